From an optimization exercise on the open Yosys and OpenROAD flow, aimed at small area and a short achievable clock period; shortcuts taken in it are not production practice. The RTL was checked by simulation tests, not by an equivalence proof against the original design. Order is by start time. A run may have started before the one above it ended, and the first run may already hold edits. Not every run is shown, and edits may drop behaviour that the tests do not exercise. Power is estimated from default activity; no workload was simulated.

`run.sh`:
```
#!/bin/bash
# synth_recipe.tcl (not shown) runs the flow's synth.tcl, then flattens the netlist and writes it again
# the make line also repeats each setting of config.mk as NAME=value (left out here)
make -C /OpenROAD-flow-scripts/flow DESIGN_CONFIG=/design/flow/config.mk WORK_HOME=/design/flow/orfs CLKGATE_MAP_FILE= SYNTH_SCRIPT=/design/flow/synth_recipe.tcl finish
```
`config.mk`:
```
export PLATFORM = sky130hd
export DESIGN_NAME = l2Cache
export DESIGN_NICKNAME = l2Cache
export VERILOG_FILES = /design/flow/design.v
export SDC_FILE = /design/flow/constraint.sdc
export NUM_CORES = 4
export LEC_CHECK = 0
export CAP_MARGIN = 20
export CORE_MARGIN = 2
export CORE_UTILIZATION = 50
export SETUP_SLACK_MARGIN = 3.5
export SLEW_MARGIN = 20
```
`constraint.sdc`:
```
create_clock -name core_clock -period 6.5 [get_ports {clk}]
set_input_delay 1.3000 -clock core_clock [delete_from_list [all_inputs] [get_ports {clk}]]
set_output_delay 1.3000 -clock core_clock [all_outputs]
set_load 0.01 [all_outputs]
```
`design.v`:
```
package l2CachePkg;
  localparam int ADDR_WIDTH  = 32;
  localparam int OFFSET_BITS = 6;
  localparam int INDEX_BITS  = 4;
  localparam int TAG_BITS    = 22;
  localparam int WAYS        = 4;
  localparam int SETS        = 16;
  localparam int WAY_BITS    = 2;
  localparam logic [1:0] MESI_I = 2'b00;
  localparam logic [1:0] MESI_S = 2'b01;
  localparam logic [1:0] MESI_E = 2'b10;
  localparam logic [1:0] MESI_M = 2'b11;
  localparam logic [1:0] SNOOP_MISS = 2'b00;
  localparam logic [1:0] SNOOP_HIT  = 2'b01;
  localparam logic [1:0] SNOOP_HITM = 2'b10;
  localparam logic OP_READ  = 1'b0;
  localparam logic OP_WRITE = 1'b1;
  localparam logic [1:0] BUS_READ  = 2'b00;
  localparam logic [1:0] BUS_RFO   = 2'b01;
  localparam logic [1:0] BUS_INVAL = 2'b10;
  localparam logic [1:0] BUS_WB    = 2'b11;
  localparam int L1_CREDITS    = 1;
  localparam int SNOOP_CREDITS = 1;
  localparam int BUS_CREDITS   = 2;
  localparam logic [2:0] ST_IDLE    = 3'd0;
  localparam logic [2:0] ST_LOOKUP  = 3'd1;
  localparam logic [2:0] ST_EVICT   = 3'd2;
  localparam logic [2:0] ST_FETCH   = 3'd3;
  localparam logic [2:0] ST_FILL    = 3'd4;
  localparam logic [2:0] ST_UPGRADE = 3'd5;
  localparam logic [2:0] ST_SNOOPWB = 3'd6;
  typedef union packed {
    logic [ADDR_WIDTH-1:0] raw;
    struct packed {
      logic [TAG_BITS-1:0]    tag;
      logic [INDEX_BITS-1:0]  index;
      logic [OFFSET_BITS-1:0] offset;
    } f;
  } cacheAddrT;
endpackage
`timescale 1ns/1ps
import l2CachePkg::*;
module l2Cache (
  input  logic                  clk,
  input  logic                  rstN,
  input  logic                  l1Valid,
  input  logic                  l1Op,
  input  logic [ADDR_WIDTH-1:0] l1Addr,
  input  logic                  snoopValid,
  input  logic [1:0]            snoopOp,
  input  logic [ADDR_WIDTH-1:0] snoopAddr,
  input  logic                  busCredit,
  input  logic                  fillValid,
  input  logic                  fillShared,
  output logic                  l1RespValid,
  output logic                  l1RespHit,
  output logic                  l1Credit,
  output logic                  snoopRespValid,
  output logic [1:0]            snoopResult,
  output logic                  snoopCredit,
  output logic                  busValid,
  output logic [1:0]            busOp,
  output logic [ADDR_WIDTH-1:0] busAddr,
  output logic [31:0]           hitCount,
  output logic [31:0]           missCount,
  output logic [31:0]           readCount,
  output logic [31:0]           writeCount
);
  localparam int LINE_BITS = TAG_BITS + INDEX_BITS;
  logic [SETS-1:0][WAYS-1:0][TAG_BITS-1:0] tagMem;
  logic [SETS-1:0][WAYS-1:0][1:0]          stMem;
  logic [SETS-1:0][WAYS-1:0][1:0]          ageMem;
  logic                  stIdle, stLookup, stEvict, stFetch, stFill, stUpgrade, stSnoopWb;
  logic                  l1Pend, l1PendOp;
  logic [LINE_BITS-1:0]  l1PendLine;
  logic                  snPend;
  logic [1:0]            snPendOp;
  logic [LINE_BITS-1:0]  snPendLine;
  logic [TAG_BITS-1:0]   reqTag;
  logic [INDEX_BITS-1:0] reqIdx;
  logic [SETS-1:0]       reqSel;
  logic                  reqSnoop;
  logic [1:0]            reqOp;
  logic [WAY_BITS-1:0]   wayQ;
  logic [TAG_BITS-1:0]   vTag;
  logic [1:0]            busCreditCnt;
  logic                  wbSt, wbTag;
  logic [1:0]            wbState;
  logic                  tch;
  logic                  snReq, l1Req, accept;
  logic [LINE_BITS-1:0]  nextLine;
  logic [1:0]            nextOp;
  assign snReq  = snPend || snoopValid;
  assign l1Req  = l1Pend || l1Valid;
  assign accept = stIdle && (snReq || l1Req);
  always_comb begin
    if (snReq) begin
      nextLine = snPend ? snPendLine : snoopAddr[ADDR_WIDTH-1:OFFSET_BITS];
      nextOp   = snPend ? snPendOp : snoopOp;
    end else begin
      nextLine = l1Pend ? l1PendLine : l1Addr[ADDR_WIDTH-1:OFFSET_BITS];
      nextOp   = {1'b0, l1Pend ? l1PendOp : l1Op};
    end
  end
  always_ff @(posedge clk) begin
    if (l1Valid) begin
      l1PendOp   <= l1Op;
      l1PendLine <= l1Addr[ADDR_WIDTH-1:OFFSET_BITS];
    end
    if (snoopValid) begin
      snPendOp   <= snoopOp;
      snPendLine <= snoopAddr[ADDR_WIDTH-1:OFFSET_BITS];
    end
    if (accept) begin
      reqTag   <= nextLine[LINE_BITS-1:INDEX_BITS];
      reqIdx   <= nextLine[INDEX_BITS-1:0];
      reqOp    <= nextOp;
      reqSnoop <= snReq;
      for (int s = 0; s < SETS; s++)
        reqSel[s] <= nextLine[INDEX_BITS-1:0] == INDEX_BITS'(s);
    end
  end
  logic [WAYS-1:0][TAG_BITS-1:0] rdTag;
  logic [WAYS-1:0][1:0]          rdSt;
  logic [WAYS-1:0][1:0]          rdAge;
  always_comb begin
    rdTag = '0;
    rdSt  = '0;
    rdAge = '0;
    for (int s = 0; s < SETS; s++) begin
      rdTag = rdTag | ({(WAYS*TAG_BITS){reqSel[s]}} & tagMem[s]);
      rdSt  = rdSt  | ({(WAYS*2){reqSel[s]}} & stMem[s]);
      rdAge = rdAge | ({(WAYS*2){reqSel[s]}} & ageMem[s]);
    end
  end
  logic [WAYS-1:0]     eq;
  logic                hit, hitM;
  logic [WAY_BITS-1:0] hitWay;
  logic [1:0]          hitState;
  always_comb begin
    for (int w = 0; w < WAYS; w++)
      eq[w] = rdSt[w] != MESI_I && rdTag[w] == reqTag;
    hit      = |eq;
    hitWay   = {eq[3] | eq[2], eq[3] | eq[1]};
    hitState = '0;
    for (int w = 0; w < WAYS; w++)
      hitState = hitState | ({2{eq[w]}} & rdSt[w]);
  end
  assign hitM = hitState == MESI_M;
  logic                anyInv;
  logic [WAY_BITS-1:0] invWay, lruWay, victimWay;
  logic                victimM;
  always_comb begin
    lruWay = '0;
    for (int w = 0; w < WAYS; w++)
      if (rdAge[w] == WAY_BITS'(WAYS - 1))
        lruWay = WAY_BITS'(w);
    anyInv = 1'b0;
    invWay = '0;
    for (int w = WAYS - 1; w >= 0; w--)
      if (rdSt[w] == MESI_I) begin
        anyInv = 1'b1;
        invWay = WAY_BITS'(w);
      end
  end
  assign victimWay = anyInv ? invWay : lruWay;
  assign victimM   = !anyInv && rdSt[lruWay] == MESI_M;
  logic busIssue;
  assign busIssue = stEvict || stFetch || stUpgrade || stSnoopWb;
  assign busValid = busIssue && busCreditCnt != 2'd0;
  always_ff @(posedge clk or negedge rstN) begin
    if (!rstN) begin
      stIdle         <= 1'b1;
      stLookup       <= 1'b0;
      stEvict        <= 1'b0;
      stFetch        <= 1'b0;
      stFill         <= 1'b0;
      stUpgrade      <= 1'b0;
      stSnoopWb      <= 1'b0;
      l1Pend         <= 1'b0;
      snPend         <= 1'b0;
      busCreditCnt   <= 2'(BUS_CREDITS);
      l1RespValid    <= 1'b0;
      snoopRespValid <= 1'b0;
      wbSt           <= 1'b0;
      wbTag          <= 1'b0;
      tch            <= 1'b0;
    end else begin
      if (l1Valid)
        l1Pend <= 1'b1;
      if (snoopValid)
        snPend <= 1'b1;
      if (accept) begin
        if (snReq) snPend <= 1'b0;
        else       l1Pend <= 1'b0;
      end
      if (busValid && !busCredit)
        busCreditCnt <= busCreditCnt - 1'b1;
      else if (!busValid && busCredit)
        busCreditCnt <= busCreditCnt + 1'b1;
      stIdle    <= (stIdle && !accept) ||
                   (stLookup && (reqSnoop ? !hitM : hit && !(reqOp[0] && hitState == MESI_S))) ||
                   (stFill && fillValid) ||
                   ((stUpgrade || stSnoopWb) && busValid);
      stLookup  <= accept;
      stEvict   <= (stLookup && !reqSnoop && !hit && victimM) ||
                   (stEvict && !busValid);
      stFetch   <= (stLookup && !reqSnoop && !hit && !victimM) ||
                   (stEvict && busValid) ||
                   (stFetch && !busValid);
      stFill    <= (stFetch && busValid) ||
                   (stFill && !fillValid);
      stUpgrade <= (stLookup && !reqSnoop && hit && reqOp[0] && hitState == MESI_S) ||
                   (stUpgrade && !busValid);
      stSnoopWb <= (stLookup && reqSnoop && hitM) ||
                   (stSnoopWb && !busValid);
      l1RespValid    <= (stLookup && !reqSnoop && hit) || (stFill && fillValid);
      snoopRespValid <= stLookup && reqSnoop;
      wbSt  <= (stLookup && hit && (reqSnoop || (reqOp[0] && hitState == MESI_E))) ||
               (stUpgrade && busValid) ||
               (stFill && fillValid);
      wbTag <= stFill && fillValid;
      tch   <= (stLookup && !reqSnoop && hit) || (stFill && fillValid);
    end
  end
  always_ff @(posedge clk) begin
    l1RespHit   <= stLookup;
    snoopResult <= !hit ? SNOOP_MISS : (hitM ? SNOOP_HITM : SNOOP_HIT);
    if (stLookup) begin
      wayQ <= hit ? hitWay : victimWay;
      vTag <= rdTag[victimWay];
    end
    if (stLookup)
      wbState <= reqSnoop ? (reqOp == BUS_READ ? MESI_S : MESI_I) : MESI_M;
    else
      wbState <= (stFill && !reqOp[0]) ? (fillShared ? MESI_S : MESI_E) : MESI_M;
  end
  logic [WAYS-1:0][1:0] newAge;
  always_comb begin
    for (int w = 0; w < WAYS; w++) begin
      if (WAY_BITS'(w) == wayQ)
        newAge[w] = '0;
      else if (rdAge[w] < rdAge[wayQ])
        newAge[w] = rdAge[w] + 1'b1;
      else
        newAge[w] = rdAge[w];
    end
  end
  for (genvar s = 0; s < SETS; s++) begin : gSet
    for (genvar w = 0; w < WAYS; w++) begin : gWay
      logic rowWe;
      assign rowWe = wbSt && reqSel[s] && wayQ == WAY_BITS'(w);
      always_ff @(posedge clk) begin
        if (rowWe && wbTag)
          tagMem[s][w] <= reqTag;
      end
      always_ff @(posedge clk or negedge rstN) begin
        if (!rstN)
          stMem[s][w] <= MESI_I;
        else if (rowWe)
          stMem[s][w] <= wbState;
      end
    end
    always_ff @(posedge clk or negedge rstN) begin
      if (!rstN) begin
        for (int w = 0; w < WAYS; w++)
          ageMem[s][w] <= WAY_BITS'(w);
      end else if (tch && reqSel[s]) begin
        ageMem[s] <= newAge;
      end
    end
  end
  assign busOp   = {!stFetch, stEvict || stSnoopWb || (stFetch && reqOp[0])};
  assign busAddr = {stEvict ? vTag : reqTag, reqIdx, {OFFSET_BITS{1'b0}}};
  assign l1Credit    = l1RespValid;
  assign snoopCredit = (snoopRespValid && snoopResult != SNOOP_HITM) ||
                       (stSnoopWb && busValid);
  always_ff @(posedge clk or negedge rstN) begin
    if (!rstN) begin
      hitCount   <= '0;
      missCount  <= '0;
      readCount  <= '0;
      writeCount <= '0;
    end else begin
      if (stLookup && !reqSnoop && hit)
        hitCount <= hitCount + 1'b1;
      if (stLookup && !reqSnoop && !hit)
        missCount <= missCount + 1'b1;
      if (l1Valid && l1Op == OP_READ)
        readCount <= readCount + 1'b1;
      if (l1Valid && l1Op == OP_WRITE)
        writeCount <= writeCount + 1'b1;
    end
  end
endmodule
```
==> metrics.cfg, run 1 <==
[synth]
synth-compound-area-share=0.115
synthMuxAreaShare=0.0352
syn_area_um2=76400
synth_comb_area_leader=compound AO/OA/AOI/OAI gates
async_reset_ff_frac=0.206
postSynthCellCount=4716
ys_ff_latch=1936
synthSimpleGateAreaFrac=0.0615
yosys.area.top_type=edfxtp_1
synth.avg_cell_area_um2=16.2
ys_seq_area_frac=0.735
synth_xor_area_frac=0.0249
synth-edff-count=1532
synth_area_leaders=edfxtp_1 (60%), dfrtp_1 (11%), a22o_1 (4.6%)
netlist-cell-type-count=63
ys_warn_count=1
synth_top_area_frac=0.602
synth_adder_area_share=0.00196
synthFlopType=edfxtp_1

[power_and_ir_drop]
sw_frac_of_total=0.303
p_int_uw=24500
p_clk_frac=0.320
p_per_area_nw_per_um2=361
p_comb_frac=0.248
leakagePower_uw=0.0350
p_switching_uw=10600
vdd_ir_drop_max_mv=0.323
share_seq_of_total_power=0.431

[detailed_routing]
first_pass_iters=6
wirelength_um=274000
dr_total_vias=51152
vias_per_cell=6.72
ant_nets=0
wire_per_inst_um=36.0
drtIter0Drc=7298
route.detailed.drc=0

[critical_path]
cp-end-kind=register
rr_worst_depth=18
cp.required_ps=7190
r2r_end=missCount[24]
reg2reg_setup_slack_ps=2640
worstPathMaxFanout=12
r2r_start=reqSel[15]
startpoint_type=register
critPathKind=reg -> reg
crit_arrival_ps=4550

[global_routing]
grt_start_max_net_pins=127
first_global_vias=48165
antenna_found_initial=19
track_usage=0.330
overflow=0
grt_pass1_wl_um=365000

[timing]
fin_crit_sh=0.593
clock_skew_ps=38.1
worstMarginPinSlew_ps=1170
worst_slack_ps=2640
slew_headroom=0.216
layout_min_cycle_time_ps=3860
tns_ps=0
final-setup-viol-count=0
rsz0062_at_grt=yes
fmax_mhz=259
hold_viol=0
drv_slew=0

[clocking]
numClockSinks=1936
cts_made_buffers=194
clk_pin_slew_worst_paths_ps=60
root_buffer=clkbuf_16
insertion_delay_ps=840
cts_tree=built
clock_path_buffers=3
cts_max_level=4

[die]
io_pins=244
fp.dieW_um=395
start_util=0.503
die_h_um=395
core_um2=152000
die-area_um2=156000
rows=143

[placed_design]
place_inst=6822
dpl.hpwl_um=126000
io_buffer_count=225
dp_slack_ps=1650
gp_congestion=0.842

[min_path]
min_path_type=reg -> reg
whs_endpoint=hitCount[31]
min_path_cells=1
min_from=hitCount[31]

[finish]
layout.cells.non_filler=7610
fin_util=0.638
fill_cells=10691
layout-area-overhead-vs-synth_pct=26.9
nets=5504
drive_gt1_frac=0.315

[flow_run]
drv_cap=0

[outcome]
outcome=complete, no violations

how the worst max path moves through the flow:
stage               startpoint            end  slack [ps]  depth (start not counted)
floorplan            reqSel[1]    ageMem[105]        3090                         16
global placement     reqSel[4]   hitCount[16]        1700                         11
detailed placement   reqSel[4]   hitCount[28]        1650                         11
CTS                  reqSel[3]   hitCount[25]        2720                         15
global route         reqSel[8]    ageMem[115]        2570                         15
finish              reqSel[15]  missCount[24]        2640                         18
kinds of logic (layout without fill, tap and decap cells):
logic type,count (synthesis),count (layout)
adder cells (fa/ha/maj),12,12
other,1,12
buffers and inverters,365,1205
AO/OA/AOI/OAI,1055,1056
multiplexers,242,242
flip-flops,1936,1936
AND/OR/NAND/NOR,888,900
XOR/XNOR,217,217
stage by stage:
stage | area [um^2] | power [uW] | hold slack [ps]
after global routing | 97000 | 35800 | 478
after CTS | 93900 | 34000 | 468
after detailed placement | 81500 | 21300 | 458
after floorplan | 77000 | 18700 | 449
final | 97000 | 35100 | 468
after global placement | 81500 | 21200 | 455
critical path: stages (launching register included):
cell and delay [ps]:
edfxtp_1 410, buf_6 150, buf_16 180, buf_12 190, buf_4 170, a22o_1 210, a221oi_2 170, and4_4 280
xnor2_2 110, nor3_2 300, nand4_4 270, o22ai_4 340, buf_6 140, buf_6 110, nor4_4 40, buf_6 150
buf_8 130, and3_1 170, xor2_1 140
area by class of cell:
cell class | count | area, um^2 | area share
Timing Repair Buffer | 827 | 9790 | 0.101
Clock buffer | 274 | 5570 | 0.0574
Multi-Input combinational cell | 2433 | 22000 | 0.227
Inverter | 26 | 115 | 0.00119
Sequential cell | 1936 | 56200 | 0.579
Antenna cell | 6 | 15.0 | 0.000155
Tap cell | 2030 | 2540 | 0.0262
Clock inverter | 78 | 739 | 0.00762
flip-flops by register name, summed over array words and instances, names as in the netlist, 4 cells and up:
signal,cells
l1PendLine,26
missCount,32
reqTag,22
vTag,22
reqSel,16
stMem,128
hitCount,32
reqIdx,4
ageMem,128
tagMem,1408
writeCount,32
snPendLine,26
readCount,32
metal layers:
layer  track usage  vias up  share of wire
met4         0.143       16          0.056
li1              -    20431              -
met1         0.451    26312           0.37
met5             0        -        0.00037
met2         0.508     3595           0.45
met3        0.0797      798           0.12
cell usage after synthesis, types with 6 or more instances:
| cell type | count |
|---|---|
| buf_2 | 101 |
| a22o_1 | 404 |
| and2_1 | 15 |
| buf_1 | 47 |
| clkbuf_1 | 118 |
| nand2b_1 | 7 |
| mux2_2 | 191 |
| xnor2_1 | 164 |
| nor4_1 | 31 |
| nand2_1 | 233 |
| nor2b_1 | 6 |
| ha_1 | 12 |
| nor2_4 | 15 |
| dfstp_2 | 66 |
| dfrtp_1 | 333 |
| a221oi_2 | 9 |
| nor4_2 | 10 |
| o31ai_1 | 96 |
| xor2_1 | 53 |
| and3_1 | 41 |
| edfxtp_1 | 1532 |
| nor3_1 | 41 |
| o21ai_0 | 58 |
| a22oi_1 | 29 |
| mux2i_1 | 49 |
| buf_6 | 55 |
| and4_1 | 105 |
| buf_4 | 18 |
| nand4_1 | 44 |
| nand3_1 | 118 |
| nor2_1 | 205 |
| a21oi_1 | 40 |
| inv_1 | 25 |
| a221oi_1 | 393 |
placed cells by master (no fill, tap or decap), types with 26 or more instances in the layout:
master / n
clkbuf_1: 52
a221oi_2: 109
nand4_1: 44
xnor2_1: 133
nand2_1: 219
and3_1: 41
nor2_1: 102
clkinv_1: 33
a21oi_1: 33
nand3_1: 109
clkdlybuf4s50_1: 58
dfrtp_1: 321
mux2_4: 26
xnor2_2: 26
mux2_2: 165
and4_1: 28
buf_4: 328
buf_12: 84
clkbuf_16: 225
nor2_2: 73
a22oi_1: 29
nor2_4: 59
and4_4: 65
o31ai_4: 58
edfxtp_1: 1532
clkinv_2: 26
dfstp_2: 66
a22o_1: 403
xor2_1: 52
mux2i_1: 35
o21ai_0: 30
buf_16: 45
dlygate4sd2_1: 138
buf_6: 118
a221oi_1: 289
power groups by stage:
stage	sequential, uW	combinational (uW)	clock (uW)
final	15100	8710	11200
after global routing	15200	8840	11800
after CTS	15100	7660	11300
after detailed placement	15500	5740	0
after global placement	15500	5680	0
after floorplan	15500	3250	0
repair_timing:
| action | 4_1_cts | 5_1_grt |
|---|---|---|
| setup endpoints to repair | 599 | 704 |
| hold endpoints to repair | 0 | 0 |
| hold buffers | 0 | 0 |
| setup buffers | 248 | 100 |
| resized for setup | 888 | 352 |
| pin swaps | 163 | 150 |
| gates cloned | 56 | 24 |
==> run 2: changes to the inputs <==
--- a/design.v
+++ b/design.v
@@ -83,8 +83,8 @@
   logic [1:0]            reqOp;
-  logic [WAY_BITS-1:0]   wayQ;
-  logic [TAG_BITS-1:0]   vTag;
+  logic [WAYS-1:0][TAG_BITS-1:0] rTag;
+  logic [WAYS-1:0][1:0]          rSt;
+  logic [WAYS-1:0][1:0]          rAge;
+  logic [WAYS-1:0]       wayQ;
+  logic [TAG_BITS-1:0]   busTag;
   logic [1:0]            busCreditCnt;
-  logic                  wbSt, wbTag;
-  logic [1:0]            wbState;
-  logic                  tch;
   logic                  snReq, l1Req, accept;
@@ -92,2 +92,3 @@
   logic [1:0]            nextOp;
+  logic [SETS-1:0]       nextSel;
   assign snReq  = snPend || snoopValid;
@@ -103,2 +104,17 @@
     end
+    for (int s = 0; s < SETS; s++)
+      nextSel[s] = nextLine[INDEX_BITS-1:0] == INDEX_BITS'(s);
+  end
+  logic [WAYS-1:0][TAG_BITS-1:0] rdTag;
+  logic [WAYS-1:0][1:0]          rdSt;
+  logic [WAYS-1:0][1:0]          rdAge;
+  always_comb begin
+    rdTag = '0;
+    rdSt  = '0;
+    rdAge = '0;
+    for (int s = 0; s < SETS; s++) begin
+      rdTag = rdTag | ({(WAYS*TAG_BITS){nextSel[s]}} & tagMem[s]);
+      rdSt  = rdSt  | ({(WAYS*2){nextSel[s]}} & stMem[s]);
+      rdAge = rdAge | ({(WAYS*2){nextSel[s]}} & ageMem[s]);
+    end
   end
@@ -113,59 +129,66 @@
     end
-    if (accept) begin
+    if (stIdle) begin
       reqTag   <= nextLine[LINE_BITS-1:INDEX_BITS];
       reqIdx   <= nextLine[INDEX_BITS-1:0];
+      reqSel   <= nextSel;
       reqOp    <= nextOp;
       reqSnoop <= snReq;
-      for (int s = 0; s < SETS; s++)
-        reqSel[s] <= nextLine[INDEX_BITS-1:0] == INDEX_BITS'(s);
+      rTag     <= rdTag;
+      rSt      <= rdSt;
+      rAge     <= rdAge;
     end
   end
-  logic [WAYS-1:0][TAG_BITS-1:0] rdTag;
-  logic [WAYS-1:0][1:0]          rdSt;
-  logic [WAYS-1:0][1:0]          rdAge;
+  logic [WAYS-1:0] eq;
+  logic            hit, hitM, hitS, hitE;
   always_comb begin
-    rdTag = '0;
-    rdSt  = '0;
-    rdAge = '0;
-    for (int s = 0; s < SETS; s++) begin
-      rdTag = rdTag | ({(WAYS*TAG_BITS){reqSel[s]}} & tagMem[s]);
-      rdSt  = rdSt  | ({(WAYS*2){reqSel[s]}} & stMem[s]);
-      rdAge = rdAge | ({(WAYS*2){reqSel[s]}} & ageMem[s]);
+    for (int w = 0; w < WAYS; w++)
+      eq[w] = rSt[w] != MESI_I && rTag[w] == reqTag;
+    hit  = |eq;
+    hitM = 1'b0;
+    hitS = 1'b0;
+    hitE = 1'b0;
+    for (int w = 0; w < WAYS; w++) begin
+      hitM = hitM | (eq[w] && rSt[w] == MESI_M);
+      hitS = hitS | (eq[w] && rSt[w] == MESI_S);
+      hitE = hitE | (eq[w] && rSt[w] == MESI_E);
     end
   end
-  logic [WAYS-1:0]     eq;
-  logic                hit, hitM;
-  logic [WAY_BITS-1:0] hitWay;
-  logic [1:0]          hitState;
+  logic [WAYS-1:0]     inv, lru, victim;
+  logic                victimM;
+  logic [TAG_BITS-1:0] victimTag;
   always_comb begin
-    for (int w = 0; w < WAYS; w++)
-      eq[w] = rdSt[w] != MESI_I && rdTag[w] == reqTag;
-    hit      = |eq;
-    hitWay   = {eq[3] | eq[2], eq[3] | eq[1]};
-    hitState = '0;
-    for (int w = 0; w < WAYS; w++)
-      hitState = hitState | ({2{eq[w]}} & rdSt[w]);
+    for (int w = 0; w < WAYS; w++) begin
+      inv[w] = rSt[w] == MESI_I;
+      lru[w] = rAge[w] == WAY_BITS'(WAYS - 1);
+    end
+    victim[0] = inv[0] || (inv == 4'b0000 && lru[0]);
+    victim[1] = (inv[1] && !inv[0]) || (inv == 4'b0000 && lru[1]);
+    victim[2] = (inv[2] && inv[1:0] == 2'b00) || (inv == 4'b0000 && lru[2]);
+    victim[3] = (inv[3] && inv[2:0] == 3'b000) || (inv == 4'b0000 && lru[3]);
+    victimM   = 1'b0;
+    victimTag = '0;
+    for (int w = 0; w < WAYS; w++) begin
+      victimM   = victimM | (inv == 4'b0000 && lru[w] && rSt[w] == MESI_M);
+      victimTag = victimTag | ({TAG_BITS{victim[w]}} & rTag[w]);
+    end
   end
-  assign hitM = hitState == MESI_M;
-  logic                anyInv;
-  logic [WAY_BITS-1:0] invWay, lruWay, victimWay;
-  logic                victimM;
+  logic l1Lookup, snLookup;
+  logic evictN, fetchN, upgradeN, snoopWbN, busIssueN;
+  logic [1:0] cntN;
+  logic busValidN;
+  assign l1Lookup = stLookup && !reqSnoop;
+  assign snLookup = stLookup && reqSnoop;
   always_comb begin
-    lruWay = '0;
-    for (int w = 0; w < WAYS; w++)
-      if (rdAge[w] == WAY_BITS'(WAYS - 1))
-        lruWay = WAY_BITS'(w);
-    anyInv = 1'b0;
-    invWay = '0;
-    for (int w = WAYS - 1; w >= 0; w--)
-      if (rdSt[w] == MESI_I) begin
-        anyInv = 1'b1;
-        invWay = WAY_BITS'(w);
-      end
+    evictN    = (l1Lookup && !hit && victimM) || (stEvict && !busValid);
+    fetchN    = (l1Lookup && !hit && !victimM) || (stEvict && busValid) || (stFetch && !busValid);
+    upgradeN  = (l1Lookup && hitS && reqOp[0]) || (stUpgrade && !busValid);
+    snoopWbN  = (snLookup && hitM) || (stSnoopWb && !busValid);
+    busIssueN = evictN || fetchN || upgradeN || snoopWbN;
+    cntN = busCreditCnt;
+    if (busValid && !busCredit)
+      cntN = busCreditCnt - 1'b1;
+    else if (!busValid && busCredit)
+      cntN = busCreditCnt + 1'b1;
+    busValidN = busIssueN && cntN != 2'd0;
   end
-  assign victimWay = anyInv ? invWay : lruWay;
-  assign victimM   = !anyInv && rdSt[lruWay] == MESI_M;
-  logic busIssue;
-  assign busIssue = stEvict || stFetch || stUpgrade || stSnoopWb;
-  assign busValid = busIssue && busCreditCnt != 2'd0;
   always_ff @(posedge clk or negedge rstN) begin
@@ -182,7 +205,6 @@
       busCreditCnt   <= 2'(BUS_CREDITS);
+      busValid       <= 1'b0;
       l1RespValid    <= 1'b0;
       snoopRespValid <= 1'b0;
-      wbSt           <= 1'b0;
-      wbTag          <= 1'b0;
-      tch            <= 1'b0;
+      snoopCredit    <= 1'b0;
     end else begin
@@ -196,8 +218,7 @@
       end
-      if (busValid && !busCredit)
-        busCreditCnt <= busCreditCnt - 1'b1;
-      else if (!busValid && busCredit)
-        busCreditCnt <= busCreditCnt + 1'b1;
+      busCreditCnt <= cntN;
+      busValid     <= busValidN;
       stIdle    <= (stIdle && !accept) ||
-                   (stLookup && (reqSnoop ? !hitM : hit && !(reqOp[0] && hitState == MESI_S))) ||
+                   (snLookup && !hitM) ||
+                   (l1Lookup && hit && !(hitS && reqOp[0])) ||
                    (stFill && fillValid) ||
@@ -205,20 +226,10 @@
       stLookup  <= accept;
-      stEvict   <= (stLookup && !reqSnoop && !hit && victimM) ||
-                   (stEvict && !busValid);
-      stFetch   <= (stLookup && !reqSnoop && !hit && !victimM) ||
-                   (stEvict && busValid) ||
-                   (stFetch && !busValid);
-      stFill    <= (stFetch && busValid) ||
-                   (stFill && !fillValid);
-      stUpgrade <= (stLookup && !reqSnoop && hit && reqOp[0] && hitState == MESI_S) ||
-                   (stUpgrade && !busValid);
-      stSnoopWb <= (stLookup && reqSnoop && hitM) ||
-                   (stSnoopWb && !busValid);
-      l1RespValid    <= (stLookup && !reqSnoop && hit) || (stFill && fillValid);
-      snoopRespValid <= stLookup && reqSnoop;
-      wbSt  <= (stLookup && hit && (reqSnoop || (reqOp[0] && hitState == MESI_E))) ||
-               (stUpgrade && busValid) ||
-               (stFill && fillValid);
-      wbTag <= stFill && fillValid;
-      tch   <= (stLookup && !reqSnoop && hit) || (stFill && fillValid);
+      stEvict   <= evictN;
+      stFetch   <= fetchN;
+      stFill    <= (stFetch && busValid) || (stFill && !fillValid);
+      stUpgrade <= upgradeN;
+      stSnoopWb <= snoopWbN;
+      l1RespValid    <= (l1Lookup && hit) || (stFill && fillValid);
+      snoopRespValid <= snLookup;
+      snoopCredit    <= (snLookup && !hitM) || (snoopWbN && busValidN);
     end
@@ -227,21 +238,43 @@
     l1RespHit   <= stLookup;
-    snoopResult <= !hit ? SNOOP_MISS : (hitM ? SNOOP_HITM : SNOOP_HIT);
-    if (stLookup) begin
-      wayQ <= hit ? hitWay : victimWay;
-      vTag <= rdTag[victimWay];
+    snoopResult <= {hitM, hit && !hitM};
+    busOp       <= {!fetchN, evictN || snoopWbN || (fetchN && reqOp[0])};
+    if (stLookup)
+      wayQ <= hit ? eq : victim;
+    if (!(stEvict && !busValid))
+      busTag <= (l1Lookup && !hit && victimM) ? victimTag : reqTag;
+  end
+  logic [WAYS-1:0] stWeL, stWeQ;
+  logic [1:0]      wrState;
+  logic            fillWe;
+  assign fillWe = stFill && fillValid;
+  always_comb begin
+    for (int w = 0; w < WAYS; w++) begin
+      stWeL[w] = stLookup && eq[w] && (reqSnoop || (reqOp[0] && rSt[w] == MESI_E));
+      stWeQ[w] = ((stUpgrade && busValid) || fillWe) && wayQ[w];
     end
     if (stLookup)
-      wbState <= reqSnoop ? (reqOp == BUS_READ ? MESI_S : MESI_I) : MESI_M;
+      wrState = reqSnoop ? (reqOp == BUS_READ ? MESI_S : MESI_I) : MESI_M;
+    else if (stFill && !reqOp[0])
+      wrState = fillShared ? MESI_S : MESI_E;
     else
-      wbState <= (stFill && !reqOp[0]) ? (fillShared ? MESI_S : MESI_E) : MESI_M;
+      wrState = MESI_M;
   end
+  logic [WAYS-1:0]      tw;
+  logic                 touch;
+  logic [WAYS-1:0]      younger;
   logic [WAYS-1:0][1:0] newAge;
   always_comb begin
+    touch = stLookup || fillWe;
+    tw    = stLookup ? (reqSnoop ? 4'b0000 : eq) : wayQ;
     for (int w = 0; w < WAYS; w++) begin
-      if (WAY_BITS'(w) == wayQ)
+      younger[w] = 1'b0;
+      for (int v = 0; v < WAYS; v++)
+        if (v != w)
+          younger[w] = younger[w] | (tw[v] && rAge[w] < rAge[v]);
+      if (tw[w])
         newAge[w] = '0;
-      else if (rdAge[w] < rdAge[wayQ])
-        newAge[w] = rdAge[w] + 1'b1;
+      else if (younger[w])
+        newAge[w] = rAge[w] + 1'b1;
       else
-        newAge[w] = rdAge[w];
+        newAge[w] = rAge[w];
     end
@@ -250,7 +283,5 @@
     for (genvar w = 0; w < WAYS; w++) begin : gWay
-      logic rowWe;
-      assign rowWe = wbSt && reqSel[s] && wayQ == WAY_BITS'(w);
       always_ff @(posedge clk) begin
-        if (rowWe && wbTag)
-          tagMem[s][w] <= reqTag;
+        if (fillWe && reqSel[s] && wayQ[w])
+          tagMem[s][w] <= busTag;
       end
@@ -259,4 +290,4 @@
           stMem[s][w] <= MESI_I;
-        else if (rowWe)
-          stMem[s][w] <= wbState;
+        else if (reqSel[s] && (stWeL[w] || stWeQ[w]))
+          stMem[s][w] <= wrState;
       end
@@ -267,3 +298,3 @@
           ageMem[s][w] <= WAY_BITS'(w);
-      end else if (tch && reqSel[s]) begin
+      end else if (touch && reqSel[s]) begin
         ageMem[s] <= newAge;
@@ -272,7 +303,4 @@
   end
-  assign busOp   = {!stFetch, stEvict || stSnoopWb || (stFetch && reqOp[0])};
-  assign busAddr = {stEvict ? vTag : reqTag, reqIdx, {OFFSET_BITS{1'b0}}};
-  assign l1Credit    = l1RespValid;
-  assign snoopCredit = (snoopRespValid && snoopResult != SNOOP_HITM) ||
-                       (stSnoopWb && busValid);
+  assign busAddr  = {busTag, reqIdx, {OFFSET_BITS{1'b0}}};
+  assign l1Credit = l1RespValid;
   always_ff @(posedge clk or negedge rstN) begin
@@ -284,5 +312,5 @@
     end else begin
-      if (stLookup && !reqSnoop && hit)
+      if (l1Lookup && hit)
         hitCount <= hitCount + 1'b1;
-      if (stLookup && !reqSnoop && !hit)
+      if (l1Lookup && !hit)
         missCount <= missCount + 1'b1;
==> run 2 against run 1 <==
Via count is 1.7% higher. First-iteration DRC count grew 10%. Wire length rose by 5.2%. Core utilization down 2.1 points. Combinational power rose by 23%. Area after synthesis is 3.5% higher. Largest cell class unchanged. Worst hold slack worse by 11 ps. Non-clock buffer count shrank 108. Sequential power up 17%. Sequential share of layout area is 3.5 points higher. Die area increased by 3.4%.
==> metrics.cfg, run 2 <==
[outcome]
outcome=complete, no violations

[detailed_routing]
wirelength_um=288000  ; +5.2%
wire_per_inst_um=37.4  ; +4.2%
dr_total_vias=52018  ; +1.7%
vias_per_cell=6.76  ; +0.64%
drtIter0Drc=8047  ; +10%
route.detailed.drc=0  ; unchanged
ant_nets=0  ; unchanged
first_pass_iters=8  ; +2

[timing]
fin_crit_sh=0.470  ; -0.123
drv_slew=0  ; unchanged
worst_slack_ps=3440  ; +800 ps
worstMarginPinSlew_ps=1100  ; -72.0 ps
fmax_mhz=327  ; +26%
clock_skew_ps=49.6  ; +11.5 ps
tns_ps=0  ; unchanged
final-setup-viol-count=0  ; unchanged
layout_min_cycle_time_ps=3060  ; -800 ps
rsz0062_at_grt=yes
hold_viol=0  ; unchanged
slew_headroom=0.263  ; +0.0473

[power_and_ir_drop]
p_clk_frac=0.288  ; -0.032
leakagePower_uw=0.0350  ; -0.26%
p_per_area_nw_per_um2=413  ; +14%
p_switching_uw=12800  ; +21%
p_int_uw=27100  ; +11%
share_seq_of_total_power=0.444  ; +0.013
sw_frac_of_total=0.322  ; +0.0190
vdd_ir_drop_max_mv=0.326  ; +0.89%
p_comb_frac=0.268  ; +0.020

[finish]
reg_top3=tagMem: 1408 flops, ageMem: 128 flops, stMem: 128 flops
layout.cells.non_filler=7690  ; +1.1%
layout-area-overhead-vs-synth_pct=22.2
drive_gt1_frac=0.231  ; -0.0839
fill_cells=11540  ; +7.9%
top_register=tagMem
largest_register_ffs=1408  ; unchanged
layout_commonest_cell=edfxtp_1
layout_common_cells=edfxtp_1 (1638), a22o_1 (414), dfrtp_1 (325)
nets=5544  ; +0.73%

[synth]
postSynthCellCount=4831  ; +2.4%
ys_warn_count=1  ; unchanged
synth.avg_cell_area_um2=16.4  ; +1.0%
synthFlopType=edfxtp_1
netlist-cell-type-count=72  ; +14%
synth_top_area_frac=0.622  ; +0.0201
syn_area_um2=79100  ; +3.5%
ys_seq_area_frac=0.751  ; +0.0157
yosys-top-cells-count=edfxtp_1 (1638), a221oi_1 (417), a22o_1 (416)
synth_area_leaders=edfxtp_1 (62%), dfrtp_1 (11%), a221oi_1 (4.6%)
ys_ff_latch=2042  ; +5.5%
yosys.area.top_type=edfxtp_1
synth.most_common_cell=edfxtp_1
async_reset_ff_frac=0.195  ; -0.0107
synth-edff-count=1638  ; +6.9%

[min_path]
whs_endpoint=readCount[31]
min_path_cells=1  ; unchanged
min_from=readCount[31]
min_path_type=reg -> reg

[die]
die_h_um=402  ; +1.7%
die-area_um2=161000  ; +3.4%
io_pins=244  ; unchanged
start_util=0.505  ; +0.00191
rows=145  ; +1.4%
core_um2=157000  ; +3.1%
fp.dieW_um=402  ; +1.7%

[critical_path]
crit_path_max_incr_delay_ps=490  ; +80 ps
startpoint_type=register
r2r_start=reqTag[12]
cp-end-kind=register
crit_arrival_ps=3790  ; -760 ps
r2r_end=stMem[125]
crit_top_cell=buf_12
reg2reg_setup_slack_ps=3440  ; +800 ps
rr_worst_depth=10  ; -8
cp.required_ps=7230  ; +40 ps
cpMaxStageDelayCell=or4_1
crit_chain=buf_12 > xor2_4 > or4_1 > or4_4 > or2_4 > o31ai_4 > buf_6 > buf_12 > nand2_4 > mux2_4
worstPathMaxFanout=8  ; -4
critPathKind=reg -> reg

[placed_design]
place_inst=6996  ; +2.6%
dp_slack_ps=1720  ; +69.8 ps
dpl.hpwl_um=143000  ; +14%
gp_congestion=0.968  ; +15%
io_buffer_count=225  ; unchanged

[clocking]
clock_path_buffers=3  ; unchanged
cts_tree=built
root_buffer=clkbuf_16
clk_pin_slew_worst_paths_ps=60  ; about the same
numClockSinks=2042  ; +5.5%
cts_made_buffers=205  ; +5.7%
holdBufCountCts=0  ; unchanged
cts_max_level=4  ; unchanged
insertion_delay_ps=860  ; +20 ps

[global_routing]
track_usage=0.344  ; +0.0137
grt_pass1_wl_um=386000  ; +6.0%
overflow=0  ; unchanged
first_global_vias=48112  ; -0.11%
antenna_found_initial=19  ; unchanged
grt_start_max_net_pins=140  ; +10%

[flow_run]
drv_cap=0  ; unchanged

==> run 2: cell types whose count changed after synthesis, moves of 39 or more <==
cell,change
nand4_1,+110
nor2_1,-55
buf_6,-54
nand2_1,+49
mux2_2,-51
edfxtp_1,+106
buf_2,-98
clkbuf_1,+112
nor2b_1,+39
nand3_1,-59
and2_1,+55
a21oi_1,+45
and4_1,-90
==> run 2: how the worst max path moves through the flow <==
| stage | slack (ps) | cells after the start | end | from |
|---|---|---|---|---|
| floorplan | 3380 | 9 | rTag[11] | snoopAddr[8] |
| global placement | 1780 | 9 | rAge[5] | snoopAddr[9] |
| detailed placement | 1720 | 9 | rAge[5] | snoopAddr[9] |
| CTS | 3370 | 10 | busTag[13] | reqTag[18] |
| global route | 3380 | 10 | stMem[92] | reqTag[12] |
| finish | 3440 | 10 | stMem[125] | reqTag[12] |
==> run 2: final cells by class <==
| class | count | area (um^2) | share of cell area |
|---|---|---|---|
| Sequential cell | 2042 | 59400 | 0.614 |
| Multi-Input combinational cell | 2456 | 19900 | 0.206 |
| Timing Repair Buffer | 719 | 8200 | 0.0848 |
| Clock buffer | 276 | 5520 | 0.0571 |
| Tap cell | 2058 | 2570 | 0.0266 |
| Clock inverter | 101 | 912 | 0.00944 |
| Inverter | 26 | 97.6 | 0.00101 |
| Antenna cell | 12 | 30.0 | 0.000311 |
==> run 2: stage by stage <==
| step | util | instance area (um^2) | total power (uW) | hold WS, ps |
|---|---|---|---|---|
| finish | 0.617 | 96600 | 39900 | 457 |
| global route | 0.617 | 96600 | 40900 | 490 |
| CTS | 0.607 | 95100 | 39100 | 463 |
| detailed placement | 0.541 | 84600 | 26100 | 458 |
| global placement | 0.541 | 84600 | 25900 | 458 |
| floorplan | - | 79600 | 22400 | 449 |
==> run 2: timing repair <==
item | CTS | global route
resized for setup | 460 | 155
cloned | 44 | 13
setup buffers | 198 | 50
pin swaps | 47 | 40
setup endpoints to repair | 736 | 345
endpoints found under the hold margin | 0 | 0
==> run 2: metal layers <==
| layer | track usage | wire length (um) |
|---|---|---|
| met5 | 0 | 166 |
| met1 | 0.486 | 111000 |
| met3 | 0.0896 | 36700 |
| met4 | 0.145 | 13500 |
| met2 | 0.506 | 127000 |
==> run 2: critical path, delay by kind of cell, from the launching register on <==
kind	cells	cell delay (ps)
multiplexers	1	320
flip-flops	1	410
AND/OR/NAND/NOR	4	1310
buffers and inverters	3	520
XOR/XNOR	1	180
AO/OA/AOI/OAI	1	190
==> run 2: cells by family after synthesis <==
family	share of synthesized area
DFF	0.751
AOI/OAI and AO/OA	0.116
and+or+nand+nor	0.0588
buffers and inverters	0.0197
xor gates and xnor gates	0.0242
muxes	0.0277
adders and majority gates	0.00317
other	0.0000474
==> run 2: power groups by stage <==
stage / clock network, uW / logic (uW) / registers (uW)
after floorplan: 0 / 4540 / 17800
after global placement: 0 / 7870 / 18100
after detailed placement: 0 / 7980 / 18100
after CTS: 11500 / 9870 / 17700
after global routing: 12100 / 11000 / 17800
final: 11500 / 10700 / 17700
==> run 3: changes to the inputs <==
--- a/design.v
+++ b/design.v
@@ -88,2 +88,3 @@
   logic [TAG_BITS-1:0]   busTag;
+  logic [TAG_BITS-1:0]   fillTag;
   logic [1:0]            busCreditCnt;
@@ -240,4 +241,6 @@
     busOp       <= {!fetchN, evictN || snoopWbN || (fetchN && reqOp[0])};
-    if (stLookup)
-      wayQ <= hit ? eq : victim;
+    if (stLookup) begin
+      wayQ    <= hit ? eq : victim;
+      fillTag <= reqTag;
+    end
     if (!(stEvict && !busValid))
@@ -285,3 +288,3 @@
         if (fillWe && reqSel[s] && wayQ[w])
-          tagMem[s][w] <= busTag;
+          tagMem[s][w] <= fillTag;
       end
==> run 3 against run 2 <==
Critical path depth rose by 1. Count of clock-buffer cells in the layout did not move. Worst hold slack improved by 6.3 ps. Synthesized cell count rose by 0.14%. Area after synthesis rose by 0.78%. Cell area fell by 1.3%. Core utilization fell by 1.5 points. Via count fell by 3.1%. Largest power group unchanged. Highest routed layer unchanged.
==> metrics.cfg, run 3 <==
[outcome]
outcome=complete, no violations

[timing]
fin_crit_sh=0.479  ; +0.00858
layout_min_cycle_time_ps=3110  ; +55.8 ps
rsz0062_at_grt=yes
worstMarginPinSlew_ps=1190  ; +92.8 ps
drv_slew=0  ; unchanged
hold_viol=0  ; unchanged
worst_slack_ps=3390  ; -55.8 ps
final-setup-viol-count=0  ; unchanged
slew_headroom=0.204  ; -0.0593
clock_skew_ps=61.9  ; +12.3 ps
fmax_mhz=321  ; -1.8%
whs_ps=463  ; +6.31 ps
tns_ps=0  ; unchanged

[global_routing]
grt_start_max_net_pins=161  ; +15%
overflow=0  ; unchanged
track_usage=0.320  ; -0.0233
first_global_vias=47832  ; -0.58%
grt_pass1_wl_um=368000  ; -4.9%
antenna_found_initial=17  ; -2

[critical_path]
cp.required_ps=7010  ; -220 ps
cp-end-kind=register
crit_family=compound AO/OA/AOI/OAI gates
cpMaxStageDelayCell=mux2_4
crit_chain=clkdlybuf4s15_1 > mux2_4 > nand3b_1 > o31a_4 > nor2_4 > buf_12 > buf_4 > buf_8 > a22o_1 > a221oi_2 > nand4_1
startpoint_type=input port
crit_arrival_ps=3620  ; -170 ps
critPathKind=in -> reg
crit_path_max_incr_delay_ps=340  ; -150 ps
crit_buf_inv=4  ; +1
worstPathMaxFanout=6  ; -2
reg2reg_setup_slack_ps=3400  ; -40 ps

[die]
io_pins=244  ; unchanged
start_util=0.503  ; -0.00189
die-area_um2=163000  ; +0.77%
die_h_um=403  ; +0.38%
rows=146  ; +0.69%
fp.dieW_um=403  ; +0.38%
core_um2=158000  ; +1.2%

[synth]
synth.most_common_cell=edfxtp_1
synth_area_leaders=edfxtp_1 (63%), dfrtp_1 (10%), a221oi_1 (4.6%)
synth_top_area_frac=0.626  ; +0.00348
yosys-top-cells-count=edfxtp_1 (1660), a221oi_1 (418), a22o_1 (416)
yosys.area.top_type=edfxtp_1
ys_seq_area_frac=0.753  ; +0.00249
synthFlopType=edfxtp_1
ys_warn_count=1  ; unchanged
syn_area_um2=79700  ; +0.78%
ys_ff_latch=2064  ; +1.1%
synth.avg_cell_area_um2=16.5  ; +0.63%
netlist-cell-type-count=82  ; +14%
synth-edff-count=1660  ; +1.3%
async_reset_ff_frac=0.193  ; -0.00208
postSynthCellCount=4838  ; +0.14%

[finish]
layout_commonest_cell=edfxtp_1
stdcell_area_um2=95400  ; -1.3%
nets=5441  ; -1.9%
largest_register_ffs=1408  ; unchanged
layout_common_cells=edfxtp_1 (1660), a22o_1 (415), dfrtp_1 (316)
drive_gt1_frac=0.211  ; -0.0195
top_register=tagMem
reg_top3=tagMem: 1408 flops, ageMem: 128 flops, stMem: 128 flops
layout.cells.non_filler=7596  ; -1.2%
layout-area-overhead-vs-synth_pct=19.7

[power_and_ir_drop]
p_per_area_nw_per_um2=394  ; -4.6%
leakagePower_uw=0.0342  ; -2.2%
vdd_ir_drop_max_mv=0.325  ; -0.22%

[detailed_routing]
wire_per_inst_um=35.0  ; -6.5%
ant_nets=0  ; unchanged
first_pass_iters=11  ; +3
vias_per_cell=6.64  ; -1.9%
wirelength_um=266000  ; -7.6%
dr_total_vias=50418  ; -3.1%
drtIter0Drc=6973  ; -13%
route.detailed.drc=0  ; unchanged

[placed_design]
dpl.hpwl_um=140000  ; -2.1%
io_buffer_count=225  ; unchanged
place_inst=7002  ; +0.086%
dp_slack_ps=1640  ; -84.1 ps
gp_congestion=0.924  ; -4.5%
postPlaceCellArea_um2=85300  ; +0.84%

[min_path]
min_path_type=reg -> reg

[clocking]
clock_path_buffers=3  ; unchanged
cts_tree=built
cts_made_buffers=204  ; -0.49%
numClockSinks=2064  ; +1.1%
cts_max_level=4  ; unchanged
root_buffer=clkbuf_16
holdBufCountCts=0  ; unchanged
insertion_delay_ps=850  ; about the same
clk_pin_slew_worst_paths_ps=60  ; about the same

[flow_run]
drv_cap=0  ; unchanged

==> run 3: changes by cell type in the layout (fill, tap and decap cells not counted), moves of 22 or more <==
cell,before,now
o21ai_0,33,116
nand2_1,271,232
xor2_1,85,111
mux2_2,132,92
buf_4,311,268
o31ai_1,66,1
a31oi_1,6,37
edfxtp_1,1638,1660
xnor2_1,117,88
nor4_1,16,47
a21boi_0,0,22
buf_12,80,52
==> run 3: worst min-delay path: stages (launching register included) <==
cell	delay, ps
dfstp_2	370
nand2_1	40
o21ai_1	50
==> run 3: cells by family after synthesis <==
family / synth area share
other: 0.0000471
adder cells (fa/ha/maj): 0.00314
AO/OA/AOI/OAI: 0.119
XOR/XNOR: 0.0236
flip-flops: 0.753
AND/OR/NAND/NOR: 0.0558
buffers and inverters: 0.0199
multiplexers: 0.0254
==> run 3: metrics by stage <==
stage / total power (uW) / util
detailed placement: 25000 / 0.539
floorplan: 21700 / -
finish: 37600 / 0.602
global route: 38700 / 0.602
global placement: 24800 / 0.539
CTS: 37100 / 0.596
==> run 3: path summary, 6_finish.rpt <==
kind | end | startpoint | depth (start not counted)
setup / recovery | rTag[14] | snoopAddr[6] | 11
setup reg to reg | rTag[66] | snPend | 10
hold / removal | ageMem[103] | ageMem[103] | 2
min in group asynchronous | hitCount[30] | rstN | 1
hold reg to reg | ageMem[103] | ageMem[103] | 2
max in group asynchronous | stMem[11] | rstN | 2
==> run 3: cell type report <==
cell class              instances  area [um^2]
flip-flops and latches       2064        60000
clock inverters                98          848
clock buffers                 276         5580
inverters                      35          134
diodes                          9         22.5
well taps                    2072         2590
multi-input cells            2428        19600
repair buffers                614         6570
fillers                     11749        63000
==> run 3: layer usage <==
layer / vias to the layer above / share of wire / GRT usage
li1: 20532 / - / -
met1: 26215 / 0.39 / 0.442
met2: 3093 / 0.45 / 0.494
met3: 560 / 0.12 / 0.0824
met4: 18 / 0.041 / 0.120
met5: - / 0.00048 / 0
==> run 3: what timing repair did <==
item / in CTS / in global routing
pin swaps: 31 / 30
setup buffers: 149 / 29
cloned: 20 / 10
setup endpoints to repair: 779 / 365
gates resized for setup: 365 / 92
==> run 3: power breakdown <==
| group | leakage [uW] | internal [uW] | total (uW) | switching [uW] |
|---|---|---|---|---|
| registers | 0.0200 | 16500 | 17600 | 1140 |
| clock network | 0.00315 | 6440 | 11500 | 5030 |
| logic | 0.0110 | 3200 | 8480 | 5280 |
==> run 4: changes to the inputs <==
--- a/design.v
+++ b/design.v
@@ -71,3 +71,105 @@
   logic [SETS-1:0][WAYS-1:0][1:0]          stMem;
-  logic [SETS-1:0][WAYS-1:0][1:0]          ageMem;
+  logic [SETS-1:0][4:0]                    lruMem;
+  localparam logic [4:0] LRU_RESET = 5'd27;   
+  function automatic logic [4:0] lruTouched(input logic [4:0] c, input logic [1:0] t);
+    case ({t, c})
+      7'd27: lruTouched = 5'd27;
+      7'd26: lruTouched = 5'd26;
+      7'd23: lruTouched = 5'd23;
+      7'd22: lruTouched = 5'd22;
+      7'd25: lruTouched = 5'd25;
+      7'd21: lruTouched = 5'd21;
+      7'd11: lruTouched = 5'd27;
+      7'd10: lruTouched = 5'd26;
+      7'd7: lruTouched = 5'd23;
+      7'd6: lruTouched = 5'd22;
+      7'd9: lruTouched = 5'd25;
+      7'd5: lruTouched = 5'd21;
+      7'd19: lruTouched = 5'd27;
+      7'd18: lruTouched = 5'd26;
+      7'd3: lruTouched = 5'd23;
+      7'd2: lruTouched = 5'd22;
+      7'd17: lruTouched = 5'd25;
+      7'd1: lruTouched = 5'd21;
+      7'd24: lruTouched = 5'd27;
+      7'd20: lruTouched = 5'd26;
+      7'd8: lruTouched = 5'd23;
+      7'd4: lruTouched = 5'd22;
+      7'd16: lruTouched = 5'd25;
+      7'd0: lruTouched = 5'd21;
+      7'd59: lruTouched = 5'd11;
+      7'd58: lruTouched = 5'd10;
+      7'd55: lruTouched = 5'd11;
+      7'd54: lruTouched = 5'd10;
+      7'd57: lruTouched = 5'd11;
+      7'd53: lruTouched = 5'd10;
+      7'd43: lruTouched = 5'd11;
+      7'd42: lruTouched = 5'd10;
+      7'd39: lruTouched = 5'd19;
+      7'd38: lruTouched = 5'd18;
+      7'd41: lruTouched = 5'd19;
+      7'd37: lruTouched = 5'd18;
+      7'd51: lruTouched = 5'd19;
+      7'd50: lruTouched = 5'd18;
+      7'd35: lruTouched = 5'd19;
+      7'd34: lruTouched = 5'd18;
+      7'd49: lruTouched = 5'd24;
+      7'd33: lruTouched = 5'd20;
+      7'd56: lruTouched = 5'd24;
+      7'd52: lruTouched = 5'd20;
+      7'd40: lruTouched = 5'd24;
+      7'd36: lruTouched = 5'd20;
+      7'd48: lruTouched = 5'd24;
+      7'd32: lruTouched = 5'd20;
+      7'd91: lruTouched = 5'd7;
+      7'd90: lruTouched = 5'd7;
+      7'd87: lruTouched = 5'd7;
+      7'd86: lruTouched = 5'd9;
+      7'd89: lruTouched = 5'd9;
+      7'd85: lruTouched = 5'd9;
+      7'd75: lruTouched = 5'd3;
+      7'd74: lruTouched = 5'd3;
+      7'd71: lruTouched = 5'd7;
+      7'd70: lruTouched = 5'd17;
+      7'd73: lruTouched = 5'd9;
+      7'd69: lruTouched = 5'd17;
+      7'd83: lruTouched = 5'd3;
+      7'd82: lruTouched = 5'd8;
+      7'd67: lruTouched = 5'd3;
+      7'd66: lruTouched = 5'd16;
+      7'd81: lruTouched = 5'd17;
+      7'd65: lruTouched = 5'd17;
+      7'd88: lruTouched = 5'd8;
+      7'd84: lruTouched = 5'd8;
+      7'd72: lruTouched = 5'd8;
+      7'd68: lruTouched = 5'd16;
+      7'd80: lruTouched = 5'd16;
+      7'd64: lruTouched = 5'd16;
+      7'd123: lruTouched = 5'd6;
+      7'd122: lruTouched = 5'd6;
+      7'd119: lruTouched = 5'd5;
+      7'd118: lruTouched = 5'd6;
+      7'd121: lruTouched = 5'd5;
+      7'd117: lruTouched = 5'd5;
+      7'd107: lruTouched = 5'd2;
+      7'd106: lruTouched = 5'd2;
+      7'd103: lruTouched = 5'd1;
+      7'd102: lruTouched = 5'd6;
+      7'd105: lruTouched = 5'd1;
+      7'd101: lruTouched = 5'd5;
+      7'd115: lruTouched = 5'd4;
+      7'd114: lruTouched = 5'd2;
+      7'd99: lruTouched = 5'd0;
+      7'd98: lruTouched = 5'd2;
+      7'd113: lruTouched = 5'd1;
+      7'd97: lruTouched = 5'd1;
+      7'd120: lruTouched = 5'd4;
+      7'd116: lruTouched = 5'd4;
+      7'd104: lruTouched = 5'd0;
+      7'd100: lruTouched = 5'd4;
+      7'd112: lruTouched = 5'd0;
+      7'd96: lruTouched = 5'd0;
+      default: lruTouched = c;
+    endcase
+  endfunction
   logic                  stIdle, stLookup, stEvict, stFetch, stFill, stUpgrade, stSnoopWb;
@@ -85,6 +187,5 @@
   logic [WAYS-1:0][1:0]          rSt;
-  logic [WAYS-1:0][1:0]          rAge;
+  logic [4:0]                    rLru;
   logic [WAYS-1:0]       wayQ;
   logic [TAG_BITS-1:0]   busTag;
-  logic [TAG_BITS-1:0]   fillTag;
   logic [1:0]            busCreditCnt;
@@ -110,3 +211,3 @@
   logic [WAYS-1:0][1:0]          rdSt;
-  logic [WAYS-1:0][1:0]          rdAge;
+  logic [4:0]                    rdLru;
   always_comb begin
@@ -114,3 +215,3 @@
     rdSt  = '0;
-    rdAge = '0;
+    rdLru = '0;
     for (int s = 0; s < SETS; s++) begin
@@ -118,3 +219,3 @@
       rdSt  = rdSt  | ({(WAYS*2){nextSel[s]}} & stMem[s]);
-      rdAge = rdAge | ({(WAYS*2){nextSel[s]}} & ageMem[s]);
+      rdLru = rdLru | ({5{nextSel[s]}} & lruMem[s]);
     end
@@ -122,3 +223,3 @@
   always_ff @(posedge clk) begin
-    if (l1Valid) begin
+    if (!l1Pend) begin
       l1PendOp   <= l1Op;
@@ -126,3 +227,3 @@
     end
-    if (snoopValid) begin
+    if (!snPend) begin
       snPendOp   <= snoopOp;
@@ -138,3 +239,3 @@
       rSt      <= rdSt;
-      rAge     <= rdAge;
+      rLru     <= rdLru;
     end
@@ -162,3 +263,3 @@
       inv[w] = rSt[w] == MESI_I;
-      lru[w] = rAge[w] == WAY_BITS'(WAYS - 1);
+      lru[w] = rLru[1:0] == WAY_BITS'(w);
     end
@@ -241,6 +342,4 @@
     busOp       <= {!fetchN, evictN || snoopWbN || (fetchN && reqOp[0])};
-    if (stLookup) begin
-      wayQ    <= hit ? eq : victim;
-      fillTag <= reqTag;
-    end
+    if (stLookup)
+      wayQ <= hit ? eq : victim;
     if (!(stEvict && !busValid))
@@ -250,4 +349,2 @@
   logic [1:0]      wrState;
-  logic            fillWe;
-  assign fillWe = stFill && fillValid;
   always_comb begin
@@ -255,3 +352,3 @@
       stWeL[w] = stLookup && eq[w] && (reqSnoop || (reqOp[0] && rSt[w] == MESI_E));
-      stWeQ[w] = ((stUpgrade && busValid) || fillWe) && wayQ[w];
+      stWeQ[w] = ((stUpgrade && busValid) || stFill) && wayQ[w];
     end
@@ -264,21 +361,11 @@
   end
-  logic [WAYS-1:0]      tw;
-  logic                 touch;
-  logic [WAYS-1:0]      younger;
-  logic [WAYS-1:0][1:0] newAge;
+  logic [WAYS-1:0] tw;
+  logic            touch;
+  logic [4:0]      newLru;
   always_comb begin
-    touch = stLookup || fillWe;
-    tw    = stLookup ? (reqSnoop ? 4'b0000 : eq) : wayQ;
-    for (int w = 0; w < WAYS; w++) begin
-      younger[w] = 1'b0;
-      for (int v = 0; v < WAYS; v++)
-        if (v != w)
-          younger[w] = younger[w] | (tw[v] && rAge[w] < rAge[v]);
-      if (tw[w])
-        newAge[w] = '0;
-      else if (younger[w])
-        newAge[w] = rAge[w] + 1'b1;
-      else
-        newAge[w] = rAge[w];
-    end
+    touch   = stLookup || stFill;
+    tw      = stLookup ? (reqSnoop ? 4'b0000 : eq) : wayQ;
+    newLru = (tw == 4'b0000) ? rLru : 5'd0;
+    for (int t = 0; t < WAYS; t++)
+      newLru = newLru | ({5{tw[t]}} & lruTouched(rLru, WAY_BITS'(t)));
   end
@@ -287,4 +374,4 @@
       always_ff @(posedge clk) begin
-        if (fillWe && reqSel[s] && wayQ[w])
-          tagMem[s][w] <= fillTag;
+        if (stFill && reqSel[s] && wayQ[w])
+          tagMem[s][w] <= busTag;
       end
@@ -298,8 +385,6 @@
     always_ff @(posedge clk or negedge rstN) begin
-      if (!rstN) begin
-        for (int w = 0; w < WAYS; w++)
-          ageMem[s][w] <= WAY_BITS'(w);
-      end else if (touch && reqSel[s]) begin
-        ageMem[s] <= newAge;
-      end
+      if (!rstN)
+        lruMem[s] <= LRU_RESET;
+      else if (touch && reqSel[s])
+        lruMem[s] <= newLru;
     end
==> run 4 against run 3 <==
Still clean. Die area is 4.2% lower. Count of clock-buffer cells in the layout decreased by 2. Sequential share of layout area down 2.2 points. Synthesized cell count down 3.4%. Critical path depth is 1 higher. Non-clock buffer count rose by 111. Worst hold slack got worse by 1.6 ps. Combinational power is 67% higher. Cell area decreased by 0.64%. Total power is 17% higher. Global-route usage up 1.5 points. Largest cell class unchanged. Highest routed layer unchanged.
==> metrics.cfg, run 4 <==
[outcome]
outcome=complete, no violations

[die]
core_um2=152000  ; -4.2%
io_pins=244  ; unchanged
die-area_um2=156000  ; -4.2%
die_h_um=395  ; -2.1%
rows=143  ; -2.1%
start_util=0.503  ; about the same
fp.dieW_um=395  ; -2.1%

[power_and_ir_drop]
p_per_area_nw_per_um2=462  ; +17%
leakagePower_uw=0.0336  ; -1.7%
p_total_uw=43800  ; +17%
vdd_ir_drop_max_mv=0.316  ; -2.7%

[global_routing]
grt_start_max_net_pins=154  ; -4.3%
first_global_vias=46912  ; -1.9%
grt_pass1_wl_um=367000  ; about the same
overflow=0  ; unchanged
track_usage=0.336  ; +0.0152
antenna_found_initial=22  ; +5

[finish]
layout-area-overhead-vs-synth_pct=24.2
fill_cells=11145  ; -5.1%
layout_common_cells=edfxtp_1 (1580), a22o_1 (404), buf_4 (311)
reg_top3=tagMem: 1408 flops, stMem: 128 flops, rTag: 88 flops
nets=5379  ; -1.1%
top_register=tagMem
stdcell_area_um2=94800  ; -0.64%
layout_commonest_cell=edfxtp_1
fin_util=0.625  ; +0.0224
largest_register_ffs=1408  ; unchanged
drive_gt1_frac=0.263  ; +0.0521

[placed_design]
io_buffer_count=225  ; unchanged
postPlaceCellArea_um2=83300  ; -2.3%
dpl.hpwl_um=138000  ; -1.2%
gp_congestion=0.961  ; +4.0%

[critical_path]
critPathLaunch=l1Addr[6]
reg2reg_setup_slack_ps=3460  ; +60 ps
cp-end-kind=register
cp.depth=12  ; +1
rr_worst_depth=10  ; unchanged
critPathKind=in -> reg
critPathCapture=rSt[4]
startpoint_type=input port
cp.required_ps=6970  ; -40 ps
crit_family=buffers and inverters
cpMaxStageDelayCell=nand4_1
crit_chain=dlygate4sd2_1 > mux2i_4 > inv_1 > a31oi_4 > buf_12 > nor2_4 > buf_12 > buf_12 > buf_12 > a22o_1 > a221oi_2 > nand4_1
worstPathMaxFanout=8  ; +2
r2r_start=rTag[76]
crit_arrival_ps=3520  ; -100 ps
crit_top_cell=buf_12
crit_path_max_incr_delay_ps=300  ; -40 ps
r2r_end=busTag[13]
crit_buf_inv=6  ; +2

[synth]
synth-edff-count=1580  ; -4.8%
synth.most_common_cell=edfxtp_1
syn_area_um2=76300  ; -4.3%
yosys-top-cells-count=edfxtp_1 (1580), a221oi_1 (405), a22o_1 (404)
async_reset_ff_frac=0.176  ; -0.0170
postSynthCellCount=4674  ; -3.4%
ys_warn_count=1  ; unchanged
netlist-cell-type-count=80  ; -2.4%
ys_seq_area_frac=0.754  ; about the same
yosys.area.top_type=edfxtp_1
synth_top_area_frac=0.622  ; -0.00363
synth.avg_cell_area_um2=16.3  ; -0.90%
synthFlopType=edfxtp_1
synth_area_leaders=edfxtp_1 (62%), dfrtp_1 (9.3%), a221oi_1 (4.7%)
ys_ff_latch=1991  ; -3.5%

[timing]
fmax_mhz=328  ; +2.1%
layout_min_cycle_time_ps=3050  ; -63.1 ps
rsz0062_at_grt=yes
clock_skew_ps=50.6  ; -11.3 ps
tns_ps=0  ; unchanged
final-setup-viol-count=0  ; unchanged
worstMarginPinSlew_ps=1190  ; -3.88 ps
slew_headroom=0.207  ; +0.00258
fin_crit_sh=0.469  ; -0.00971
hold_viol=0  ; unchanged
drv_slew=0  ; unchanged

[detailed_routing]
drtIter0Drc=6964  ; -0.13%
wire_per_inst_um=36.7  ; +4.9%
route.detailed.drc=0  ; unchanged
dr_total_vias=50104  ; -0.62%
vias_per_cell=6.67  ; +0.52%
wirelength_um=276000  ; +3.7%
ant_nets=0  ; unchanged
first_pass_iters=12  ; +1

[clocking]
clk_pin_slew_worst_paths_ps=60  ; about the same
numClockSinks=1991  ; -3.5%
cts_max_level=4  ; unchanged
root_buffer=clkbuf_16
insertion_delay_ps=870  ; +20 ps
cts_made_buffers=201  ; -1.5%
clock_path_buffers=3  ; unchanged
cts_tree=built

[flow_run]
drv_cap=0  ; unchanged

[min_path]
min_path_type=reg -> reg

==> run 4: cell families (layout without fill, tap and decap cells) <==
kind of cell,Yosys count,count (layout),share of synthesized area
fa+ha+maj,4,4,0.000656
buf+inv,341,1129,0.0184
xor+xnor,216,216,0.0248
mux,212,212,0.0312
other cells,1,18,0.0000492
compound gates,1002,1002,0.111
flops,1991,1991,0.754
simple gates,907,908,0.0602
==> run 4: layer usage <==
layer,GRT usage,share of wire,up-vias,wire [um]
li1,-,-,20130,-
met1,0.475,0.39,26027,108000
met2,0.502,0.44,3342,121000
met3,0.0802,0.12,589,33800
met4,0.137,0.047,16,13000
met5,0,0.00041,-,114
==> run 4: through the flow <==
step,worst slack [ps],hold WS (ps),cells
floorplan,3410,444,4679
global placement,1420,453,6822
detailed placement,1420,455,6824
CTS,3360,464,7408
global route,3420,486,7501
finish,3450,461,7510
==> run 4: how the worst min path moves through the flow <==
| stage | startpoint | endpoint | slack (ps) | depth (start not counted) |
|---|---|---|---|---|
| 6_report | readCount[31] | readCount[31] | 460 | 1 |
| 5_1_grt | readCount[31] | readCount[31] | 490 | 1 |
| 4_1_cts | lruMem[9] | lruMem[9] | 460 | 2 |
| 3_5_place_dp | lruMem[9] | lruMem[9] | 460 | 2 |
| 3_3_place_gp | lruMem[34] | lruMem[34] | 450 | 2 |
| 2_1_floorplan | snPendOp[1] | snPendOp[1] | 440 | 1 |
==> run 4: where the power goes <==
group | switching, uW | internal (uW) | total (uW)
clock network | 4990 | 6370 | 11400
registers | 1380 | 16800 | 18200
logic | 8680 | 5560 | 14200
==> run 4: final cells by class <==
cell class | instances | area [um^2] | share of cell area
inverter | 34 | 130 | 0.00137
clock inverter | 96 | 936 | 0.00988
timing repair buffer | 725 | 8420 | 0.0888
tap | 2030 | 2540 | 0.0268
antenna | 12 | 30.0 | 0.000317
sequential | 1991 | 57500 | 0.607
clock buffer | 274 | 5490 | 0.0579
multi-input combinational | 2348 | 19700 | 0.208
==> run 4: what timing repair did <==
action,in CTS,in global routing
cloned,36,24
hold buffers,0,0
pin swaps,45,40
endpoints found under the setup margin,587,294
hold endpoints to repair,0,0
setup buffers,178,65
resized for setup,404,109
==> run 5: changes to the inputs <==
--- a/config.mk
+++ b/config.mk
@@ -9,3 +9,5 @@
 export CORE_MARGIN = 2
-export CORE_UTILIZATION = 50
+export CORE_UTILIZATION = 70
+export CTS_CLUSTER_DIAMETER = 100
+export CTS_CLUSTER_SIZE = 20
 export SETUP_SLACK_MARGIN = 3.5
==> run 5 against run 4 <==
Final cell count is 11% lower. Worst hold slack better by 4.1 ps. Non-clock buffer count is 9 higher. Combinational power is 5% higher. Critical endpoint is now rTag[67].
==> metrics.cfg, run 5 <==
[outcome]
outcome=complete, no violations

[detailed_routing]
vias_per_cell=7.86  ; +18%
wire_per_inst_um=41.1  ; +12%
wirelength_um=276000  ; about the same
first_pass_iters=11  ; -1
route.detailed.drc=0  ; unchanged
ant_nets=0  ; unchanged
drtIter0Drc=10544  ; +51%
dr_total_vias=52770  ; +5.3%

[power_and_ir_drop]
p_per_area_nw_per_um2=443  ; -4.1%
p_comb_frac=0.367  ; +0.042
leakagePower_uw=0.0320  ; -4.8%
share_seq_of_total_power=0.455  ; +0.039
sw_frac_of_total=0.365  ; +0.0216
p_switching_uw=14800  ; -1.8%
vdd_ir_drop_max_mv=0.382  ; +21%
p_int_uw=25700  ; -11%
p_clk_frac=0.178  ; -0.081

[finish]
layout-area-overhead-vs-synth_pct=19.7
layout_commonest_cell=edfxtp_1
stdcell_area_um2=91300  ; -3.6%
seqCellArea_um2=57500  ; about the same
top_register=tagMem
layout_common_cells=edfxtp_1 (1580), a22o_1 (398), buf_4 (322)
fill_cells=4955  ; -56%
reg_top3=tagMem: 1408 flops, stMem: 128 flops, rTag: 88 flops
drive_gt1_frac=0.251  ; -0.0123
largest_register_ffs=1408  ; unchanged
multi_input_area_um2=20200  ; +2.5%
nets=5298  ; -1.5%

[clocking]
insertion_delay_ps=770  ; -100 ps
root_buffer=clkbuf_16
cts_tree=built
clk_pin_slew_worst_paths_ps=80  ; +20 ps
numClockSinks=1991  ; unchanged
cts_made_buffers=109  ; -46%
holdBufCountCts=0  ; unchanged
clock_path_buffers=3  ; unchanged
cts_max_level=3  ; -1

[timing]
layout_min_cycle_time_ps=3270  ; +221 ps
worstMarginPinSlew_ps=1310  ; +115 ps
worst_slack_ps=3230  ; -221 ps
clock_skew_ps=37.9  ; -12.7 ps
rsz0062_at_grt=yes
fin_crit_sh=0.503  ; +0.0340
tns_ps=0  ; unchanged
slew_headroom=0.130  ; -0.0769
hold_viol=0  ; unchanged
drv_slew=0  ; unchanged
fmax_mhz=306  ; -6.8%
final-setup-viol-count=0  ; unchanged

[placed_design]
postPlaceCellArea_um2=82400  ; -1.1%
io_buffer_count=225  ; unchanged
gp_congestion=0.998  ; +3.8%
dpl.hpwl_um=129000  ; -6.9%
dp_slack_ps=1510  ; +92.9 ps

[global_routing]
overflow=0  ; unchanged
antenna_found_initial=28  ; +27%
grt_start_max_net_pins=157  ; +1.9%
grt_pass1_wl_um=360000  ; -2.1%
first_global_vias=48169  ; +2.7%
track_usage=0.465  ; +0.130

[synth]
yosys.area.top_type=edfxtp_1
syn_area_um2=76300  ; unchanged
yosys-top-cells-count=edfxtp_1 (1580), a221oi_1 (405), a22o_1 (404)
ys_seq_area_frac=0.754  ; unchanged
async_reset_ff_frac=0.176  ; unchanged
synthFlopType=edfxtp_1
ys_warn_count=1  ; unchanged
synth.avg_cell_area_um2=16.3  ; unchanged
synth_area_leaders=edfxtp_1 (62%), dfrtp_1 (9.3%), a221oi_1 (4.7%)
ys_ff_latch=1991  ; unchanged
netlist-cell-type-count=80  ; unchanged
synth-edff-count=1580  ; unchanged
synth.most_common_cell=edfxtp_1
synth_top_area_frac=0.622  ; unchanged
postSynthCellCount=4674  ; unchanged

[critical_path]
worstPathMaxFanout=18  ; +10
crit_chain=clkdlybuf4s15_1 > mux2i_4 > inv_2 > a31oi_4 > buf_12 > nor2_4 > buf_4 > buf_12 > buf_16 > a22o_1 > a221oi_1 > nand4_1
crit_path_max_incr_delay_ps=370  ; +70 ps
startpoint_type=input port
rr_worst_depth=14  ; +4
crit_top_cell=buf_12
cpMaxStageDelayCell=a221oi_1
critPathKind=in -> reg
crit_arrival_ps=3740  ; +220 ps
cp.required_ps=6970  ; about the same
cp-end-kind=register

[die]
start_util=0.704  ; +0.201
core_um2=108000  ; -29%
io_pins=244  ; unchanged
rows=121  ; -15%
fp.dieW_um=334  ; -15%
die-area_um2=112000  ; -28%
die_h_um=334  ; -15%

[min_path]
min_path_type=reg -> reg
min_path_cells=2  ; +1

[flow_run]
drv_cap=0  ; unchanged

-- run 5: cell counts after synthesis --
No cell type changed its count.
-- run 5: worst paths after layout --
| path | slack [ps] | from | end |
|---|---|---|---|
| worst max-delay path | 3230 | l1Addr[6] | rTag[67] |
| worst min-delay path | 470 | lruMem[74] | lruMem[74] |
| worst max register to register | 3260 | snPend | rTag[67] |
| worst min register to register | 470 | lruMem[74] | lruMem[74] |
| max in group asynchronous | 4580 | rstN | stMem[107] |
| min in group asynchronous | 510 | rstN | readCount[30] |
-- run 5: routing by layer --
metal,vias up,wire [um],global-route usage
li1,19863,-,-
met1,25808,86400,0.607
met2,5656,117000,0.674
met3,1425,49200,0.171
met4,18,23400,0.285
met5,-,279,0
-- run 5: cell type report --
type | count | area share
timing repair buffer | 734 | 0.0940
multi-input combinational | 2350 | 0.221
inverter | 34 | 0.00143
tap | 1414 | 0.0194
clock buffer | 154 | 0.0323
antenna | 31 | 0.000850
clock inverter | 6 | 0.00111
sequential | 1991 | 0.630
-- run 5: per-stage QoR --
stage	cells	power [uW]	hold WS [ps]	utilization
after floorplan	4679	24700	444	-
after global placement	6188	28700	451	0.760
after detailed placement	6190	29000	455	0.760
after CTS	6596	38100	467	0.825
after global routing	6687	40900	484	0.842
final	6714	40500	465	0.842
-- run 5: power by group through the flow --
| stage | Sequential [uW] | Combinational [uW] | Clock (uW) |
|---|---|---|---|
| global route | 18400 | 15000 | 7530 |
| floorplan | 18200 | 6500 | 0 |
| finish | 18400 | 14900 | 7200 |
| detailed placement | 18600 | 10400 | 0 |
| global placement | 18500 | 10200 | 0 |
| CTS | 18200 | 12900 | 7060 |
-- run 5: what timing repair did --
item,CTS,global route
gates cloned,45,13
endpoints found under the hold margin,0,0
pin swaps,62,76
endpoints found under the setup margin,538,246
gates resized for setup,322,180
setup buffers,201,74
-- run 5: cells by family (layout without fill, tap and decap cells) --
family / after synthesis / in the layout / share of synthesized area
mux: 212 / 212 / 0.0312
other cells: 1 / 37 / 0.0000492
xor+xnor: 216 / 216 / 0.0248
fa+ha+maj: 4 / 4 / 0.000656
compound gates: 1002 / 1002 / 0.111
buf+inv: 341 / 928 / 0.0184
simple gates: 907 / 910 / 0.0602
flops: 1991 / 1991 / 0.754
-- run 5: worst max-delay path, delay by kind of cell --
family	cells	cell delay [ps]
buf+inv	6	1010
compound gates	3	820
mux	1	320
simple gates	2	270
==> run 6: changes to the inputs <==
--- a/design.v
+++ b/design.v
@@ -182,3 +182,2 @@
   logic [INDEX_BITS-1:0] reqIdx;
-  logic [SETS-1:0]       reqSel;
   logic                  reqSnoop;
@@ -206,4 +205,12 @@
     end
-    for (int s = 0; s < SETS; s++)
-      nextSel[s] = nextLine[INDEX_BITS-1:0] == INDEX_BITS'(s);
+    for (int s = 0; s < SETS; s++) begin
+      if (snPend)
+        nextSel[s] = snPendLine[INDEX_BITS-1:0] == INDEX_BITS'(s);
+      else if (snoopValid)
+        nextSel[s] = snoopAddr[OFFSET_BITS +: INDEX_BITS] == INDEX_BITS'(s);
+      else if (l1Pend)
+        nextSel[s] = l1PendLine[INDEX_BITS-1:0] == INDEX_BITS'(s);
+      else
+        nextSel[s] = l1Addr[OFFSET_BITS +: INDEX_BITS] == INDEX_BITS'(s);
+    end
   end
@@ -234,3 +241,2 @@
       reqIdx   <= nextLine[INDEX_BITS-1:0];
-      reqSel   <= nextSel;
       reqOp    <= nextOp;
@@ -242,2 +248,6 @@
   end
+  logic [SETS-1:0] reqSel;
+  always_comb
+    for (int s = 0; s < SETS; s++)
+      reqSel[s] = reqIdx == INDEX_BITS'(s);
   logic [WAYS-1:0] eq;
==> flow/run.sh (new file) <==
#!/bin/bash
# The standard layout, with plain buffers on the ports: buffer_ports
# otherwise picks a delay cell (clkdlybuf4s50) for every input and output.
set -euo pipefail
export BUFFER_PORTS_ARGS="-buffer_cell sky130_fd_sc_hd__buf_2"
bash standard.sh > standard_flow.log 2>&1
==> standard.sh (new file) <==
#!/bin/bash
# synth_recipe.tcl (not shown) runs the flow's synth.tcl, then flattens the netlist and writes it again
# the make line also repeats each setting of config.mk as NAME=value (left out here)
make -C /OpenROAD-flow-scripts/flow DESIGN_CONFIG=/design/flow/config.mk WORK_HOME=/design/flow/orfs CLKGATE_MAP_FILE= SYNTH_SCRIPT=/design/flow/synth_recipe.tcl "${@:-finish}"
--- a/config.mk
+++ b/config.mk
@@ -9,5 +9,3 @@
 export CORE_MARGIN = 2
-export CORE_UTILIZATION = 70
-export CTS_CLUSTER_DIAMETER = 100
-export CTS_CLUSTER_SIZE = 20
+export CORE_UTILIZATION = 50
 export SETUP_SLACK_MARGIN = 3.5
removed: run.sh
==> run 6 against run 5 <==
The layout now fails its checks (capacitance limit, slew limit). Largest power group unchanged. Critical path type is now reg -> reg. Setup slack worse by 85 ps. Sequential share of layout area fell by 1.8 points. Non-clock buffer count grew 1. Count of clock-buffer cells in the layout is 98 higher. Clock skew increased by 2.4 ps. Global-route usage down 14 points. Area after synthesis decreased by 1.2%. Synthesized cell count about the same. Core utilization is 22 points lower. Final cell count is 12% higher. Critical path depth is 1 lower. Via count shrank 5.9%.
==> metrics.cfg, run 6 <==
[critical_path]
r2r_end=busTag[16]
worstPathMaxFanout=6  ; -12
reg2reg_setup_slack_ps=3140  ; -120 ps
startpoint_type=register
cp-end-kind=register
r2r_start=reqTag[14]
crit_arrival_ps=3930  ; +190 ps
critPathKind=reg -> reg
cp.required_ps=7080  ; +110 ps
rr_worst_depth=11  ; -3

[clocking]
numClockSinks=1975  ; -0.80%
cts_tree=built
cts_made_buffers=196  ; +80%
insertion_delay_ps=860  ; +90 ps
clk_pin_slew_worst_paths_ps=60  ; -20 ps
clock_path_buffers=3  ; unchanged
root_buffer=clkbuf_16
cts_max_level=4  ; +1
holdBufCountCts=0  ; unchanged

[timing]
drv_slew=45  ; +45
fin_crit_sh=0.516  ; +0.0131
rsz0062_at_grt=yes
worst_slack_ps=3140  ; -85.4 ps
whs_ps=466  ; +1.00 ps
clock_skew_ps=40.3  ; +2.41 ps
final-setup-viol-count=0  ; unchanged
layout_min_cycle_time_ps=3360  ; +85.4 ps
slew_headroom=-0.121  ; -0.251
tns_ps=0  ; unchanged
fmax_mhz=298  ; -2.5%
worstMarginPinSlew_ps=1680  ; +376 ps
hold_viol=0  ; unchanged

[global_routing]
antenna_found_initial=18  ; -36%
grt_pass1_wl_um=351000  ; -2.4%
overflow=0  ; unchanged
grt_start_max_net_pins=148  ; -5.7%
track_usage=0.328  ; -0.137
first_global_vias=45670  ; -5.2%

[min_path]
min_path_type=reg -> reg
min_path_cells=1  ; -1
whs_endpoint=writeCount[31]
min_from=writeCount[31]

[synth]
synthFlopType=edfxtp_1
yosys-top-cells-count=edfxtp_1 (1564), a22oi_1 (404), dfrtp_1 (285)
ys_ff_latch=1975  ; -0.80%
syn_area_um2=75300  ; -1.2%
postSynthCellCount=4673  ; -0.021%
ys_warn_count=1  ; unchanged
async_reset_ff_frac=0.178  ; +0.00143
yosys.area.top_type=edfxtp_1
synth.avg_cell_area_um2=16.1  ; -1.2%
synth.most_common_cell=edfxtp_1
synth-edff-count=1564  ; -1.0%
netlist-cell-type-count=90  ; +13%
synth_top_area_frac=0.623  ; +0.00131
synth_area_leaders=edfxtp_1 (62%), dfrtp_1 (9.5%), a22oi_1 (4.0%)
ys_seq_area_frac=0.757  ; +0.00294

[finish]
top_register=tagMem
nets=5411  ; +2.1%
layout-area-overhead-vs-synth_pct=23.7
reg_top3=tagMem: 1408 flops, stMem: 128 flops, rTag: 88 flops
layout_common_cells=edfxtp_1 (1564), a22oi_1 (382), dfrtp_1 (282)
largest_register_ffs=1408  ; unchanged
fin_util=0.622  ; -0.220
drive_gt1_frac=0.307  ; +0.0563
stdcell_area_um2=93200  ; +2.1%
layout_commonest_cell=edfxtp_1

[die]
io_pins=244  ; unchanged
core_um2=150000  ; +38%
rows=142  ; +17%
start_util=0.503  ; -0.201
fp.dieW_um=392  ; +17%
die-area_um2=154000  ; +38%
die_h_um=392  ; +17%

[detailed_routing]
drtIter0Drc=8908  ; -16%
wire_per_inst_um=36.2  ; -12%
first_pass_iters=10  ; -1
vias_per_cell=6.60  ; -16%
dr_total_vias=49645  ; -5.9%
wirelength_um=272000  ; -1.5%
ant_nets=0  ; unchanged
route.detailed.drc=0  ; unchanged

[power_and_ir_drop]
leakagePower_uw=0.0330  ; +3.2%
p_per_area_nw_per_um2=471  ; +6.2%
vdd_ir_drop_max_mv=0.322  ; -16%

[placed_design]
gp_congestion=0.927  ; -7.1%
io_buffer_count=225  ; unchanged
postPlaceCellArea_um2=79600  ; -3.3%
dp_slack_ps=1670  ; +161 ps
dpl.hpwl_um=124000  ; -3.9%

[outcome]
so_faults=capacitance limit, slew limit
outcome=finished with violations

[flow_run]
drv_cap=1  ; +1

run 6: cell count changes after synthesis, moves of 30 or more:
| cell | before | now |
|---|---|---|
| mux2_2 | 162 | 232 |
| xnor2_1 | 160 | 130 |
| mux2_1 | 42 | 4 |
| a31oi_1 | 45 | 14 |
| a22oi_1 | 2 | 404 |
| nand2_1 | 247 | 206 |
| a222oi_1 | 22 | 123 |
| a21oi_1 | 33 | 145 |
| a22o_1 | 404 | 102 |
| a221oi_1 | 405 | 101 |
| and3_1 | 89 | 32 |
| nor2_1 | 207 | 272 |
| nand3_1 | 66 | 162 |
run 6: worst max path at each step:
stage | end | startpoint | slack [ps] | depth (start not counted)
floorplan | rTag[42] | snoopAddr[7] | 3290 | 10
global placement | rSt[6] | snoopValid | 1710 | 11
detailed placement | rSt[6] | snoopValid | 1670 | 11
CTS | busAddr[15] | busTag[5] | 3160 | 2
global route | lruMem[52] | reqTag[14] | 3100 | 13
finish | busTag[16] | reqTag[14] | 3140 | 11
run 6: layout make-up:
class / instances / area [um^2]
clock inverter: 110 / 1060
clock buffer: 252 / 5240
timing repair buffer: 735 / 8170
multi-input combinational: 2394 / 19100
tap: 2016 / 2520
antenna: 5 / 12.5
inverter: 31 / 119
sequential: 1975 / 57000
fill: 10914 / 56600
run 6: routing by layer:
layer,vias up,global-route usage,share of wire
li1,19957,-,-
met1,25332,0.461,0.37
met2,3724,0.485,0.44
met3,616,0.0860,0.14
met4,16,0.142,0.049
met5,-,0.00287,0.00049
run 6: cells by family (layout without fill, tap and decap cells):
group / after synthesis / in the layout / synth area share
XOR/XNOR: 215 / 215 / 0.0251
other: 1 / 11 / 0.0000498
AO/OA/AOI/OAI: 965 / 965 / 0.0995
buffers and inverters: 312 / 1128 / 0.0174
flip-flops: 1975 / 1975 / 0.757
AND/OR/NAND/NOR: 941 / 944 / 0.0607
adder cells (fa/ha/maj): 4 / 4 / 0.000664
multiplexers: 260 / 260 / 0.0397
run 6: where the power goes:
part           switching (uW)  internal, uW
Sequential               1110         16200
Clock                    4890          6300
Combinational            9470          5880
run 6: stage by stage:
step | total power, uW | cells
CTS | 41600 | 7383
detailed placement | 27700 | 6791
global placement | 27600 | 6791
floorplan | 23300 | 4678
finish | 43900 | 7518
global route | 44900 | 7513
run 6: repair_timing:
item	in CTS	in global routing
cloned	49	35
setup buffers	181	95
setup endpoints to repair	510	325
resized for setup	246	323
pin swaps	95	211
run 6: critical path, cell delays in order (launching register included):
cell	delay, ps
edfxtp_1	540
buf_6	180
xor2_1	150
or4_4	440
or4_4	540
o22ai_4	190
nor4_2	60
buf_4	190
and2_4	220
buf_12	140
buf_12	140
mux2_4	300
==> run 7: changes to the inputs <==
--- a/config.mk
+++ b/config.mk
@@ -7,3 +7,3 @@
 export LEC_CHECK = 0
-export CAP_MARGIN = 20
+export CAP_MARGIN = 35
 export CORE_MARGIN = 2
@@ -11,2 +11,2 @@
 export SETUP_SLACK_MARGIN = 3.5
-export SLEW_MARGIN = 20
+export SLEW_MARGIN = 35
==> run 7 against run 6 <==
The run now finishes clean. Sequential share of layout area down 0.59 points. Sequential power about the same. Combinational power up 3%. Setup slack gained 21 ps. Critical path type unchanged. Critical endpoint is now busTag[3].
==> metrics.cfg, run 7 <==
[power_and_ir_drop]
p_per_area_nw_per_um2=471  ; +0.18%
vdd_ir_drop_max_mv=0.340  ; +5.6%
leakagePower_uw=0.0331  ; +0.14%

[critical_path]
startpoint_type=register
critPathCapture=busTag[3]
crit_top_cell=nor4_1
crit_family=simple AND/OR/NAND/NOR gates
r2r_start=reqTag[10]
reg2reg_setup_slack_ps=3160  ; +20 ps
cp-end-kind=register
crit_chain=xor2_1 > nor4_1 > nand2_1 > nor4_1 > nor4_2 > buf_4 > and2_4 > buf_6 > buf_16 > mux2_4
crit_path_max_incr_delay_ps=610  ; +70 ps
worstPathMaxFanout=5  ; -1
cpMaxStageDelayCell=edfxtp_1
crit_buf_inv=3  ; -1
critPathLaunch=reqTag[10]
crit_arrival_ps=3940  ; about the same
critPathKind=reg -> reg
cp.depth=10  ; -1
r2r_end=busTag[3]
cp.required_ps=7110  ; +30 ps
rr_worst_depth=10  ; -1

[placed_design]
gp_congestion=0.927  ; unchanged
io_buffer_count=225  ; unchanged
dpl.hpwl_um=124000  ; +0.13%
dp_slack_ps=1650  ; -19.3 ps

[finish]
seqCellArea_um2=57000  ; about the same
drive_gt1_frac=0.326  ; +0.0181
reg_top3=tagMem: 1408 flops, stMem: 128 flops, rTag: 88 flops
fill_cells=10736  ; -1.6%
layout_commonest_cell=edfxtp_1
layout_common_cells=edfxtp_1 (1564), a22oi_1 (316), dfrtp_1 (280)
nets=5444  ; +0.61%
multi_input_area_um2=19200  ; +0.64%
layout-area-overhead-vs-synth_pct=24.9
largest_register_ffs=1408  ; unchanged
top_register=tagMem

[clocking]
clock_path_buffers=3  ; unchanged
clk_pin_slew_worst_paths_ps=70  ; about the same
cts_made_buffers=195  ; -0.51%
insertion_delay_ps=850  ; about the same
holdBufCountCts=0  ; unchanged
numClockSinks=1975  ; unchanged
root_buffer=clkbuf_16
cts_tree=built
cts_max_level=4  ; unchanged

[global_routing]
grt_pass1_wl_um=359000  ; +2.3%
grt_start_max_net_pins=148  ; unchanged
antenna_found_initial=17  ; -1
first_global_vias=45851  ; +0.40%
overflow=0  ; unchanged
track_usage=0.337  ; +0.00918

[synth]
synth_top_area_frac=0.623  ; unchanged
synth.most_common_cell=edfxtp_1
syn_area_um2=75300  ; unchanged
netlist-cell-type-count=90  ; unchanged
yosys-top-cells-count=edfxtp_1 (1564), a22oi_1 (404), dfrtp_1 (285)
ys_seq_area_frac=0.757  ; unchanged
async_reset_ff_frac=0.178  ; unchanged
ys_ff_latch=1975  ; unchanged
synth_area_leaders=edfxtp_1 (62%), dfrtp_1 (9.5%), a22oi_1 (4.0%)
synth-edff-count=1564  ; unchanged
synthFlopType=edfxtp_1
ys_warn_count=1  ; unchanged
postSynthCellCount=4673  ; unchanged
synth.avg_cell_area_um2=16.1  ; unchanged
yosys.area.top_type=edfxtp_1

[timing]
slew_headroom=0.373  ; +0.494
fmax_mhz=300  ; +0.63%
hold_viol=0  ; unchanged
rsz0062_at_grt=yes
worst_slack_ps=3160  ; +20.9 ps
tns_ps=0  ; unchanged
worstMarginPinSlew_ps=938  ; -743 ps
final-setup-viol-count=0  ; unchanged
clock_skew_ps=32.7  ; -7.62 ps
fin_crit_sh=0.513  ; -0.00321
drv_slew=0  ; -100%
layout_min_cycle_time_ps=3340  ; -20.9 ps

[detailed_routing]
wirelength_um=274000  ; +0.82%
wire_per_inst_um=36.2  ; +0.21%
drtIter0Drc=8608  ; -3.4%
dr_total_vias=50188  ; +1.1%
first_pass_iters=10  ; unchanged
route.detailed.drc=0  ; unchanged
ant_nets=0  ; unchanged
vias_per_cell=6.64  ; +0.48%

[die]
io_pins=244  ; unchanged
die-area_um2=154000  ; unchanged
rows=142  ; unchanged
core_um2=150000  ; unchanged
fp.dieW_um=392  ; unchanged
die_h_um=392  ; unchanged
start_util=0.503  ; unchanged

[outcome]
outcome=complete, no violations

[min_path]
min_path_type=in -> async

[flow_run]
drv_cap=0  ; -1

==> run 7: power breakdown <==
part	switching [uW]	internal (uW)	total, uW
logic	9670	6280	15900
clock network	4920	6200	11100
registers	1090	16200	17300
total	15700	28700	44400
==> run 7: cell type report <==
type                            instances  area share
Clock buffer                          249      0.0549
Inverter                               31     0.00124
Multi-Input combinational cell       2394       0.204
Tap cell                             2016      0.0268
Sequential cell                      1975       0.606
Timing Repair Buffer                  769      0.0956
Antenna cell                           16    0.000425
Clock inverter                        114      0.0113
==> run 7: layer usage <==
metal	global-route usage	share of wire	up-vias
met2	0.491	0.43	3713
met4	0.157	0.057	28
met5	0.00159	0.00093	-
met1	0.471	0.37	25668
met3	0.0956	0.14	714
li1	-	-	20065
==> run 7: through the flow <==
step / utilization / instances / power, uW / hold WS [ps] / cell area [um^2]
global placement: 0.532 / 6791 / 27600 / 455 / 79600
finish: 0.628 / 7564 / 44400 / 324 / 94100
CTS: 0.610 / 7428 / 42400 / 463 / 91300
floorplan: - / 4678 / 23300 / 444 / 75600
detailed placement: 0.532 / 6794 / 27800 / 456 / 79700
global route: 0.628 / 7551 / 45400 / 326 / 94100
==> run 7: kinds of logic after synthesis <==
family	synth area share
AOI/OAI and AO/OA	0.0995
xor gates and xnor gates	0.0251
adders and majority gates	0.000664
buffers and inverters	0.0174
DFF	0.757
muxes	0.0397
other	0.0000498
and+or+nand+nor	0.0607
==> run 7: repair_timing <==
item / 4_1_cts / 5_1_grt
gates cloned: 69 / 33
endpoints found under the setup margin: 513 / 341
resized for setup: 354 / 243
setup buffers: 202 / 84
pin swaps: 173 / 179
==> run 7: worst min-delay path by stage <==
stage	startpoint	end	slack, ps	cells after the start
final	rstN	readCount[21]	320	1
after floorplan	snPendOp[1]	snPendOp[1]	440	1
after global placement	l1PendLine[6]	l1PendLine[6]	460	1
after CTS	missCount[31]	missCount[31]	460	1
after detailed placement	snPendOp[1]	snPendOp[1]	460	1
after global routing	rstN	readCount[21]	330	1
==> run 8: changes to the inputs <==
==> run.sh (new file) <==
#!/bin/bash
# synth_recipe.tcl (not shown) runs the flow's synth.tcl, then flattens the netlist and writes it again
# the make line also repeats each setting of config.mk as NAME=value (left out here)
make -C /OpenROAD-flow-scripts/flow DESIGN_CONFIG=/design/flow/config.mk WORK_HOME=/design/flow/orfs CLKGATE_MAP_FILE= SYNTH_SCRIPT=/design/flow/synth_recipe.tcl finish
removed: flow/run.sh
removed: standard.sh
==> run 8 against run 7 <==
Still clean. Area after synthesis unchanged. Cell area decreased by 0.70%. Count of clock-buffer cells in the layout increased by 3. Largest power group unchanged. Highest routed layer unchanged.
==> metrics.cfg, run 8 <==
[die]
start_util=0.503  ; unchanged
die_h_um=392  ; unchanged
rows=142  ; unchanged
fp.dieW_um=392  ; unchanged
io_pins=244  ; unchanged
die-area_um2=154000  ; unchanged
core_um2=150000  ; unchanged

[finish]
layout-area-overhead-vs-synth_pct=24.0
layout_common_cells=edfxtp_1 (1564), a22oi_1 (396), buf_4 (290)
layout_commonest_cell=edfxtp_1
reg_top3=tagMem: 1408 flops, stMem: 128 flops, rTag: 88 flops
nets=5422  ; -0.40%
largest_register_ffs=1408  ; unchanged
layout.cells.non_filler=7541  ; -0.30%
drive_gt1_frac=0.259  ; -0.0663
top_register=tagMem
fill_cells=10926  ; +1.8%

[placed_design]
dpl.hpwl_um=129000  ; +3.9%
place_inst=6801  ; +0.10%
gp_congestion=0.924  ; -0.35%
io_buffer_count=225  ; unchanged

[synth]
ys_warn_count=1  ; unchanged
synth_top_area_frac=0.623  ; unchanged
synth-edff-count=1564  ; unchanged
ys_seq_area_frac=0.757  ; unchanged
synth.avg_cell_area_um2=16.1  ; unchanged
syn_area_um2=75300  ; unchanged
postSynthCellCount=4673  ; unchanged
synthFlopType=edfxtp_1
synth_area_leaders=edfxtp_1 (62%), dfrtp_1 (9.5%), a22oi_1 (4.0%)
ys_ff_latch=1975  ; unchanged
async_reset_ff_frac=0.178  ; unchanged
synth.most_common_cell=edfxtp_1
yosys-top-cells-count=edfxtp_1 (1564), a22oi_1 (404), dfrtp_1 (285)
netlist-cell-type-count=90  ; unchanged
yosys.area.top_type=edfxtp_1

[power_and_ir_drop]
p_int_uw=28400  ; -1.1%
vdd_ir_drop_max_mv=0.359  ; +5.6%
sw_frac_of_total=0.349  ; -0.00487
p_comb_frac=0.347  ; -0.012
p_per_area_nw_per_um2=466  ; -1.2%
p_clk_frac=0.257  ; +0.006
share_seq_of_total_power=0.396  ; +0.006
leakagePower_uw=0.0328  ; -0.69%
p_switching_uw=15200  ; -3.2%

[clocking]
clock_path_buffers=3  ; unchanged
root_buffer=clkbuf_16
clk_pin_slew_worst_paths_ps=60  ; about the same
cts_tree=built
cts_max_level=4  ; unchanged
insertion_delay_ps=830  ; -20 ps
holdBufCountCts=0  ; unchanged
numClockSinks=1975  ; unchanged
cts_made_buffers=196  ; +0.51%

[global_routing]
track_usage=0.336  ; -0.00107
overflow=0  ; unchanged
grt_start_max_net_pins=130  ; -12%
antenna_found_initial=19  ; +2
grt_pass1_wl_um=360000  ; +0.23%
first_global_vias=46272  ; +0.92%

[critical_path]
rr_worst_depth=8  ; -2
reg2reg_setup_slack_ps=3310  ; +140 ps
startpoint_type=register
r2r_start=rSt[4]
crit_path_max_incr_delay_ps=800  ; +190 ps
critPathCapture=busTag[12]
r2r_end=busTag[12]
critPathLaunch=rSt[4]
crit_chain=nor2_2 > or3_1 > nand2b_1 > o22ai_2 > buf_4 > a222oi_1 > nand2_1 > mux2_4
crit_arrival_ps=3750  ; -190 ps
worstPathMaxFanout=23  ; +18
cp-end-kind=register
cpMaxStageDelayCell=a222oi_1
cp.required_ps=7060  ; -50 ps
critPathKind=reg -> reg

[detailed_routing]
wire_per_inst_um=36.0  ; -0.80%
first_pass_iters=12  ; +2
wirelength_um=271000  ; -1.1%
route.detailed.drc=0  ; unchanged
ant_nets=0  ; unchanged
drtIter0Drc=7701  ; -11%
dr_total_vias=49930  ; -0.51%
vias_per_cell=6.62  ; -0.21%

[timing]
rsz0062_at_grt=yes
tns_ps=0  ; unchanged
drv_slew=0  ; unchanged
layout_min_cycle_time_ps=3190  ; -143 ps
slew_headroom=0.315  ; -0.0574
clock_skew_ps=32.8  ; +0.0687 ps
fin_crit_sh=0.491  ; -0.0221
hold_viol=0  ; unchanged
worstMarginPinSlew_ps=1020  ; +84.6 ps
final-setup-viol-count=0  ; unchanged
whs_ps=387  ; +62.6 ps
fmax_mhz=313  ; +4.5%

[flow_run]
drv_cap=0  ; unchanged

[min_path]
min_path_type=in -> async

[outcome]
outcome=complete, no violations

## run 8: cell types whose count changed in the layout (fill, tap and decap cells not counted), sizes merged, moves of 5 or more
cell / change
dlygate4sd2: +148
clkinv: -5
bufbuf: +5
clkdlybuf4s15: +13
buf: -229
clkbuf: -8
clkdlybuf4s50: +49
## run 8: cell type report
class	count	area (um^2)	share of cell area
Antenna cell	17	42.5	0.000455
Clock buffer	252	5290	0.0566
Clock inverter	110	1010	0.0108
Inverter	31	119	0.00127
Multi-Input combinational cell	2394	18400	0.197
Sequential cell	1975	57000	0.610
Tap cell	2016	2520	0.0270
Timing Repair Buffer	746	9010	0.0964
## run 8: how the worst min path moves through the flow
stage	slack [ps]	to	start
2_1_floorplan	440	snPendOp[1]	snPendOp[1]
3_3_place_gp	450	l1PendLine[20]	l1PendLine[20]
3_5_place_dp	460	snPendOp[1]	snPendOp[1]
4_1_cts	470	readCount[31]	readCount[31]
5_1_grt	390	readCount[21]	rstN
6_report	390	readCount[21]	rstN
## run 8: power by group through the flow
stage	Sequential (uW)	Clock [uW]	Combinational [uW]
2_1_floorplan	17500	0	5810
3_3_place_gp	17600	0	10100
3_5_place_dp	17600	0	10300
4_1_cts	17100	11300	13600
5_1_grt	17300	11800	15600
6_report	17200	11200	15100
## run 8: cell families (layout without fill, tap and decap cells)
logic type                 Yosys count  count (layout)  synth area share
muxes                              260             260            0.0397
DFF                               1975            1975             0.757
other                                1              23         0.0000498
adders and majority gates            4               4          0.000664
xor gates and xnor gates           215             215            0.0251
AOI/OAI and AO/OA                  965             965            0.0995
buffers and inverters              312            1139            0.0174
and+or+nand+nor                    941             944            0.0607
## run 8: metrics by stage
step | utilization | instance area, um^2 | setup WS (ps) | power (uW)
global route | 0.624 | 93400 | 3320 | 44600
CTS | 0.613 | 91800 | 3390 | 42000
detailed placement | 0.541 | 81000 | 1250 | 28000
global placement | 0.540 | 80800 | 1320 | 27800
finish | 0.624 | 93500 | 3310 | 43500
floorplan | - | 75600 | 3290 | 23300
## run 8: routing by layer
layer | wire, um | part of all wire | global-route usage
met1 | 102000 | 0.38 | 0.466
met4 | 13300 | 0.049 | 0.127
met5 | 245 | 0.00090 | 0
met2 | 118000 | 0.44 | 0.505
met3 | 37600 | 0.14 | 0.0987
## run 8: repair_timing
action | in CTS | in global routing
gates cloned | 57 | 23
pin swaps | 100 | 118
resized for setup | 467 | 151
setup buffers | 224 | 56
setup endpoints to repair | 636 | 306
## run 8: critical path, delay by kind of cell, from the launching register on
family / cells / cell delay (ps)
simple gates: 4 / 960
flops: 1 / 530
buf+inv: 1 / 230
compound gates: 2 / 880
mux: 1 / 330

==> separate check: timing with driven ports <==
How much do the figures lean on ideal ports? The routed layouts below were timed once more, with nothing changed but the port constraints. Step 1 (the two cells are an assumption about what drives the block):
set clk [get_ports {clk}]
set_driving_cell -lib_cell sky130_fd_sc_hd__clkbuf_16 $clk
set_driving_cell -lib_cell sky130_fd_sc_hd__buf_2 [delete_from_list [all_inputs] $clk]
Step 2 moves the port delays by t, midway between the first and last clock arrival at a register: inputs arrive t later, outputs are due t later. That takes back most of the time a late clock gives input paths. Slacks: no drivers / after step 1 / after step 2; pairs: no drivers / after step 1.
run | shift t [ns] | setup WS [ns] | clock arrival spread, ns | worst slew at a driven data input, ns
run 1 | 0.913 | 2.643 / 2.643 / 2.643 | 0.042 / 0.042 | 0.09
run 2 | 0.922 | 3.443 / 3.443 / 2.528 | 0.053 / 0.053 | 0.10
run 3 | 0.907 | 3.387 / 3.403 / 2.524 | 0.062 / 0.062 | 0.10
run 4 | 0.925 | 3.450 / 3.424 / 2.583 | 0.051 / 0.051 | 0.09
run 5 | 0.826 | 3.229 / 3.261 / 2.459 | 0.039 / 0.040 | 0.07
run 6 | 0.917 | 3.144 / 3.144 / 2.430 | 0.043 / 0.043 | 0.08
run 7 | 0.919 | 3.165 / 3.165 / 2.347 | 0.035 / 0.035 | 0.08
run 8 | 0.898 | 3.308 / 3.308 / 2.525 | 0.036 / 0.036 | 0.07
The setup slack of run 2, which loses most, moves by 0.000 ns with the drivers and by -0.915 ns with both steps.
